This design comes from an exercise in tuning for small area on the open sky130 flow, not from production work.
Where RTL was checked, it was by simulation tests only, not by an equivalence proof against the original.
Runs are listed by start time; runs that overlapped did not see each other's results, and the first one shown may already differ from the original design.
Some runs may be left out. An edit can pass the tests and still lose a function that they never use.
No functional check of the RTL was part of runs 1 and 2.
Power figures rest on the tool's default switching activity, not on a simulated workload.

==> flow/design.v <==
package dec_pkg;
    typedef logic [32-1:0]        xlen_t;
    typedef logic [5-1:0] regsel_t;
    typedef logic [2-1:0]   pend_t;
    typedef logic [32-1:0]        inst_t;
    typedef enum logic [3:0] {
        ALU_ADD, ALU_SUB, ALU_CMP_LT, ALU_CMP_LTU, ALU_XOR,
        ALU_OR, ALU_AND, ALU_SH_L, ALU_SH_RL, ALU_SH_RA
    } alu_op_e;
    typedef enum logic [2:0] {
        BROP_NEVER, BROP_ALWAYS, BROP_EQ, BROP_NE,
        BROP_LT, BROP_GE, BROP_LTU, BROP_GEU
    } br_op_e;
    typedef enum logic [1:0] {MEMOP_NONE, MEMOP_LOAD, MEMOP_STORE} mem_op_e;
    typedef enum logic [1:0] {MEMSZ_1B, MEMSZ_2B, MEMSZ_4B} mem_sz_e;
    typedef enum logic [4:0] {
        RV_LOAD   = 5'b00000,
        RV_OP_IMM = 5'b00100,
        RV_AUIPC  = 5'b00101,
        RV_STORE  = 5'b01000,
        RV_OP     = 5'b01100,
        RV_LUI    = 5'b01101,
        RV_BRANCH = 5'b11000,
        RV_JALR   = 5'b11001,
        RV_JAL    = 5'b11011
    } rv_op_e;
    typedef enum logic [0:0] {ISSUE_OPEN, ISSUE_WAIT_JMP} issue_state_e;
    typedef struct packed {
        xlen_t   arg1;
        xlen_t   arg2;
        regsel_t dst;
        br_op_e  br_op;
        alu_op_e alu_op;
        mem_op_e mem_op;
        mem_sz_e size;
        logic    is_signed;  
        xlen_t   payload;
        xlen_t   payload2;
    } issue_pkt_t;
    typedef struct packed {
        regsel_t rs1;
        regsel_t rs2;
        regsel_t rd;
        logic    uses_rs1;
        logic    uses_rs2;
        logic    uses_rd;
    } reg_use_t;
    typedef struct packed {
        logic    valid;
        regsel_t rd;
        xlen_t   val;
    } wb_t;
endpackage
`timescale 1ns/10ps
module g_aoi222 (
    input  logic a1, a2, b1, b2, c1, c2,
    output logic y
);
    assign y = !((a1 & a2) | (b1 & b2) | (c1 & c2));
endmodule
module g_nand2 (
    input  logic a, b,
    output logic y
);
    assign y = !(a & b);
endmodule
module g_nand4 (
    input  logic a, b, c, d,
    output logic y
);
    assign y = !(a & b & c & d);
endmodule
module g_nand3 (
    input  logic a, b, c,
    output logic y
);
    assign y = !(a & b & c);
endmodule
module g_or3 (
    input  logic a, b, c,
    output logic y
);
    assign y = a | b | c;
endmodule
module rf_rd_bit (
    input  logic [30:0] sel,
    input  logic [30:0] d,
    output logic        y
);
    logic [10:0] n;
    logic [2:0]  p;
    for (genvar k = 0; k < 10; k++) begin : g_aoi
        g_aoi222 i_aoi (
            .a1(sel[3*k]),   .a2(d[3*k]),
            .b1(sel[3*k+1]), .b2(d[3*k+1]),
            .c1(sel[3*k+2]), .c2(d[3*k+2]),
            .y (n[k])
        );
    end
    g_nand2 i_last (.a(sel[30]), .b(d[30]), .y(n[10]));
    g_nand4 i_p0 (.a(n[0]), .b(n[1]), .c(n[2]),  .d(n[3]), .y(p[0]));
    g_nand4 i_p1 (.a(n[4]), .b(n[5]), .c(n[6]),  .d(n[7]), .y(p[1]));
    g_nand3 i_p2 (.a(n[8]), .b(n[9]), .c(n[10]),           .y(p[2]));
    g_or3   i_y  (.a(p[0]), .b(p[1]), .c(p[2]),            .y(y));
endmodule
`timescale 1ns/10ps
module rv_decode_stage (
    input  logic         clk,
    input  logic         rst,
    input  logic [31:0]  inst,
    input  logic [31:0]  inst_pc,
    input  logic         inst_valid,
    output logic         inst_ready,
    output logic         alu_valid,
    input  logic         alu_ready,
    output logic [144:0] alu_pkt,    
    input  logic         jmp_done,
    input  logic [37:0]  wb          
);
    logic [4:0] op, rs1, rs2, rd;
    logic [2:0] f3;
    logic [6:0] f7;
    logic       len_ok;
    assign op     = inst[6:2];
    assign f3     = inst[14:12];
    assign f7     = inst[31:25];
    assign rs1    = inst[19:15];
    assign rs2    = inst[24:20];
    assign rd     = inst[11:7];
    assign len_ok = (inst[1:0] == 2'b11);
    logic is_opimm, is_op, is_lui, is_auipc, is_load, is_store;
    logic is_jal, is_jalr, is_branch;
    assign is_opimm  = (op == 5'b00100);
    assign is_op     = (op == 5'b01100);
    assign is_lui    = (op == 5'b01101);
    assign is_auipc  = (op == 5'b00101);
    assign is_load   = (op == 5'b00000);
    assign is_store  = (op == 5'b01000);
    assign is_jal    = (op == 5'b11011);
    assign is_jalr   = (op == 5'b11001);
    assign is_branch = (op == 5'b11000);
    logic uses_rs1, uses_rs2, uses_rd, op_valid, is_jump;
    assign uses_rs1 = is_opimm | is_op | is_load | is_store | is_jalr | is_branch;
    assign uses_rs2 = is_op | is_store | is_branch;
    assign uses_rd  = is_opimm | is_op | is_lui | is_auipc | is_load | is_jal | is_jalr;
    assign is_jump  = is_jal | is_jalr | is_branch;
    assign op_valid = len_ok & (
          is_opimm | is_lui | is_auipc | is_jal
        | (is_op     & (f7[4:0] == 5'b00000) & !f7[6])
        | (is_load   & (f3 != 3'b011) & (f3[2:1] != 2'b11))
        | (is_store  & !f3[2] & (f3 != 3'b011))
        | (is_jalr   & (f3 == 3'b000))
        | (is_branch & (f3[2:1] != 2'b01)));
    logic        wb_v;
    logic [4:0]  wb_rd;
    logic [31:0] wb_val;
    assign wb_v   = wb[37];
    assign wb_rd  = wb[36:32];
    assign wb_val = wb[31:0];
    logic [31:1] wb_dec;    
    logic [31:0] regs [1:31];
    logic [31:1] vld;       
    for (genvar i = 1; i < 32; i++) begin : g_reg
        assign wb_dec[i] = wb_v && (wb_rd == 5'(i));
        always_ff @(posedge clk) begin
            if (wb_dec[i]) regs[i] <= wb_val;
        end
    end
    always_ff @(posedge clk) begin
        if (rst) vld <= '0;
        else     vld <= vld | wb_dec;
    end
    logic [31:1] dec1, dec2, decd;    
    logic [31:0] r1, r2;
    for (genvar i = 1; i < 32; i++) begin : g_dec
        assign dec1[i] = (rs1 == 5'(i));
        assign dec2[i] = (rs2 == 5'(i));
        assign decd[i] = (rd  == 5'(i));
    end
    logic [31:1] sel1, sel2;
    assign sel1 = dec1 & vld;
    assign sel2 = dec2 & vld;
    for (genvar b = 0; b < 32; b++) begin : g_rd
        logic [31:1] col;
        for (genvar i = 1; i < 32; i++) begin : g_col
            assign col[i] = regs[i][b];
        end
        rf_rd_bit i_rd1 (.sel(sel1), .d(col), .y(r1[b]));
        rf_rd_bit i_rd2 (.sel(sel2), .d(col), .y(r2[b]));
    end
    logic [1:0]  pend [1:31];
    logic [31:1] pnz, pfull;
    for (genvar i = 1; i < 32; i++) begin : g_pend
        assign pnz[i]   = |pend[i];
        assign pfull[i] = &pend[i];
    end
    logic hazard, wait_q, stall, issue, write_issue;
    assign hazard = (uses_rs1 & |(dec1 & pnz))
                  | (uses_rs2 & |(dec2 & pnz))
                  | (uses_rd  & |(decd & pfull));
    assign stall       = hazard | wait_q;
    assign inst_ready  = alu_ready & !rst & (!inst_valid | !stall);
    assign alu_valid   = inst_valid & op_valid & !stall & !rst;
    assign issue       = alu_valid & alu_ready;
    assign write_issue = issue & uses_rd;
    for (genvar i = 1; i < 32; i++) begin : g_cnt
        logic inc, dcr;
        assign inc = write_issue & decd[i];
        assign dcr = wb_dec[i];
        always_ff @(posedge clk) begin
            if (rst)              pend[i] <= 2'd0;
            else if (inc && !dcr) pend[i] <= pend[i] + 2'd1;
            else if (dcr && !inc) pend[i] <= pend[i] - 2'd1;
        end
    end
    always_ff @(posedge clk) begin
        if (rst)                      wait_q <= 1'b0;
        else if (!wait_q)             wait_q <= issue & is_jump;
        else if (jmp_done)            wait_q <= 1'b0;
    end
    logic [31:0] imm_i, imm_s, imm_b, imm_u, imm_j;
    assign imm_i = {{21{inst[31]}}, inst[30:20]};
    assign imm_s = {{21{inst[31]}}, inst[30:25], inst[11:7]};
    assign imm_b = {{20{inst[31]}}, inst[7], inst[30:25], inst[11:8], 1'b0};
    assign imm_u = {inst[31:12], 12'b0};
    assign imm_j = {{12{inst[31]}}, inst[19:12], inst[20], inst[30:21], 1'b0};
    logic [31:0] arg1, arg2, payload, payload2;
    logic [4:0]  dst;
    logic [2:0]  br_op;
    logic [3:0]  alu_op;
    logic [1:0]  mem_op, size;
    logic        is_signed;
    always_comb begin
        arg1 = ({32{is_opimm | is_op | is_load | is_store | is_jalr}} & r1)
             | ({32{is_auipc | is_jal | is_branch}} & inst_pc);
        arg2 = ({32{is_op}} & r2)
             | ({32{is_opimm | is_load | is_jalr}} & imm_i)
             | ({32{is_store}} & imm_s)
             | ({32{is_branch}} & imm_b)
             | ({32{is_lui | is_auipc}} & imm_u)
             | ({32{is_jal}} & imm_j);
        payload  = ({32{is_store}} & r2)
                 | ({32{is_branch}} & r1)
                 | ({32{is_jal | is_jalr}} & inst_pc);
        payload2 = {32{is_branch}} & r2;
        dst      = uses_rd ? rd : 5'd0;
        br_op = 3'd0;
        if (is_jal | is_jalr) br_op = 3'd1;
        else if (is_branch)   br_op = f3[2] ? f3 : {2'b01, f3[0]};
        alu_op = 4'd0;
        if (is_opimm | is_op) begin
            case (f3)
                3'b000:  alu_op = (inst[30] & is_op) ? 4'd1 : 4'd0;
                3'b001:  alu_op = 4'd7;
                3'b010:  alu_op = 4'd2;
                3'b011:  alu_op = 4'd3;
                3'b100:  alu_op = 4'd4;
                3'b101:  alu_op = inst[30] ? 4'd9 : 4'd8;
                3'b110:  alu_op = 4'd5;
                default: alu_op = 4'd6;
            endcase
        end
        mem_op    = {is_store, is_load};
        size      = (is_load | is_store) ? {f3[1], f3[0] & !f3[1]} : 2'd0;
        is_signed = is_load & !f3[2] & !f3[1];
    end
    assign alu_pkt = {arg1, arg2, dst, br_op, alu_op, mem_op, size, is_signed,
                      payload, payload2};
endmodule
==> flow/run.sh <==
#!/bin/bash
# synth_recipe.tcl (not shown) runs the flow's synth.tcl, then flattens the netlist and writes it again
# the make line also repeats each setting of config.mk as NAME=value (left out here)
make -C /OpenROAD-flow-scripts/flow DESIGN_CONFIG=/design/flow/config.mk WORK_HOME=/design/flow/orfs CLKGATE_MAP_FILE= SYNTH_SCRIPT=/design/flow/synth_recipe.tcl finish
==> flow/config.mk <==
export PLATFORM = sky130hd
export DESIGN_NAME = rv_decode_stage
export DESIGN_NICKNAME = rv_decode_stage
export VERILOG_FILES = /design/flow/design.v
export SDC_FILE = /design/flow/constraint.sdc
export NUM_CORES = 4
export LEC_CHECK = 0
export CAP_MARGIN = 20
export CORE_MARGIN = 2
export CORE_UTILIZATION = 30
export SLEW_MARGIN = 20
export SYNTH_HIERARCHICAL = 1
==> flow/constraint.sdc <==
create_clock -name core_clock -period 5.5 [get_ports {clk}]
set_input_delay 1.1000 -clock core_clock [delete_from_list [all_inputs] [get_ports {clk}]]
set_output_delay 1.1000 -clock core_clock [all_outputs]
set_load 0.01 [all_outputs]
==> flow_summary.ini, run 1 <==
[yosys]
ys_warn_count = 9
avgSynthCellArea_um2 = 14.99
ys_types = 79
yosys.area_share.simple_pct = 9.902
synth_comb_area_leader = compound AO/OA/AOI/OAI gates
synthMuxAreaShare_pct = 0.7137
synth_seq_area_share_pct = 68.43
ys.flop_type = edfxtp_1
synthAdderAreaFrac_pct = 0.8380
ys_seq_elements = 1086
synth_edf_count = 992
async_reset_ff_share_pct = 0
netlist_instances = 3088
synth_xor_area_share_pct = 1.211
synth_compound_area_share_pct = 17.68
synthesis.area_um2 = 46280

[worst_setup_path]
crit_type = input pin to output port
critPathArrivalTime_ns = 4.44
cp-start-kind = input pin
crit_fanout = 13
max_stage_delay_ns = 0.53
setup.worst_path.end_class = output port
timing.rr.start = pend[16][0]
rr_worst_depth = 12
r2r_slack_ns = 1.59
worstPathRequired_ns = 4.40
path_cells = clkdlybuf4s50_1 -> buf_6 -> nor2b_1 -> buf_12 -> and3_2 -> buf_12 -> a222oi_1 -> nand4_1 -> or3_4 -> mux2i_2 -> o21ai_0 -> dlygate4sd2_1
cpMostUsedCell = buf_12
regToRegEndpoint = pend[19][1]
cp_slowest_cell = or3_4

[final_layout]
area_growth_pct = 28.67
diodes = 0
post_route_cells_drive_above_1_share_pct = 21.30
final_nets = 3966
layoutNonFillerInstCount = 5960

[global_routing]
antenna_found_initial = 9
grt_pass1_wl_um = 261500
overflow = 0
grtUsageMet2_pct = 33.35
top_usage_layer = met2
grt_max_degree = 96
grt_use_total_pct = 22.91
grtUsageMet1_pct = 30.27
grt_pass1_vias = 35870
grtUsageMet3_pct = 9.406

[route]
drt_iter0_drc = 8506
wl_um = 188700
post_drt_wl_per_cell_um = 31.66
first_pass_iters = 13
drc_errors = 0
ant_nets = 0
vias = 37740
vias_per_cell = 6.333

[worst_hold_path]
hold_depth = 2
hold_path_startpoint = wait_q
hp-class = register to register
min_to = wait_q

[timing]
worstMarginPinSlew_ns = 1.194
holdWs_ns = 0.4868
hold_viol = 0
skew_ns = 0.03552
finalCritPeriodShare_pct = 100.7
fmax_ghz = 0.1806
setup_ws_ns = -0.03597
tns_ns = -0.03611
setup_viol_count_final = 2
slew_violations = 0
fin_crit_ns = 5.536
relSlewSlack_pct = 20.39

[run]
maxCapViolCount = 0

[floorplanning]
die_area_um2 = 157400
die_y_um = 396.8
fp.coreArea_um2 = 153700
start_util_pct = 30.12
dieWidth_um = 396.8
rows = 144
ios = 254

[pwr]
power.density_nw_per_um2 = 285.5
p_seq_share_pct = 53.8
p_int_uw = 13240
ir_worst_vdd_uv = 248.9
fin_total_pwr_uw = 17000
power.switching_uw = 3767
pwr-share-clk_pct = 42.0
combPwrFrac_pct = 4.1
sw_frac_of_total_pct = 22.15
p_leak_uw = 0.02072

[placed_design]
port-buffer-count = 253
place_congestion = 0.9273
pre_cts_slack_ns = -0.6922
dp_hpwl_um = 131100
placed_cells = 5753

[clock_network]
hold_buffers = 0
cts_tree = done
cts_root_buf = clkbuf_16
cts_max_path_buffers = 3
htree_num_levels = 3
numCtsBuffers = 107
clock_sinks = 1086
clk_latency_ns = 0.71
path_clk_slew_ns = 0.06

[run_status]
so_faults = negative setup slack
status = failed layout checks
[Yosys cell counts (all sizes together), types with 7 or more instances]
master,n,area [um2]
nor2,155,581.8
nor2b,14,87.58
nand3b,8,60.06
edfxtp,992,29790
and3b,7,61.31
or3,102,639.4
nor4,11,106.4
inv,43,161.4
xor2,62,543.0
o21ai,93,465.4
or2,9,56.30
a221o,20,201.4
nand2,153,574.3
a22o,38,334.1
and3,71,445.4
a21oi,45,225.2
a31oi,8,50.05
and2,42,262.8
mux2i,33,330.3
nand4,134,853.3
buf,22,155.1
a222oi,645,6456
clkbuf,62,252.8
nor3b,9,78.83
dfxtp,94,1882
nand3,74,370.4
nor3,36,250.2
ha,31,387.9
[critical path: cells and delay by family]
family	cells	cell delay, ns
buf+inv	5	1.24
mux	1	0.23
compound gates	2	0.63
simple gates	4	1.23
[modules after synthesis (local to each module, per instance), excerpt]
module,area [um2],times used,cells inside
g_nand3,5.005,64,1
g_or3,6.256,64,1
g_nand2,3.754,64,1
rv_decode_stage,38120,1,2128
g_nand4,6.256,128,1
g_aoi222,10.01,640,1
[layer usage]
layer | wire length, um | vias to the layer above
li1 | - | 15490
met3 | 30820 | 385
met2 | 79250 | 3036
met4 | 8162 | 14
met5 | 220 | -
met1 | 70240 | 18820
[worst max-delay path by stage]
stage	from	slack [ns]	cells after the start	endpoint
final	inst[17]	-0.04	12	alu_pkt[51]
after global routing	inst[22]	-0.02	12	alu_pkt[47]
after global placement	inst[22]	-0.62	11	alu_pkt[45]
after floorplan	inst[24]	0.94	9	alu_pkt[81]
after CTS	inst[17]	-0.04	13	alu_pkt[45]
after detailed placement	inst[22]	-0.69	11	alu_pkt[45]
[power by group through the flow]
| stage | logic, uW | registers [uW] | clock network [uW] |
|---|---|---|---|
| after floorplan | 215 | 9320 | 0 |
| after global placement | 676 | 9330 | 0 |
| after detailed placement | 679 | 9330 | 0 |
| after CTS | 682 | 9160 | 7200 |
| after global routing | 727 | 9160 | 7520 |
| final | 700 | 9160 | 7150 |
[what timing repair did]
action / 4_1_cts / 5_1_grt
gates resized for setup: 167 / 71
endpoints found under the setup margin: 128 / 73
setup buffers: 6 / 2
gates cloned: 1 / 1
pin swaps: 161 / 99
[flip-flops by register name, indices dropped and copies added, names as in the netlist]
name and cells:
wait_q 1, regs 992, vld 31, pend 62
[layout make-up]
cell class	instances	area (um2)
Sequential cell	1086	31670
Clock inverter	70	593.1
Timing Repair Buffer	715	7167
Inverter	43	162.7
Tap cell	2044	2557
Fill cell	14360	94130
Clock buffer	127	2753
Multi-Input combinational cell	1875	14650
[per-stage QoR]
step           utilization, %  cell area (um2)
4_1_cts                 38.67            59430
2_1_floorplan               -            46280
6_report                38.75            59550
3_5_place_dp            36.20            55640
5_1_grt                 38.75            59550
3_3_place_gp            36.23            55690
[placed cells by master (no fill, tap or decap), drive strengths merged, types with 31 or more instances in the layout]
cell type / Yosys / layout
xor2: 62 / 62
clkinv: 0 / 56
inv: 43 / 48
ha: 31 / 31
a222oi: 645 / 645
nand4: 134 / 134
a21oi: 45 / 45
edfxtp: 992 / 992
dfxtp: 94 / 94
nor2: 155 / 155
and3: 71 / 71
dlygate4sd2: 0 / 46
or3: 102 / 102
dlymetal6s2s: 0 / 40
and2: 42 / 42
buf: 22 / 486
clkdlybuf4s50: 0 / 137
clkbuf: 62 / 131
mux2i: 33 / 33
nand3: 74 / 74
o21ai: 93 / 93
nor3: 36 / 36
a22o: 38 / 38
nand2: 153 / 153
[cell families (layout without fill, tap and decap cells)]
| family | after synthesis | in the layout |
|---|---|---|
| buf+inv | 127 | 955 |
| flops | 1086 | 1086 |
| fa+ha+maj | 31 | 31 |
| xor+xnor | 64 | 64 |
| compound gates | 903 | 903 |
| mux | 33 | 33 |
| simple gates | 844 | 844 |
==> inputs of run 2 (changes only) <==
==> flow/flow/run.sh (new file) <==
#!/bin/bash
# Standard layout, with plain buf_1 cells as the port buffers instead of the
# delay buffer buffer_ports picks by default.
set -euo pipefail
export BUFFER_PORTS_ARGS="-buffer_cell sky130_fd_sc_hd__buf_1"
bash standard.sh finish > standard_flow.log 2>&1
==> flow/standard.sh (new file) <==
#!/bin/bash
# synth_recipe.tcl (not shown) runs the flow's synth.tcl, then flattens the netlist and writes it again
# the make line also repeats each setting of config.mk as NAME=value (left out here)
make -C /OpenROAD-flow-scripts/flow DESIGN_CONFIG=/design/flow/config.mk WORK_HOME=/design/flow/orfs CLKGATE_MAP_FILE= SYNTH_SCRIPT=/design/flow/synth_recipe.tcl "${@:-finish}"
--- a/flow/config.mk
+++ b/flow/config.mk
@@ -9,3 +9,4 @@
 export CORE_MARGIN = 2
-export CORE_UTILIZATION = 30
+export CORE_UTILIZATION = 45
+export CTS_BUF_LIST = sky130_fd_sc_hd__clkbuf_4 sky130_fd_sc_hd__clkbuf_8
 export SLEW_MARGIN = 20
removed: flow/run.sh
==> run 2 against run 1 <==
Effect of this change:
- still fails the layout checks on negative setup slack
- total power shrank 1.4%
- register-to-register slack lost 0.38 ns
- clock-buffer cell count grew 123
- synthesized area is the same
- maximum frequency shrank 0.39%
- sequential cell count is the same
- routed wire length grew 0.96%
- clock skew grew 0.0046 ns
- die area shrank 33%
- sequential power is essentially flat
- via count grew 1.3%
- largest cell class unchanged
- highest routed layer unchanged
==> flow_summary.ini, run 2 <==
[run_status]
status = failed layout checks
so_faults = negative setup slack

[clock_network]
clk_latency_ns = 0.88
hold_buffers = 0
cts_root_buf = clkbuf_8
post_cts_buffers = 0
htree_num_levels = 4
cts_tree = done
path_clk_slew_ns = 0.06
numCtsBuffers = 177
cts_max_path_buffers = 3
clock_sinks = 1086

[route]
vias_per_cell = 7.292
post_drt_wl_per_cell_um = 36.35
drt_iter0_drc = 8775
vias = 38220
first_pass_iters = 12
ant_nets = 0
drc_errors = 0
wl_um = 190500

[worst_setup_path]
worstPathRequired_ns = 4.40
critPathArrivalTime_ns = 4.46
setup.worst_path.end_class = output port
cp_slowest_cell = or3_1
path_cells = buf_1 -> and3b_1 -> and3_2 -> buf_4 -> a222oi_1 -> nand4_1 -> or3_1 -> mux2i_2 -> o21ai_0 -> buf_1
cp-start-kind = input pin
crit_fanout = 17
max_stage_delay_ns = 0.56
crit_type = input pin to output port
cpMostUsedCell = buf_1

[yosys]
synth_seq_area_share_pct = 68.43
synthesis.area_um2 = 46280
netlist_instances = 3088
ys_types = 79
async_reset_ff_share_pct = 0
ys.flop_type = edfxtp_1
ys_warn_count = 9
netlist.area_leader.share_pct = 64.36
avgSynthCellArea_um2 = 14.99
synth_most_common_cell = edfxtp_1
yosys.area.top_type = edfxtp_1
ys_seq_elements = 1086
synth_common_cells = edfxtp_1 (992), a222oi_1 (645), nor2_1 (155)
synth_area_leaders = edfxtp_1 (64%), a222oi_1 (14%), dfxtp_1 (4.1%)
synth_edf_count = 992

[floorplanning]
fp.coreArea_um2 = 101900
die_area_um2 = 105400
dieWidth_um = 324.7
start_util_pct = 45.43
rows = 117
die_y_um = 324.7
ios = 254

[final_layout]
fillerInstances = 8491
biggestRegsByFlops = regs: 992 flops, pend: 62 flops, vld: 31 flops
final_nets = 3862
multiInputGateArea_um2 = 14230
post_route_cells_drive_above_1_share_pct = 18.05
layout_commonest_cell = edfxtp_1
regMostFlops = regs
postLayoutCoreUtil_pct = 54.17
final_cell_area_um2 = 55190
largest_reg_flops = 992
seqCellArea_um2 = 31670
area_growth_pct = 19.24
most-common-layout-cells = edfxtp_1 (992), a222oi_1 (645), buf_1 (246)

[timing]
holdWs_ns = 0.4765
rsz0062_at_grt = no
setup_ws_ns = -0.05775
setup_viol_count_final = 2
skew_ns = 0.04015
worstMarginPinSlew_ns = 1.190
slew_violations = 0
relSlewSlack_pct = 20.64
fmax_ghz = 0.1799
fin_crit_ns = 5.558
hold_viol = 0
finalCritPeriodShare_pct = 101.1

[global_routing]
overflow = 0
grt_max_degree = 96
antenna_found_initial = 8
grt_use_total_pct = 34.85
grt_pass1_vias = 37250
grt_pass1_wl_um = 264100

[pwr]
fin_total_pwr_uw = 16770
power.density_nw_per_um2 = 303.8
ir_worst_vdd_uv = 288.7
p_leak_uw = 0.01854

[placed_design]
port-buffer-count = 253
place_congestion = 0.9535
dp_hpwl_um = 122400
place_area_um2 = 51540

[worst_hold_path]
hp-class = register to register

[run]
maxCapViolCount = 0
## run 2: kinds of logic (layout without fill, tap and decap cells)
| kind of cell | after synthesis | count (layout) | share of synthesized area, % |
|---|---|---|---|
| DFF | 1086 | 1086 | 68.43 |
| AOI/OAI and AO/OA | 903 | 903 | 17.68 |
| and+or+nand+nor | 844 | 844 | 9.902 |
| buffers and inverters | 127 | 907 | 1.230 |
| xor gates and xnor gates | 64 | 64 | 1.211 |
| muxes | 33 | 33 | 0.7137 |
| adders and majority gates | 31 | 31 | 0.8380 |
| other | 0 | 5 | 0 |
## run 2: path summary, 6_finish.rpt
kind                             startpoint          end  slack (ns)  cells after the start
worst min-delay path                vld[29]      vld[29]        0.48                      2
worst max-delay path               inst[19]  alu_pkt[52]       -0.06                     10
worst min register to register      vld[29]      vld[29]        0.48                      2
worst max register to register  pend[16][0]  pend[15][1]        1.21                     11
## run 2: worst max-delay path: cells and delay by family
kind,cells,cell delay [ns]
buffers and inverters,3,0.71
AOI/OAI and AO/OA,2,0.52
muxes,1,0.39
and+or+nand+nor,4,1.70
## run 2: through the flow
step / setup slack (ns) / std cells / TNS [ns]
after floorplan: 0.9364 / 3088 / 0
after CTS: 0.0005267 / 5233 / 0
after global routing: 0.01553 / 5237 / 0
after detailed placement: -0.1019 / 4910 / -0.2225
final: -0.05775 / 5241 / -0.06722
after global placement: -0.1143 / 4909 / -0.1712
## run 2: cell type report
class | count | share of cell area (%)
well taps | 1368 | 3.101
flip-flops and latches | 1086 | 57.39
clock inverters | 73 | 0.8162
clock buffers | 250 | 5.554
diodes | 5 | 0.02267
repair buffers | 541 | 7.028
multi-input cells | 1875 | 25.79
inverters | 43 | 0.3015
## run 2: report_power, final
part           leakage [uW]  total [uW]  internal, uW  switching [uW]
Sequential          0.00970        9160          9110            52.5
Clock               0.00185        7010          3780            3230
Combinational       0.00699         596           146             450
Total                0.0185       16800         13000            3730
## run 2: metal layers
metal	wire [um]	GRT usage [%]	vias to the layer above
li1	-	-	15310
met1	64390	44.07	18740
met2	84450	53.21	3521
met3	27280	8.824	641
met4	14330	23.09	8
met5	58	0	-
## run 2: Yosys stat by module, one instance, submodules excluded, a selection
module | flip-flops and latches | cell area, um2 | cells | times used
g_nand4 | 0 | 6.256 | 1 | 128
g_nand3 | 0 | 5.005 | 1 | 64
g_nand2 | 0 | 3.754 | 1 | 64
rv_decode_stage | 1086 | 38120 | 2128 | 1
g_or3 | 0 | 6.256 | 1 | 64
g_aoi222 | 0 | 10.01 | 1 | 640
## run 2: repair_timing
action	in CTS	in global routing
gates resized for setup	2	9
pin swaps	0	1
endpoints found under the setup margin	5	12
==> inputs of run 3 (changes only) <==
==> flow/design.v (replaced) <==
package dec_pkg;
    typedef logic [32-1:0]        xlen_t;
    typedef logic [5-1:0] regsel_t;
    typedef logic [2-1:0]   pend_t;
    typedef logic [32-1:0]        inst_t;
    typedef enum logic [3:0] {
        ALU_ADD, ALU_SUB, ALU_CMP_LT, ALU_CMP_LTU, ALU_XOR,
        ALU_OR, ALU_AND, ALU_SH_L, ALU_SH_RL, ALU_SH_RA
    } alu_op_e;
    typedef enum logic [2:0] {
        BROP_NEVER, BROP_ALWAYS, BROP_EQ, BROP_NE,
        BROP_LT, BROP_GE, BROP_LTU, BROP_GEU
    } br_op_e;
    typedef enum logic [1:0] {MEMOP_NONE, MEMOP_LOAD, MEMOP_STORE} mem_op_e;
    typedef enum logic [1:0] {MEMSZ_1B, MEMSZ_2B, MEMSZ_4B} mem_sz_e;
    typedef enum logic [4:0] {
        RV_LOAD   = 5'b00000,
        RV_OP_IMM = 5'b00100,
        RV_AUIPC  = 5'b00101,
        RV_STORE  = 5'b01000,
        RV_OP     = 5'b01100,
        RV_LUI    = 5'b01101,
        RV_BRANCH = 5'b11000,
        RV_JALR   = 5'b11001,
        RV_JAL    = 5'b11011
    } rv_op_e;
    typedef enum logic [0:0] {ISSUE_OPEN, ISSUE_WAIT_JMP} issue_state_e;
    typedef struct packed {
        xlen_t   arg1;
        xlen_t   arg2;
        regsel_t dst;
        br_op_e  br_op;
        alu_op_e alu_op;
        mem_op_e mem_op;
        mem_sz_e size;
        logic    is_signed;  
        xlen_t   payload;
        xlen_t   payload2;
    } issue_pkt_t;
    typedef struct packed {
        regsel_t rs1;
        regsel_t rs2;
        regsel_t rd;
        logic    uses_rs1;
        logic    uses_rs2;
        logic    uses_rd;
    } reg_use_t;
    typedef struct packed {
        logic    valid;
        regsel_t rd;
        xlen_t   val;
    } wb_t;
endpackage
`timescale 1ns/10ps
module pkt_out (
    input  logic [31:0]  inst,
    input  logic [31:0]  inst_pc,
    input  logic [31:0]  r1,
    input  logic [31:0]  r2,
    output logic [144:0] alu_pkt
);
    logic [4:0] op;
    logic [2:0] f3;
    assign op = inst[6:2];
    assign f3 = inst[14:12];
    logic c_ld, c_opimm, c_auipc, c_st, c_op, c_lui, c_br, c_jalr, c_jal;
    assign c_ld    = !op[4] & !op[3] & !op[2];
    assign c_opimm = !op[4] & !op[3] &  op[2] & !op[0];
    assign c_auipc = !op[4] & !op[3] &  op[2] &  op[0];
    assign c_st    = !op[4] &  op[3] & !op[2];
    assign c_op    = !op[4] &  op[3] &  op[2] & !op[0];
    assign c_lui   = !op[4] &  op[3] &  op[2] &  op[0];
    assign c_br    =  op[4] & !op[0];
    assign c_jalr  =  op[4] &  op[0] & !op[1];
    assign c_jal   =  op[4] &  op[1];
    logic a1r, a1p, pl_j, imm_i, imm_ij, imm_sb, imm_isbj, imm_isb, imm_uj,
          imm_u, imm_is, imm_all, uses_rd;
    assign a1r      = c_ld | c_opimm | c_st | c_op | c_jalr;
    assign a1p      = c_auipc | c_br | c_jal;
    assign pl_j     = c_jal | c_jalr;
    assign imm_i    = c_opimm | c_ld | c_jalr;
    assign imm_ij   = imm_i | c_jal;
    assign imm_sb   = c_st | c_br;
    assign imm_isb  = imm_i | imm_sb;
    assign imm_isbj = imm_isb | c_jal;
    assign imm_is   = imm_i | c_st;
    assign imm_u    = c_lui | c_auipc;
    assign imm_uj   = imm_u | c_jal;
    assign imm_all  = imm_isbj | imm_u;
    assign uses_rd  = !c_st & !c_br;
    logic [31:0] arg1, arg2, payload, payload2;
    for (genvar b = 0; b < 32; b++) begin : g_bit
        g_a22o  i_a1 (.a1(r1[b]), .a2(a1r), .b1(inst_pc[b]), .b2(a1p), .y(arg1[b]));
        g_ao222 i_pl (.a1(r2[b]), .a2(c_st), .b1(r1[b]), .b2(c_br),
                      .c1(inst_pc[b]), .c2(pl_j), .y(payload[b]));
        g_and2  i_p2 (.a(r2[b]), .b(c_br), .y(payload2[b]));
        if (b == 0) begin : g_a2
            g_ao222 i_a2 (.a1(r2[b]), .a2(c_op), .b1(inst[20]), .b2(imm_i),
                          .c1(inst[7]), .c2(c_st), .y(arg2[b]));
        end else if (b < 5) begin : g_a2
            g_ao222 i_a2 (.a1(r2[b]), .a2(c_op), .b1(inst[20+b]), .b2(imm_ij),
                          .c1(inst[7+b]), .c2(imm_sb), .y(arg2[b]));
        end else if (b < 11) begin : g_a2
            g_a22o  i_a2 (.a1(r2[b]), .a2(c_op), .b1(inst[20+b]), .b2(imm_isbj),
                          .y(arg2[b]));
        end else if (b == 11) begin : g_a2
            logic n0, n1;
            g_aoi222 i_x (.a1(r2[b]), .a2(c_op), .b1(inst[31]), .b2(imm_is),
                          .c1(inst[7]), .c2(c_br), .y(n0));
            g_nand2  i_y (.a(inst[20]), .b(c_jal), .y(n1));
            g_nand2  i_a2 (.a(n0), .b(n1), .y(arg2[b]));
        end else if (b < 20) begin : g_a2
            g_ao222 i_a2 (.a1(r2[b]), .a2(c_op), .b1(inst[31]), .b2(imm_isb),
                          .c1(inst[b]), .c2(imm_uj), .y(arg2[b]));
        end else if (b < 31) begin : g_a2
            g_ao222 i_a2 (.a1(r2[b]), .a2(c_op), .b1(inst[31]), .b2(imm_isbj),
                          .c1(inst[b]), .c2(imm_u), .y(arg2[b]));
        end else begin : g_a2
            g_a22o  i_a2 (.a1(r2[b]), .a2(c_op), .b1(inst[31]), .b2(imm_all),
                          .y(arg2[b]));
        end
    end
    logic [4:0] dst;
    logic [2:0] br_op;
    logic [3:0] alu_op;
    logic [1:0] mem_op, size;
    logic       is_signed;
    always_comb begin
        dst = uses_rd ? inst[11:7] : 5'd0;
        br_op[0] = pl_j | (c_br & f3[0]);
        br_op[1] = c_br & (!f3[2] | f3[1]);
        br_op[2] = c_br & f3[2];
        alu_op = 4'd0;
        if (c_opimm | c_op) begin
            case (f3)
                3'b000:  alu_op = (inst[30] & c_op) ? 4'd1 : 4'd0;
                3'b001:  alu_op = 4'd7;
                3'b010:  alu_op = 4'd2;
                3'b011:  alu_op = 4'd3;
                3'b100:  alu_op = 4'd4;
                3'b101:  alu_op = inst[30] ? 4'd9 : 4'd8;
                3'b110:  alu_op = 4'd5;
                default: alu_op = 4'd6;
            endcase
        end
        mem_op    = {c_st, c_ld};
        size      = (c_ld | c_st) ? {f3[1], f3[0] & !f3[1]} : 2'd0;
        is_signed = c_ld & !f3[2] & !f3[1];
    end
    assign alu_pkt = {arg1, arg2, dst, br_op, alu_op, mem_op, size, is_signed,
                      payload, payload2};
endmodule
`timescale 1ns/10ps
module g_inv   (input logic a, output logic y);                   assign y = !a;                  endmodule
module g_nand2 (input logic a, b, output logic y);                assign y = !(a & b);            endmodule
module g_nand3 (input logic a, b, c, output logic y);             assign y = !(a & b & c);        endmodule
module g_nand4 (input logic a, b, c, d, output logic y);          assign y = !(a & b & c & d);    endmodule
module g_nor2  (input logic a, b, output logic y);                assign y = !(a | b);            endmodule
module g_nor3  (input logic a, b, c, output logic y);             assign y = !(a | b | c);        endmodule
module g_and2  (input logic a, b, output logic y);                assign y = a & b;               endmodule
module g_and3  (input logic a, b, c, output logic y);             assign y = a & b & c;           endmodule
module g_and4  (input logic a, b, c, d, output logic y);          assign y = a & b & c & d;       endmodule
module g_or3   (input logic a, b, c, output logic y);             assign y = a | b | c;           endmodule
module g_xor2  (input logic a, b, output logic y);                assign y = a ^ b;               endmodule
module g_xnor2 (input logic a, b, output logic y);                assign y = !(a ^ b);            endmodule
module g_a22o  (input logic a1, a2, b1, b2, output logic y);      assign y = (a1 & a2) | (b1 & b2);    endmodule
module g_a22oi (input logic a1, a2, b1, b2, output logic y);      assign y = !((a1 & a2) | (b1 & b2)); endmodule
module g_aoi222 (input logic a1, a2, b1, b2, c1, c2, output logic y);
    assign y = !((a1 & a2) | (b1 & b2) | (c1 & c2));
endmodule
module g_ao222 (input logic a1, a2, b1, b2, c1, c2, output logic y);
    logic n0, n1, n2;
    g_nand2 i_a (.a(a1), .b(a2), .y(n0));
    g_nand2 i_b (.a(b1), .b(b2), .y(n1));
    g_nand2 i_c (.a(c1), .b(c2), .y(n2));
    g_nand3 i_y (.a(n0), .b(n1), .c(n2), .y(y));
endmodule
module rf_rd_bit (
    input  logic [30:0] sel,
    input  logic [30:0] d,
    output logic        y
);
    logic [10:0] n;
    logic [2:0]  p;
    for (genvar k = 0; k < 10; k++) begin : g_aoi
        g_aoi222 i_aoi (
            .a1(sel[3*k]),   .a2(d[3*k]),
            .b1(sel[3*k+1]), .b2(d[3*k+1]),
            .c1(sel[3*k+2]), .c2(d[3*k+2]),
            .y (n[k])
        );
    end
    g_nand2 i_last (.a(sel[30]), .b(d[30]), .y(n[10]));
    g_nand4 i_p0 (.a(n[0]), .b(n[1]), .c(n[2]),  .d(n[3]), .y(p[0]));
    g_nand4 i_p1 (.a(n[4]), .b(n[5]), .c(n[6]),  .d(n[7]), .y(p[1]));
    g_nand3 i_p2 (.a(n[8]), .b(n[9]), .c(n[10]),           .y(p[2]));
    g_or3   i_y  (.a(p[0]), .b(p[1]), .c(p[2]),            .y(y));
endmodule
module dec_sel (
    input  logic [4:0]  a,
    input  logic [31:1] en,
    output logic [31:1] y
);
    logic [4:0] an;
    logic [3:0] lo;
    logic [7:0] hi;
    logic [31:1] yn;
    for (genvar k = 0; k < 5; k++) begin : g_an
        g_inv i_inv (.a(a[k]), .y(an[k]));
    end
    logic [1:0] s0, s1, s2, s3, s4;
    assign s0 = {an[0], a[0]};
    assign s1 = {an[1], a[1]};
    assign s2 = {an[2], a[2]};
    assign s3 = {an[3], a[3]};
    assign s4 = {an[4], a[4]};
    for (genvar k = 0; k < 4; k++) begin : g_lo
        g_nor2 i_lo (.a(s0[k % 2]), .b(s1[(k / 2) % 2]), .y(lo[k]));
    end
    for (genvar k = 0; k < 8; k++) begin : g_hi
        g_nor3 i_hi (.a(s2[k % 2]), .b(s3[(k / 2) % 2]),
                     .c(s4[(k / 4) % 2]), .y(hi[k]));
    end
    for (genvar i = 1; i < 32; i++) begin : g_y
        g_nand3 i_n (.a(lo[i % 4]), .b(hi[i / 4]), .c(en[i]), .y(yn[i]));
        g_inv   i_y (.a(yn[i]), .y(y[i]));
    end
endmodule
module dec_en (
    input  logic [4:0]  a,
    input  logic        en,
    output logic [31:1] y
);
    logic [4:0] an;
    logic [3:0] lon;
    logic [7:0] hin;
    for (genvar k = 0; k < 5; k++) begin : g_an
        g_inv i_inv (.a(a[k]), .y(an[k]));
    end
    logic [1:0] s0, s1, s2, s3, s4;
    assign s0 = {a[0], an[0]};
    assign s1 = {a[1], an[1]};
    assign s2 = {a[2], an[2]};
    assign s3 = {a[3], an[3]};
    assign s4 = {a[4], an[4]};
    for (genvar k = 0; k < 4; k++) begin : g_lo
        g_nand2 i_lo (.a(s0[k % 2]), .b(s1[(k / 2) % 2]), .y(lon[k]));
    end
    for (genvar k = 0; k < 8; k++) begin : g_hi
        g_nand4 i_hi (.a(s2[k % 2]), .b(s3[(k / 2) % 2]),
                      .c(s4[(k / 4) % 2]), .d(en), .y(hin[k]));
    end
    for (genvar i = 1; i < 32; i++) begin : g_y
        g_nor2 i_y (.a(lon[i % 4]), .b(hin[i / 4]), .y(y[i]));
    end
endmodule
module pend_upd (
    input  logic [1:0] p,
    input  logic       inc,
    input  logic       dcr,
    input  logic       rst,
    output logic [1:0] n
);
    logic e, x0, c0, c, x1;
    g_xor2  i_e  (.a(inc),  .b(dcr), .y(e));
    g_xnor2 i_x0 (.a(p[0]), .b(e),   .y(x0));
    g_nor2  i_n0 (.a(rst),  .b(x0),  .y(n[0]));
    g_xnor2 i_c0 (.a(inc),  .b(p[0]), .y(c0));    
    g_and2  i_c  (.a(e),    .b(c0),  .y(c));
    g_xnor2 i_x1 (.a(p[1]), .b(c),   .y(x1));
    g_nor2  i_n1 (.a(rst),  .b(x1),  .y(n[1]));
endmodule
module vld_upd (
    input  logic v,
    input  logic wr,
    input  logic inc,
    input  logic rstn,
    output logic n
);
    assign n = rstn & (v | wr | inc);
endmodule
`timescale 1ns/10ps
module rv_decode_stage (
    input  logic         clk,
    input  logic         rst,
    input  logic [31:0]  inst,
    input  logic [31:0]  inst_pc,
    input  logic         inst_valid,
    output logic         inst_ready,
    output logic         alu_valid,
    input  logic         alu_ready,
    output logic [144:0] alu_pkt,    
    input  logic         jmp_done,
    input  logic [37:0]  wb          
);
    logic [4:0] op, rs1, rs2, rd;
    logic       len_ok;
    assign op     = inst[6:2];
    assign rs1    = inst[19:15];
    assign rs2    = inst[24:20];
    assign rd     = inst[11:7];
    assign len_ok = (inst[1:0] == 2'b11);
    logic uses_rs1, uses_rs2, uses_rd, op_valid, is_jump;
    op_class i_cls (
        .inst     (inst),
        .uses_rs1 (uses_rs1),
        .uses_rs2 (uses_rs2),
        .uses_rd  (uses_rd),
        .is_jump  (is_jump),
        .op_valid (op_valid)
    );
    logic        wb_v;
    logic [4:0]  wb_rd;
    logic [31:0] wb_val;
    assign wb_v   = wb[37];
    assign wb_rd  = wb[36:32];
    assign wb_val = wb[31:0];
    logic [31:1] wb_dec;    
    logic [31:0] regs [1:31];
    logic [31:1] vld;
    logic [31:1] inc;       
    dec_en i_wbdec (.a(wb_rd), .en(wb_v), .y(wb_dec));
    for (genvar i = 1; i < 32; i++) begin : g_reg
        always_ff @(posedge clk) begin
            if (wb_dec[i]) regs[i] <= wb_val;
        end
    end
    for (genvar i = 1; i < 32; i++) begin : g_vld
        logic nxt;
        vld_upd i_upd (.v(vld[i]), .wr(wb_dec[i]), .inc(inc[i]), .rstn(!rst), .n(nxt));
        always_ff @(posedge clk) vld[i] <= nxt;
    end
    logic [31:1] sel1, sel2, decd;
    logic [31:0] r1, r2;
    dec_sel i_dec1 (.a(rs1), .en(vld),     .y(sel1));
    dec_sel i_dec2 (.a(rs2), .en(vld),     .y(sel2));
    dec_en  i_decd (.a(rd),  .en(1'b1),    .y(decd));
    for (genvar b = 0; b < 32; b++) begin : g_rd
        logic [31:1] col;
        for (genvar i = 1; i < 32; i++) begin : g_col
            assign col[i] = regs[i][b];
        end
        rf_rd_bit i_rd1 (.sel(sel1), .d(col), .y(r1[b]));
        rf_rd_bit i_rd2 (.sel(sel2), .d(col), .y(r2[b]));
    end
    logic [1:0]  pend [1:31];
    logic [31:1] pnz, pfull;
    for (genvar i = 1; i < 32; i++) begin : g_pend
        assign pnz[i]   = |pend[i];
        assign pfull[i] = &pend[i];
    end
    logic hazard, wait_q, stall, issue, write_issue;
    assign hazard = (uses_rs1 & |(sel1 & pnz))
                  | (uses_rs2 & |(sel2 & pnz))
                  | (uses_rd  & |(decd & pfull));
    assign stall       = hazard | wait_q;
    assign inst_ready  = alu_ready & !rst & (!inst_valid | !stall);
    assign alu_valid   = inst_valid & op_valid & !stall & !rst;
    assign issue       = alu_valid & alu_ready;
    assign write_issue = issue & uses_rd;
    assign inc         = {31{write_issue}} & decd;
    for (genvar i = 1; i < 32; i++) begin : g_cnt
        logic [1:0] nxt;
        pend_upd i_upd (.p(pend[i]), .inc(inc[i]), .dcr(wb_dec[i]), .rst(rst), .n(nxt));
        always_ff @(posedge clk) pend[i] <= nxt;
    end
    always_ff @(posedge clk) begin
        if (rst)           wait_q <= 1'b0;
        else if (!wait_q)  wait_q <= issue & is_jump;
        else if (jmp_done) wait_q <= 1'b0;
    end
    pkt_out i_pkt (.inst(inst), .inst_pc(inst_pc), .r1(r1), .r2(r2), .alu_pkt(alu_pkt));
endmodule
module op_class (
    input  logic [31:0] inst,
    output logic        uses_rs1,
    output logic        uses_rs2,
    output logic        uses_rd,
    output logic        is_jump,
    output logic        op_valid
);
    logic [4:0] op;
    logic [2:0] f3;
    logic [6:0] f7;
    assign op = inst[6:2];
    assign f3 = inst[14:12];
    assign f7 = inst[31:25];
    logic is_opimm, is_op, is_lui, is_auipc, is_load, is_store;
    logic is_jal, is_jalr, is_branch;
    assign is_opimm  = (op == 5'b00100);
    assign is_op     = (op == 5'b01100);
    assign is_lui    = (op == 5'b01101);
    assign is_auipc  = (op == 5'b00101);
    assign is_load   = (op == 5'b00000);
    assign is_store  = (op == 5'b01000);
    assign is_jal    = (op == 5'b11011);
    assign is_jalr   = (op == 5'b11001);
    assign is_branch = (op == 5'b11000);
    assign uses_rs1 = is_opimm | is_op | is_load | is_store | is_jalr | is_branch;
    assign uses_rs2 = is_op | is_store | is_branch;
    assign uses_rd  = is_opimm | is_op | is_lui | is_auipc | is_load | is_jal | is_jalr;
    assign is_jump  = is_jal | is_jalr | is_branch;
    assign op_valid = (inst[1:0] == 2'b11) & (
          is_opimm | is_lui | is_auipc | is_jal
        | (is_op     & (f7[4:0] == 5'b00000) & !f7[6])
        | (is_load   & (f3 != 3'b011) & (f3[2:1] != 2'b11))
        | (is_store  & !f3[2] & (f3 != 3'b011))
        | (is_jalr   & (f3 == 3'b000))
        | (is_branch & (f3[2:1] != 2'b01)));
endmodule
==> flow/flow/run.sh (replaced) <==
#!/bin/bash
# Standard layout with two changes: plain buf_1 cells as the port buffers
# (instead of the delay buffer buffer_ports picks by default), and a clock
# tree of larger sink clusters, without dummy loads.
set -euo pipefail
export BUFFER_PORTS_ARGS="-buffer_cell sky130_fd_sc_hd__buf_1"
export CTS_ARGS="-sink_clustering_enable -repair_clock_nets -dont_use_dummy_load -buf_list {sky130_fd_sc_hd__clkbuf_8} -sink_clustering_size 14 -sink_clustering_max_diameter 50"
bash standard.sh finish > standard_flow.log 2>&1
--- a/flow/config.mk
+++ b/flow/config.mk
@@ -9,4 +9,4 @@
 export CORE_MARGIN = 2
-export CORE_UTILIZATION = 45
-export CTS_BUF_LIST = sky130_fd_sc_hd__clkbuf_4 sky130_fd_sc_hd__clkbuf_8
+export CORE_UTILIZATION = 40
+export SETUP_SLACK_MARGIN = 0.2
 export SLEW_MARGIN = 20
==> run 3 against run 2 <==
Effect of this change:
- now clean on timing, DRC and antenna
- synthesized cell count grew 0.49%
- die area grew 11%
- clock power down 36%
- global-route usage fell by 2.0 points
- critical path type unchanged
- final area fell by 4.1%
- worst setup slack improved by 0.29 ns
==> flow_summary.ini, run 3 <==
[clock_network]
cts_max_path_buffers = 3
cts_tree = done
hold_buffers = 0
htree_num_levels = 3
numCtsBuffers = 115
clock_sinks = 1086
cts_root_buf = clkbuf_8
path_clk_slew_ns = 0.04
clk_latency_ns = 0.81

[final_layout]
layout_commonest_cell = edfxtp_1
most-common-layout-cells = edfxtp_1 (992), a222oi_1 (641), nand2_1 (249)
biggestRegsByFlops = regs: 992 flops, pend: 62 flops, vld: 31 flops
final_cell_area_um2 = 52920
largest_reg_flops = 992
area_growth_pct = 15.72
regMostFlops = regs
postLayoutCoreUtil_pct = 46.47
final_nets = 3838
post_route_cells_drive_above_1_share_pct = 12.04

[yosys]
netlist.area_leader.share_pct = 65.13
synth_seq_area_share_pct = 69.25
ys_types = 49
synthAdderAreaFrac_pct = 0
synth_comb_area_leader = compound AO/OA/AOI/OAI gates
synth_area_leaders = edfxtp_1 (65%), a222oi_1 (14%), dfxtp_1 (4.1%)
netlist_instances = 3103
yosys.area_share.simple_pct = 11.01
async_reset_ff_share_pct = 0
synth_xor_area_share_pct = 2.394
synthMuxAreaShare_pct = 0
synth_most_common_cell = edfxtp_1
synth_compound_area_share_pct = 16.43
synthesis.area_um2 = 45730
synth_edf_count = 992
ys.flop_type = edfxtp_1
ys_seq_elements = 1086
avgSynthCellArea_um2 = 14.74
ys_warn_count = 12
synth_common_cells = edfxtp_1 (992), a222oi_1 (641), nand2_1 (250)
yosys.area.top_type = edfxtp_1

[route]
drc_errors = 0
drt_iter0_drc = 9112
wl_um = 197600
ant_nets = 0
vias = 37870
vias_per_cell = 7.221
post_drt_wl_per_cell_um = 37.69
first_pass_iters = 17

[timing]
skew_ns = 0.03660
relSlewSlack_pct = 24.45
hold_viol = 0
tns_ns = 0
finalCritPeriodShare_pct = 95.86
holdWs_ns = 0.5171
worstMarginPinSlew_ns = 1.131
slew_violations = 0
rsz0062_at_grt = yes
setup_viol_count_final = 0
fmax_ghz = 0.1897
fin_crit_ns = 5.272

[run_status]
status = no timing/DRC/antenna violations

[global_routing]
grtUsageMet1_pct = 45.07
grtUsageMet3_pct = 12.14
grt_pass1_vias = 35780
top_usage_layer = met2
grt_use_total_pct = 32.83
antenna_found_initial = 16
grtUsageMet2_pct = 46.59
grt_pass1_wl_um = 269700
grt_max_degree = 63
overflow = 0

[pwr]
power.density_nw_per_um2 = 270.2
ir_worst_vdd_uv = 203.8
p_leak_uw = 0.01739
fin_total_pwr_uw = 14300

[worst_setup_path]
critPathArrivalTime_ns = 4.17
crit_type = input pin to output port
cp-start-kind = input pin
worstPathRequired_ns = 4.40
setup.worst_path.end_class = output port
crit_fanout = 33

[floorplanning]
die_y_um = 342.1
start_util_pct = 40.16
ios = 254
dieWidth_um = 342.1
rows = 124
fp.coreArea_um2 = 113900
die_area_um2 = 117100

[worst_hold_path]
hp-class = register to register

[placed_design]
port-buffer-count = 253
dp_hpwl_um = 132400
place_area_um2 = 51280
place_congestion = 1.014

[run]
maxCapViolCount = 0
run 3: metal layers:
layer | vias to the layer above | part of all wire [%]
li1 | 14960 | -
met1 | 18700 | 36
met2 | 3649 | 41
met3 | 550 | 18
met4 | 12 | 4.6
met5 | - | 0.039
run 3: report_power, final:
| part | internal [uW] | switching (uW) |
|---|---|---|
| Combinational | 152 | 486 |
| Sequential | 9090 | 54.9 |
| Clock | 1840 | 2680 |
run 3: per-module statistics from Yosys, one instance, submodules excluded, excerpt:
module,flip-flops and latches,area [um2]
g_or3,0,6.256
op_class,0,143.9
g_xnor2,0,8.758
g_xor2,0,8.758
g_and2,0,6.256
vld_upd,0,8.758
rv_decode_stage,1086,32670
run 3: cell type report:
cell class,count,area (um2)
fill,10070,60950
tap,1512,1892
inverter,95,357.8
antenna,3,7.507
timing repair buffer,510,3452
multi-input combinational,1923,13960
clock buffer,115,1583
sequential,1086,31670
run 3: per-stage QoR:
stage               instances  setup WS (ns)
global route             5242         0.1839
finish                   5244         0.2279
global placement         5122         0.2057
floorplan                3110          1.026
detailed placement       5126         0.1942
CTS                      5241         0.2719
run 3: final timing paths:
path,endpoint,depth (start not counted),slack (ns),from
setup reg to reg,pend[14][1],13,1.73,vld[16]
hold / removal,vld[9],1,0.52,vld[9]
setup / recovery,alu_pkt[111],12,0.23,inst[20]
hold reg to reg,vld[9],1,0.52,vld[9]
run 3: cells by family (layout without fill, tap and decap cells):
| logic type | count (synthesis) | count (layout) |
|---|---|---|
| xor+xnor | 125 | 125 |
| flops | 1086 | 1086 |
| buf+inv | 101 | 720 |
| compound gates | 798 | 798 |
| other cells | 1 | 11 |
| simple gates | 992 | 992 |
run 3: timing repair:
item	CTS	global route
resized for setup	1	13
endpoints found under the setup margin	1	19
gates cloned	0	0
setup buffers	0	0
run 3: critical path, cell delays in order:
cell	delay [ns]
buf_1	0.28
inv_1	0.12
nor2_1	0.62
nand3_1	0.16
clkinv_1	0.09
buf_6	0.41
a222oi_1	0.17
nand4_1	0.18
or3_1	0.26
nand2_1	0.36
nand3_1	0.21
buf_1	0.19
==> inputs of run 4 (changes only) <==
--- a/flow/design.v
+++ b/flow/design.v
@@ -193,6 +193,6 @@
     g_nand2 i_last (.a(sel[30]), .b(d[30]), .y(n[10]));
-    g_nand4 i_p0 (.a(n[0]), .b(n[1]), .c(n[2]),  .d(n[3]), .y(p[0]));
-    g_nand4 i_p1 (.a(n[4]), .b(n[5]), .c(n[6]),  .d(n[7]), .y(p[1]));
-    g_nand3 i_p2 (.a(n[8]), .b(n[9]), .c(n[10]),           .y(p[2]));
-    g_or3   i_y  (.a(p[0]), .b(p[1]), .c(p[2]),            .y(y));
+    g_and4  i_p0 (.a(n[0]), .b(n[1]), .c(n[2]),  .d(n[3]), .y(p[0]));
+    g_and4  i_p1 (.a(n[4]), .b(n[5]), .c(n[6]),  .d(n[7]), .y(p[1]));
+    g_and3  i_p2 (.a(n[8]), .b(n[9]), .c(n[10]),           .y(p[2]));
+    g_nand3 i_y  (.a(p[0]), .b(p[1]), .c(p[2]),            .y(y));
 endmodule
==> run 4 against run 3 <==
Effect of this change:
- highest routed layer unchanged
- clock-buffer cell count decreased by 7
- sequential cell count unchanged
- sequential share of layout area barely moved
- critical path type unchanged
- clock skew up 0.040 ns
- final cell count is 0.67% lower
- critical path depth shrank 1
- via count fell by 0.81%
- first-iteration DRC count shrank 4.0%
- total power shrank 1.0%
- register-to-register slack about the same
==> flow_summary.ini, run 4 <==
[route]
ant_nets = 0
drt_iter0_drc = 8746
drc_errors = 0
post_drt_wl_per_cell_um = 37.46
vias_per_cell = 7.211
first_pass_iters = 13
wl_um = 195100
vias = 37560

[timing]
holdWs_ns = 0.5297
rsz0062_at_grt = no
relSlewSlack_pct = 27.58
slew_violations = 0
skew_ns = 0.07628
finalCritPeriodShare_pct = 95.25
worstMarginPinSlew_ns = 1.084
tns_ns = 0
fmax_ghz = 0.1909
hold_viol = 0
setup_viol_count_final = 0
fin_crit_ns = 5.239

[final_layout]
final_nets = 3799
area_growth_pct = 14.92
seqCellArea_um2 = 31670
fillerInstances = 10200
biggestRegsByFlops = regs: 992 flops, pend: 62 flops, vld: 31 flops
largest_reg_flops = 992
most-common-layout-cells = edfxtp_1 (992), a222oi_1 (641), nand2_1 (249)
regMostFlops = regs
multiInputGateArea_um2 = 14260
layout_commonest_cell = edfxtp_1
post_route_cells_drive_above_1_share_pct = 11.17

[worst_setup_path]
critPathArrivalTime_ns = 4.14
timing.rr.start = vld[10]
crit_fanout = 15
max_stage_delay_ns = 0.43
regToRegEndpoint = pend[24][1]
worstPathRequired_ns = 4.40
crit_type = input pin to output port
setup.worst_path.end_class = output port
r2r_slack_ns = 1.73
cp_slowest_cell = a222oi_1
path_cells = buf_1 -> nor2_1 -> nand3_1 -> inv_1 -> buf_4 -> a222oi_1 -> and4_1 -> nand3_1 -> a222oi_1 -> nand2_1 -> buf_1
rr_worst_depth = 13
cp-start-kind = input pin

[clock_network]
cts_tree = done
cts_max_path_buffers = 3
htree_num_levels = 3
clk_latency_ns = 0.81
cts_root_buf = clkbuf_8
path_clk_slew_ns = 0.10
clock_sinks = 1086
hold_buffers = 0
numCtsBuffers = 108

[floorplanning]
ios = 254
die_area_um2 = 117900
rows = 124
start_util_pct = 40.33
dieWidth_um = 343.3
fp.coreArea_um2 = 114200
die_y_um = 343.3

[yosys]
netlist_instances = 3103
synthesis.area_um2 = 46050
synth_area_leaders = edfxtp_1 (65%), a222oi_1 (14%), dfxtp_1 (4.1%)
netlist.area_leader.share_pct = 64.68
synth_edf_count = 992
async_reset_ff_share_pct = 0
ys.flop_type = edfxtp_1
synth_seq_area_share_pct = 68.77
yosys.area.top_type = edfxtp_1
avgSynthCellArea_um2 = 14.84
synth_common_cells = edfxtp_1 (992), a222oi_1 (641), nand2_1 (250)
ys_warn_count = 12
ys_seq_elements = 1086
ys_types = 50
synth_most_common_cell = edfxtp_1

[worst_hold_path]
hold_path_startpoint = vld[12]
hp-class = register to register
min_to = vld[12]
hold_depth = 1

[run_status]
status = no timing/DRC/antenna violations

[global_routing]
antenna_found_initial = 12
grt_max_degree = 66
grt_pass1_vias = 34980
grt_pass1_wl_um = 266400
overflow = 0
grt_use_total_pct = 32.13

[pwr]
ir_worst_vdd_uv = 153.0
p_leak_uw = 0.01621
power.density_nw_per_um2 = 267.5

[run]
maxCapViolCount = 0

[placed_design]
place_congestion = 0.9910
dp_hpwl_um = 131900
port-buffer-count = 253
[run 4: how the worst max path moves through the flow]
stage	from	to	slack, ns	cells past startpoint
after floorplan	inst[6]	alu_pkt[113]	1.03	4
after global placement	inst[23]	alu_pkt[81]	0.25	13
after detailed placement	inst[23]	alu_pkt[81]	0.28	13
after CTS	inst[23]	alu_pkt[81]	0.27	13
after global routing	inst[20]	alu_pkt[92]	0.24	11
final	inst[21]	alu_pkt[92]	0.26	11
[run 4: per-layer routing]
layer / global-route usage (%) / share of wire (%) / vias up
met2: 47.38 / 43 / 3381
met4: 13.98 / 4.6 / 8
met1: 43.09 / 37 / 18770
met3: 11.02 / 16 / 508
li1: - / - / 14900
met5: 0 / 0.028 / -
[run 4: final cells by class]
| cell class | instances | share of cell area (%) |
|---|---|---|
| flip-flops and latches | 1086 | 59.84 |
| well taps | 1512 | 3.574 |
| clock buffers | 108 | 2.808 |
| multi-input cells | 1923 | 26.94 |
| diodes | 7 | 0.03310 |
| repair buffers | 478 | 6.135 |
| inverters | 95 | 0.6737 |
[run 4: logic make-up (layout without fill, tap and decap cells)]
family / after synthesis / after routing / synth area share [%]
simple gates: 992 / 992 / 11.63
compound gates: 798 / 798 / 16.32
buf+inv: 101 / 681 / 0.8965
xor+xnor: 125 / 125 / 2.377
flops: 1086 / 1086 / 68.77
other cells: 1 / 15 / 0.008143
[run 4: report_power, final]
| part | internal [uW] | switching (uW) | leakage, uW |
|---|---|---|---|
| Clock | 1730 | 2640 | 0.000777 |
| Combinational | 149 | 489 | 0.00574 |
| Sequential | 9090 | 53.5 | 0.00970 |
[run 4: timing repair]
item / in CTS / in global routing
setup buffers: 0 / 0
setup endpoints to repair: 0 / 9
resized for setup: 0 / 6
[run 4: metrics by stage]
| stage | cell area (um2) | total power, uW | cells | setup slack, ns | utilization [%] |
|---|---|---|---|---|---|
| 2_1_floorplan | 46080 | 9534 | 3110 | 1.026 | - |
| 6_report | 52930 | 14160 | 5209 | 0.2611 | 46.35 |
| 3_3_place_gp | 51400 | 9937 | 5094 | 0.2472 | 45.01 |
| 4_1_cts | 52890 | 14160 | 5202 | 0.2673 | 46.31 |
| 5_1_grt | 52910 | 14530 | 5203 | 0.2368 | 46.34 |
| 3_5_place_dp | 51400 | 9946 | 5094 | 0.2791 | 45.01 |
[run 4: Yosys stat by module (local to each module, per instance), excerpt]
module	flops+latches	times used	cells inside	cell area, um2
g_xnor2	0	93	1	8.758
rv_decode_stage	1086	1	1259	32670
g_a22o	0	39	1	8.758
g_inv	0	82	1	3.754
g_aoi222	0	641	1	10.01
vld_upd	0	31	1	8.758
g_nor2	0	132	1	3.754
g_nand4	0	16	1	6.256
g_nand2	0	242	1	3.754
pkt_out	0	1	59	330.3
g_nand3	0	182	1	5.005
op_class	0	1	25	143.9
g_and3	0	64	1	6.256
[run 4: critical path, delay by kind of cell]
kind	cells	cell delay, ns
AO/OA/AOI/OAI	2	0.77
buffers and inverters	4	0.85
AND/OR/NAND/NOR	5	1.40
==> inputs of run 5 (changes only) <==
==> flow/flow/run.sh (replaced) <==
#!/bin/bash
# Standard layout with two changes: plain buf_1 cells as the port buffers
# (instead of the delay buffer buffer_ports picks by default), and a clock
# tree of larger sink clusters, without dummy loads.
set -euo pipefail
export BUFFER_PORTS_ARGS="-buffer_cell sky130_fd_sc_hd__buf_1"
export CTS_ARGS="-sink_clustering_enable -repair_clock_nets -dont_use_dummy_load -buf_list {sky130_fd_sc_hd__clkbuf_8} -sink_clustering_size 16 -sink_clustering_max_diameter 50"
bash standard.sh finish > standard_flow.log 2>&1
--- a/flow/config.mk
+++ b/flow/config.mk
@@ -10,3 +10,3 @@
 export CORE_UTILIZATION = 40
-export SETUP_SLACK_MARGIN = 0.2
+export SETUP_SLACK_MARGIN = 0.1
 export SLEW_MARGIN = 20
==> run 5 against run 4 <==
Effect of this change:
- final cell count is 0.13% lower
- total power shrank 0.39%
- critical path depth grew 1
- clock skew decreased by 0.014 ns
- still clean on timing, DRC and antenna
- register-to-register slack gained 0.02 ns
- maximum frequency is 1.6% lower
- largest cell class unchanged
==> flow_summary.ini, run 5 <==
[timing]
hold_viol = 0
slew_violations = 0
fin_crit_ns = 5.322
setup_viol_count_final = 0
rsz0062_at_grt = no
relSlewSlack_pct = 26.70
tns_ns = 0
finalCritPeriodShare_pct = 96.76
worstMarginPinSlew_ns = 1.097
skew_ns = 0.06257
fmax_ghz = 0.1879

[route]
vias = 37550
drt_iter0_drc = 8798
vias_per_cell = 7.218
ant_nets = 0
first_pass_iters = 12
post_drt_wl_per_cell_um = 37.57
drc_errors = 0
wl_um = 195400

[floorplanning]
fp.coreArea_um2 = 114200
ios = 254
dieWidth_um = 343.3
die_area_um2 = 117900
die_y_um = 343.3
start_util_pct = 40.33
rows = 124

[clock_network]
cts_max_path_buffers = 3
clk_latency_ns = 0.80
path_clk_slew_ns = 0.09
hold_buffers = 0
numCtsBuffers = 105
cts_root_buf = clkbuf_8
clock_sinks = 1086
htree_num_levels = 3
cts_tree = done

[pwr]
fin_total_pwr_uw = 14100
power.density_nw_per_um2 = 266.8
ir_worst_vdd_uv = 185.3
p_leak_uw = 0.01618

[run_status]
status = no timing/DRC/antenna violations

[worst_hold_path]
hp-class = register to register
hold_path_startpoint = vld[12]
hold_depth = 1
min_to = vld[12]

[yosys]
ys.flop_type = edfxtp_1
ys_warn_count = 12
yosys.area.top_type = edfxtp_1
async_reset_ff_share_pct = 0
avgSynthCellArea_um2 = 14.84
ys_types = 50
synth_most_common_cell = edfxtp_1
ys_seq_elements = 1086
synth_seq_area_share_pct = 68.77
synth_common_cells = edfxtp_1 (992), a222oi_1 (641), nand2_1 (250)
synth_edf_count = 992
synth_area_leaders = edfxtp_1 (65%), a222oi_1 (14%), dfxtp_1 (4.1%)
netlist.area_leader.share_pct = 64.68
netlist_instances = 3103
synthesis.area_um2 = 46050

[worst_setup_path]
regToRegEndpoint = pend[24][1]
rr_worst_depth = 13
cp-start-kind = input pin
crit_start = inst[21]
timing.rr.start = vld[10]
critPathArrivalTime_ns = 4.22
r2r_slack_ns = 1.75
setup.worst_path.end_class = output port
crit_fanout = 20
worstPathRequired_ns = 4.40
crit_type = input pin to output port

[final_layout]
most-common-layout-cells = edfxtp_1 (992), a222oi_1 (641), nand2_1 (250)
area_growth_pct = 14.80
biggestRegsByFlops = regs: 992 flops, pend: 62 flops, vld: 31 flops
regMostFlops = regs
largest_reg_flops = 992
fillerInstances = 10220
layout_commonest_cell = edfxtp_1
final_nets = 3796
post_route_cells_drive_above_1_share_pct = 10.98

[global_routing]
grt_pass1_vias = 34970
grt_pass1_wl_um = 266700
overflow = 0
grt_use_total_pct = 32.19
grt_max_degree = 66
antenna_found_initial = 10

[placed_design]
port-buffer-count = 253
place_congestion = 0.9910
dp_hpwl_um = 131900

[run]
maxCapViolCount = 0
[run 5: stage by stage]
stage / hold slack, ns / cells / worst slack [ns] / instance area (um2) / util, %
finish: 0.5330 / 5202 / 0.1782 / 52870 / 46.30
floorplan: 0.4717 / 3110 / 1.026 / 46080 / -
global route: 0.5523 / 5200 / 0.1024 / 52860 / 46.29
CTS: 0.5223 / 5199 / 0.2673 / 52840 / 46.28
detailed placement: 0.4989 / 5094 / 0.2791 / 51400 / 45.01
global placement: 0.4901 / 5094 / 0.2472 / 51400 / 45.01
[run 5: repair_timing]
| action | CTS | global route |
|---|---|---|
| endpoints found under the hold margin | 0 | 0 |
| setup buffers | 0 | 0 |
| setup endpoints to repair | 0 | 4 |
| resized for setup | 0 | 2 |
[run 5: metal layers]
layer | up-vias | global-route usage, % | wire length, um
li1 | 14890 | - | -
met1 | 18750 | 43.24 | 70360
met2 | 3382 | 47.43 | 82860
met3 | 521 | 10.86 | 32410
met4 | 10 | 14.16 | 9737
met5 | - | 0 | 66
[run 5: critical path, cell delays in order]
cell and delay [ns]:
buf_1 0.27, inv_1 0.10, nor2_1 0.62, nand3_1 0.16, clkinv_1 0.14, buf_4 0.33, a222oi_1 0.18, and4_1 0.29
nand3_1 0.27, nand2_1 0.33, nand3_1 0.22, buf_1 0.16
[run 5: how the worst max path moves through the flow]
| stage | to | slack [ns] | depth (start not counted) |
|---|---|---|---|
| floorplan | alu_pkt[113] | 1.03 | 4 |
| global placement | alu_pkt[81] | 0.25 | 13 |
| detailed placement | alu_pkt[81] | 0.28 | 13 |
| CTS | alu_pkt[81] | 0.27 | 13 |
| global route | alu_pkt[105] | 0.10 | 11 |
| finish | alu_pkt[104] | 0.18 | 12 |
[run 5: logic make-up after synthesis]
family | Yosys count | synth area share [%]
AOI/OAI and AO/OA | 798 | 16.32
xor gates and xnor gates | 125 | 2.377
buffers and inverters | 101 | 0.8965
DFF | 1086 | 68.77
other | 1 | 0.008143
and+or+nand+nor | 992 | 11.63
[run 5: layout make-up]
class	instances	area [um2]	area share (%)
Clock buffer	105	1445	2.733
Timing Repair Buffer	478	3244	6.137
Antenna cell	3	7.507	0.01420
Sequential cell	1086	31670	59.90
Multi-Input combinational cell	1923	14250	26.96
Inverter	95	356.6	0.6745
Tap cell	1512	1892	3.578
[run 5: per-module statistics from Yosys, one instance, submodules excluded, a selection]
| module | flops+latches | times used |
|---|---|---|
| g_nand2 | 0 | 242 |
| g_a22o | 0 | 39 |
| pkt_out | 0 | 1 |
| g_nand4 | 0 | 16 |
| g_aoi222 | 0 | 641 |
| vld_upd | 0 | 31 |
| g_inv | 0 | 82 |
| g_nor3 | 0 | 16 |
[run 5: power by group]
part           switching, uW  internal [uW]
clock                   2630           1690
sequential              53.5           9090
combinational            489            149
total                   3180          10900
==> inputs of run 6 (changes only) <==
==> flow/flow/run.sh (replaced) <==
#!/bin/bash
# Standard layout with two changes: plain buf_1 cells as the port buffers
# (instead of the delay buffer buffer_ports picks by default), and a clock
# tree of larger sink clusters, without dummy loads.
set -euo pipefail
export BUFFER_PORTS_ARGS="-buffer_cell sky130_fd_sc_hd__buf_1"
export CTS_ARGS="-sink_clustering_enable -repair_clock_nets -dont_use_dummy_load -buf_list {sky130_fd_sc_hd__clkbuf_8} -sink_clustering_size 14 -sink_clustering_max_diameter 50"
bash standard.sh finish > standard_flow.log 2>&1
--- a/flow/config.mk
+++ b/flow/config.mk
@@ -9,4 +9,5 @@
 export CORE_MARGIN = 2
-export CORE_UTILIZATION = 40
-export SETUP_SLACK_MARGIN = 0.1
+export CORE_UTILIZATION = 50
+export PLACE_DENSITY = 0.7
+export SETUP_SLACK_MARGIN = 0.2
 export SLEW_MARGIN = 20
==> run 6 against run 5 <==
Effect of this change:
- first-iteration DRC count up 7.6%
- die area down 20%
- synthesized cell count unchanged
- routed wire length down 4.4%
- global-route usage up 6.2 points
- sequential power about the same
- synthesized area unchanged
- via count up 0.93%
- register-to-register slack worse by 0.15 ns
- final area down 1.1%
- final cell count down 6.6%
- hold slack worse by 0.0077 ns
- critical path type unchanged
- critical endpoint is now alu_pkt[100]
==> flow_summary.ini, run 6 <==
[run_status]
status = no timing/DRC/antenna violations

[yosys]
synth_common_cells = edfxtp_1 (992), a222oi_1 (641), nand2_1 (250)
ys_warn_count = 12
synthMuxAreaShare_pct = 0
async_reset_ff_share_pct = 0
synthesis.area_um2 = 46050
synth_comb_area_leader = compound AO/OA/AOI/OAI gates
yosys.area.top_type = edfxtp_1
ys.flop_type = edfxtp_1
yosys.area_share.simple_pct = 11.63
avgSynthCellArea_um2 = 14.84
synth_edf_count = 992
synth_compound_area_share_pct = 16.32
synthAdderAreaFrac_pct = 0
synth_xor_area_share_pct = 2.377
ys_types = 50
synth_seq_area_share_pct = 68.77
netlist.area_leader.share_pct = 64.68
synth_area_leaders = edfxtp_1 (65%), a222oi_1 (14%), dfxtp_1 (4.1%)
synth_most_common_cell = edfxtp_1
netlist_instances = 3103
ys_seq_elements = 1086

[placed_design]
place_congestion = 1.052
pre_cts_slack_ns = 0.3815
dp_hpwl_um = 122000
port-buffer-count = 253

[clock_network]
clk_latency_ns = 0.75
path_clk_slew_ns = 0.07
numCtsBuffers = 106
cts_tree = done
htree_num_levels = 3
cts_max_path_buffers = 3
cts_root_buf = clkbuf_8
clock_sinks = 1086
hold_buffers = 0

[floorplanning]
ios = 254
dieWidth_um = 307.5
fp.coreArea_um2 = 91520
rows = 111
die_y_um = 307.5
die_area_um2 = 94550
start_util_pct = 50.32

[timing]
setup_viol_count_final = 0
rsz0062_at_grt = yes
relSlewSlack_pct = 22.20
tns_ns = 0
finalCritPeriodShare_pct = 97.24
fin_crit_ns = 5.348
slew_violations = 0
hold_viol = 0
worstMarginPinSlew_ns = 1.164
skew_ns = 0.1024
fmax_ghz = 0.1870
setup_ws_ns = 0.1516

[worst_setup_path]
cp_slowest_cell = buf_1
cp-endpoint = alu_pkt[100]
rr_worst_depth = 13
path_cells = buf_1 -> inv_1 -> nor3_4 -> nand3_1 -> inv_1 -> buf_4 -> a222oi_1 -> and4_1 -> nand3_1 -> nand2_1 -> nand3_1 -> buf_1
timing.rr.start = vld[5]
critPathArrivalTime_ns = 4.25
regToRegEndpoint = pend[27][1]
max_stage_delay_ns = 0.42
crit_start = inst[24]
r2r_slack_ns = 1.60
cpMostUsedCell = nand3_1
crit_type = input pin to output port
cp-start-kind = input pin
setup.worst_path.end_class = output port
crit_fanout = 11
worstPathRequired_ns = 4.40

[final_layout]
post_route_cells_drive_above_1_share_pct = 10.46
final_nets = 3771
most-common-layout-cells = edfxtp_1 (992), a222oi_1 (641), nand2_1 (250)
largest_reg_flops = 992
biggestRegsByFlops = regs: 992 flops, pend: 62 flops, vld: 31 flops
area_growth_pct = 13.57
layout_commonest_cell = edfxtp_1
regMostFlops = regs

[route]
first_pass_iters = 15
vias = 37900
drt_iter0_drc = 9469
wl_um = 186900
drc_errors = 0
vias_per_cell = 7.801
post_drt_wl_per_cell_um = 38.48
ant_nets = 0

[global_routing]
overflow = 0
grt_use_total_pct = 38.40
grt_pass1_vias = 35310
grt_max_degree = 68
grt_pass1_wl_um = 255600
antenna_found_initial = 24

[worst_hold_path]
hp-class = register to register

[pwr]
p_leak_uw = 0.01607
power.density_nw_per_um2 = 269.1
ir_worst_vdd_uv = 178.8

[run]
maxCapViolCount = 0
[run 6: what timing repair did]
action                     4_1_cts  5_1_grt
resized for setup                0        3
setup buffers                    0        0
setup endpoints to repair        0        8
[run 6: cell families (layout without fill, tap and decap cells)]
family	after synthesis	after routing
DFF	1086	1086
and+or+nand+nor	992	992
AOI/OAI and AO/OA	798	798
xor gates and xnor gates	125	125
buffers and inverters	101	653
other	1	18
[run 6: critical path: cells and delay by family]
kind / cells / cell delay (ns)
AND/OR/NAND/NOR: 6 / 1.57
buffers and inverters: 5 / 1.43
AO/OA/AOI/OAI: 1 / 0.13
[run 6: modules after synthesis, one instance, submodules excluded, excerpt]
module    cells inside  flops+latches  times used  cell area, um2
g_a22o               1              0          39           8.758
g_and2               1              0          63           6.256
g_and3               1              0          64           6.256
g_and4               1              0         128           8.758
g_nand3              1              0         182           5.005
g_nand4              1              0          16           6.256
g_nor2               1              0         132           3.754
g_nor3               1              0          16           10.01
g_xnor2              1              0          93           8.758
g_xor2               1              0          31           8.758
op_class            25              0           1           143.9
pkt_out             59              0           1           330.3
vld_upd              1              0          31           8.758
[run 6: metal layers]
| layer | track usage [%] | vias up | part of all wire, % |
|---|---|---|---|
| li1 | - | 14870 | - |
| met1 | 48.72 | 18270 | 32 |
| met2 | 55.54 | 3896 | 42 |
| met3 | 13.14 | 828 | 18 |
| met4 | 25.96 | 33 | 7.8 |
| met5 | 2.481 | - | 0.27 |
[run 6: metrics by stage]
| step | total power [uW] | instances | area (um2) | util (%) | hold slack [ns] |
|---|---|---|---|---|---|
| 3_5_place_dp | 9948 | 4741 | 50760 | 55.46 | 0.4987 |
| 3_3_place_gp | 9933 | 4738 | 50720 | 55.42 | 0.5024 |
| 4_1_cts | 14020 | 4847 | 52220 | 57.06 | 0.5248 |
| 6_report | 14070 | 4858 | 52300 | 57.15 | 0.5253 |
| 5_1_grt | 14360 | 4853 | 52290 | 57.13 | 0.5468 |
| 2_1_floorplan | 9534 | 3110 | 46080 | - | 0.4717 |
[run 6: how the worst min path moves through the flow]
| stage | start | endpoint | cells past startpoint |
|---|---|---|---|
| after floorplan | vld[10] | vld[10] | 1 |
| after global placement | vld[20] | vld[20] | 1 |
| after detailed placement | vld[3] | vld[3] | 1 |
| after CTS | vld[3] | vld[3] | 1 |
| after global routing | vld[10] | vld[10] | 1 |
| final | vld[3] | vld[3] | 1 |
[run 6: final cells by class]
type / count / area, um2
Multi-Input combinational cell: 1923 / 14270
Inverter: 95 / 356.6
Clock buffer: 106 / 1459
Antenna cell: 10 / 25.02
Sequential cell: 1086 / 31670
Timing Repair Buffer: 452 / 3037
Fill cell: 7297 / 39220
Tap cell: 1186 / 1484
[run 6: power by group]
group	internal (uW)	total, uW	switching, uW
Sequential	9090	9150	55.1
Clock	1700	4280	2570
Combinational	149	649	500
Total	10900	14100	3130
==> inputs of run 7 (changes only) <==
==> flow/flow/run.sh (replaced) <==
#!/bin/bash
# Standard layout with two changes: plain buf_1 cells as the port buffers
# (instead of the delay buffer buffer_ports picks by default), and a clock
# tree of larger sink clusters, without dummy loads.
set -euo pipefail
export BUFFER_PORTS_ARGS="-buffer_cell sky130_fd_sc_hd__buf_1"
export CTS_ARGS="-sink_clustering_enable -repair_clock_nets -dont_use_dummy_load -buf_list {sky130_fd_sc_hd__clkbuf_8} -sink_clustering_size 16 -sink_clustering_max_diameter 50"
bash standard.sh finish > standard_flow.log 2>&1
--- a/flow/config.mk
+++ b/flow/config.mk
@@ -11,3 +11,3 @@
 export PLACE_DENSITY = 0.7
-export SETUP_SLACK_MARGIN = 0.2
+export SETUP_SLACK_MARGIN = 0.1
 export SLEW_MARGIN = 20
==> run 7 against run 6 <==
Effect of this change:
- still clean on timing, DRC and antenna
- die area stayed put
- total power is 0.14% lower
- global-route usage hardly changed
- synthesized area stayed put
- critical path type unchanged
- critical endpoint unchanged
- highest routed layer unchanged
==> flow_summary.ini, run 7 <==
[pwr]
power.density_nw_per_um2 = 268.8
p_leak_uw = 0.01606
ir_worst_vdd_uv = 165.3

[final_layout]
final_cell_area_um2 = 52280
area_growth_pct = 13.51
regMostFlops = regs
largest_reg_flops = 992
most-common-layout-cells = edfxtp_1 (992), a222oi_1 (641), nand2_1 (250)
layoutNonFillerInstCount = 4855
final_nets = 3770
post_route_cells_drive_above_1_share_pct = 10.41
biggestRegsByFlops = regs: 992 flops, pend: 62 flops, vld: 31 flops
layout_commonest_cell = edfxtp_1

[floorplanning]
ios = 254
dieWidth_um = 307.5
start_util_pct = 50.32
die_y_um = 307.5
die_area_um2 = 94550
rows = 111
fp.coreArea_um2 = 91520

[worst_setup_path]
max_stage_delay_ns = 0.68
crit_fanout = 11
cp-start-kind = input pin
critPathArrivalTime_ns = 4.27
setup.worst_path.end_class = output port
path_cells = buf_1 -> inv_1 -> nor2_1 -> nand3_1 -> inv_1 -> buf_4 -> a222oi_1 -> and4_1 -> nand3_1 -> nand2_1 -> nand3_1 -> buf_1
crit_type = input pin to output port
worstPathRequired_ns = 4.40
cp_slowest_cell = nor2_1
cpMostUsedCell = nand3_1

[route]
ant_nets = 0
drc_errors = 0
wl_um = 186300
post_drt_wl_per_cell_um = 38.38
vias_per_cell = 7.786
first_pass_iters = 12
vias = 37800
drt_iter0_drc = 9619

[global_routing]
overflow = 0
grt_use_total_pct = 38.38
grt_pass1_wl_um = 255600
grt_pass1_vias = 35390
grt_max_degree = 68
antenna_found_initial = 20

[yosys]
synth_seq_area_share_pct = 68.77
ys_seq_elements = 1086
synth_edf_count = 992
synth_most_common_cell = edfxtp_1
yosys.area.top_type = edfxtp_1
synthesis.area_um2 = 46050
netlist.area_leader.share_pct = 64.68
ys.flop_type = edfxtp_1
synth_common_cells = edfxtp_1 (992), a222oi_1 (641), nand2_1 (250)
async_reset_ff_share_pct = 0
ys_types = 50
netlist_instances = 3103
synth_area_leaders = edfxtp_1 (65%), a222oi_1 (14%), dfxtp_1 (4.1%)
ys_warn_count = 12
avgSynthCellArea_um2 = 14.84

[placed_design]
placed_cells = 4741
place_area_um2 = 50760
place_congestion = 1.052
dp_hpwl_um = 122000
port-buffer-count = 253

[timing]
tns_ns = 0
hold_viol = 0
fin_crit_ns = 5.367
worstMarginPinSlew_ns = 1.179
fmax_ghz = 0.1863
rsz0062_at_grt = no
relSlewSlack_pct = 21.19
finalCritPeriodShare_pct = 97.58
setup_viol_count_final = 0
holdWs_ns = 0.5275
slew_violations = 0
skew_ns = 0.1115

[clock_network]
cts_max_path_buffers = 3
numCtsBuffers = 105
cts_tree = done
hold_buffers = 0
post_cts_buffers = 0
htree_num_levels = 3
clock_sinks = 1086
clk_latency_ns = 0.77
cts_root_buf = clkbuf_8
path_clk_slew_ns = 0.07

[run]
maxCapViolCount = 0

[run_status]
status = no timing/DRC/antenna violations

[worst_hold_path]
hp-class = register to register
## run 7: logic make-up (layout without fill, tap and decap cells)
kind of cell    after synthesis  in the layout  synth area share [%]
compound gates              798            798                 16.32
flops                      1086           1086                 68.77
xor+xnor                    125            125                 2.377
simple gates                992            992                 11.63
other cells                   1             16              0.008143
buf+inv                     101            652                0.8965
## run 7: path summary, 6_finish.rpt
path / startpoint / to / slack (ns) / depth (start not counted)
max: inst[20] / alu_pkt[100] / 0.13 / 12
max reg2reg: vld[5] / pend[27][1] / 1.58 / 13
min reg2reg: vld[3] / vld[3] / 0.53 / 1
min: vld[3] / vld[3] / 0.53 / 1
## run 7: what timing repair did
action / 4_1_cts / 5_1_grt
endpoints found under the setup margin: 0 / 1
resized for setup: 0 / 1
endpoints found under the hold margin: 0 / 0
## run 7: through the flow
step	total power [uW]	setup WS [ns]	utilization (%)
final	14050	0.1331	57.12
after detailed placement	9948	0.3815	55.46
after global placement	9933	0.4105	55.42
after CTS	14020	0.3627	57.04
after floorplan	9534	1.026	-
after global routing	14350	0.1240	57.11
## run 7: per-layer routing
metal	share of wire, %	track usage [%]
met1	32	48.88
met4	8.1	26.25
met5	0.25	2.481
met3	17	12.81
met2	42	55.41
## run 7: worst max-delay path, delay by kind of cell
family / cells / cell delay [ns]
AO/OA/AOI/OAI: 1 / 0.11
AND/OR/NAND/NOR: 6 / 1.95
buffers and inverters: 5 / 1.10
## run 7: Yosys stat by module, one instance, submodules excluded, a selection
| module | flops+latches | times used | area, um2 | cells |
|---|---|---|---|---|
| rv_decode_stage | 1086 | 1 | 32670 | 1259 |
| op_class | 0 | 1 | 143.9 | 25 |
| g_aoi222 | 0 | 641 | 10.01 | 1 |
| g_nor3 | 0 | 16 | 10.01 | 1 |
| g_a22o | 0 | 39 | 8.758 | 1 |
| g_and2 | 0 | 63 | 6.256 | 1 |
| g_nand4 | 0 | 16 | 6.256 | 1 |
| g_inv | 0 | 82 | 3.754 | 1 |
| g_nand2 | 0 | 242 | 3.754 | 1 |
## run 7: cell type report
| class | instances | area, um2 |
|---|---|---|
| Inverter | 95 | 356.6 |
| Sequential cell | 1086 | 31670 |
| Clock buffer | 105 | 1445 |
| Antenna cell | 8 | 20.02 |
| Fill cell | 7307 | 39250 |
| Multi-Input combinational cell | 1923 | 14260 |
| Tap cell | 1186 | 1484 |
| Timing Repair Buffer | 452 | 3037 |
## run 7: report_power, final
part           leakage, uW  internal [uW]  switching (uW)
clock network     0.000755           1690            2570
logic              0.00561            149             499
registers          0.00970           9090            54.9

[separate check: timing with driven ports]
In the flow no input, the clock included, has a driving cell. The finished layouts below were timed again as built, in two steps. Step 1 (the two cells are an assumption about what drives the block):
set clk [get_ports {clk}]
set_driving_cell -lib_cell sky130_fd_sc_hd__clkbuf_16 $clk
set_driving_cell -lib_cell sky130_fd_sc_hd__buf_2 [delete_from_list [all_inputs] $clk]
Step 2 moves the port delays by t, midway between the first and last clock arrival at a register: inputs arrive t later, outputs are due t later. That takes back most of the time a late clock gives input paths. a / b / c = ideal ports / drivers / drivers and shift; a / b = the first two.
run | t (ns) | slack for setup (ns) | clock arrival spread, ns | worst slew at a driven data input, ns | cell pins on the clock port's net
run 1 | 0.772 | -0.036 / -0.075 / -0.075 | 0.043 / 0.043 | 0.13 | 1
run 2 | 0.930 | -0.058 / -0.086 / -0.086 | 0.048 / 0.048 | 0.07 | 1
run 3 | 0.842 | 0.228 / 0.193 / 0.193 | 0.089 / 0.089 | 0.09 | 1
run 4 | 0.848 | 0.261 / 0.234 / 0.234 | 0.079 / 0.079 | 0.09 | 1
run 5 | 0.857 | 0.178 / 0.152 / 0.152 | 0.093 / 0.093 | 0.09 | 1
run 6 | 0.781 | 0.152 / 0.124 / 0.124 | 0.127 / 0.128 | 0.25 | 1
run 7 | 0.788 | 0.133 / 0.108 / 0.108 | 0.121 / 0.121 | 0.23 | 1
For run 1, which loses most, drivers alone change the setup slack by -0.039 ns; drivers and shift together by -0.039 ns.
